From an optimization exercise on the open Yosys and OpenROAD flow, aimed at small area, a short achievable clock period and few clock cycles; shortcuts taken in it are not production practice.
Function was checked by simulation only, so behaviour that the tests miss may differ from the original.
Runs are listed by start time; runs that overlapped did not see each other's results, and the first one shown may already differ from the original design.
The series may have gaps, and a smaller design here may also do less where the tests do not look.
Power figures rest on the tool's default switching activity, not on a simulated workload.

==> run.sh <==
#!/bin/bash
# synth_recipe.tcl (not shown) runs the flow's synth.tcl, then flattens the netlist and writes it again
# the make line also repeats each setting of config.mk as NAME=value (left out here)
make -C /OpenROAD-flow-scripts/flow DESIGN_CONFIG=/design/flow/config.mk WORK_HOME=/design/flow/orfs CLKGATE_MAP_FILE= SYNTH_SCRIPT=/design/flow/synth_recipe.tcl finish
==> config.mk <==
export PLATFORM = sky130hd
export DESIGN_NAME = go_back_n_sender_window
export DESIGN_NICKNAME = go_back_n_sender_window
export VERILOG_FILES = /design/flow/design.v
export SDC_FILE = /design/flow/constraint.sdc
export NUM_CORES = 4
export LEC_CHECK = 0
export CAP_MARGIN = 20
export CORE_MARGIN = 2
export CORE_UTILIZATION = 40
export SLEW_MARGIN = 20
==> constraint.sdc <==
create_clock -name core_clock -period 5.5 [get_ports {clk}]
set_input_delay 1.1000 -clock core_clock [delete_from_list [all_inputs] [get_ports {clk}]]
set_output_delay 1.1000 -clock core_clock [all_outputs]
set_load 0.01 [all_outputs]
==> design.v <==
package gbn_pkg;
    typedef logic [1:0] op_t;
    localparam op_t OP_SEND = 2'd0;
    localparam op_t OP_ACK  = 2'd1;
    localparam op_t OP_TICK = 2'd2;
    localparam op_t OP_NONE = 2'd3;
    typedef logic [2:0] event_t;
    localparam event_t EV_SENT    = 3'd0;
    localparam event_t EV_REFUSED = 3'd1;
    localparam event_t EV_ACK_OK  = 3'd2;
    localparam event_t EV_ACK_IGN = 3'd3;
    localparam event_t EV_RESENT  = 3'd4;
    localparam logic REG_WINDOW  = 1'b0;
    localparam logic REG_TIMEOUT = 1'b1;
    localparam int WIN_W       = 5;
    localparam int TIMEOUT_W   = 20;
    localparam int CFG_W       = 20;
    localparam int SEQ_OUT_W   = 7;
    localparam int SLOT_OUT_W  = 4;
    localparam int TIME_W      = 32;
    localparam int WINDOW_RESET = 10;
    localparam logic [TIMEOUT_W-1:0] TIMEOUT_RESET = 20'd100000;
    typedef struct packed {
        logic   capture;
        logic   time_tick;
        logic   walk_start;
        logic   walk_step;
        logic   do_send;
        logic   ack_release;
        logic   stamp;
        logic   diff_load;
        logic   emit;
        logic   last;
        event_t ev;
    } cmd_t;
    typedef struct packed {
        logic full;
        logic empty;
        logic walk_end;
        logic match;
        logic timeout;
        logic resend_last;
        logic out_free;
    } status_t;
endpackage
module gbn_controller (
    input  logic              clk,
    input  logic              rst_n,
    input  logic              in_valid,
    input  logic [1:0]        operation,
    input  gbn_pkg::status_t  st,
    output logic              in_stall,
    output gbn_pkg::cmd_t     cmd
);
    localparam logic [2:0] ST_IDLE   = 3'd0;
    localparam logic [2:0] ST_SEND   = 3'd1;
    localparam logic [2:0] ST_ACK    = 3'd2;
    localparam logic [2:0] ST_TICK   = 3'd3;
    localparam logic [2:0] ST_TCMP   = 3'd4;
    localparam logic [2:0] ST_RESEND = 3'd5;
    logic [2:0] state_reg, state_next;
    assign in_stall = (state_reg != ST_IDLE);
    always_comb
    begin
        state_next = state_reg;
        cmd        = '0;
        cmd.ev     = gbn_pkg::EV_SENT;
        case (state_reg)
            ST_IDLE:
            begin
                if (in_valid)
                begin
                    cmd.capture    = 1'b1;
                    cmd.walk_start = 1'b1;
                    case (operation)
                        gbn_pkg::OP_SEND: state_next = ST_SEND;
                        gbn_pkg::OP_ACK:  state_next = ST_ACK;
                        gbn_pkg::OP_TICK:
                        begin
                            cmd.time_tick = 1'b1;
                            state_next    = ST_TICK;
                        end
                        default: state_next = ST_IDLE;
                    endcase
                end
            end
            ST_SEND:
            begin
                if (st.out_free)
                begin
                    cmd.emit = 1'b1;
                    cmd.last = 1'b1;
                    if (st.full)
                        cmd.ev = gbn_pkg::EV_REFUSED;
                    else
                    begin
                        cmd.ev      = gbn_pkg::EV_SENT;
                        cmd.do_send = 1'b1;
                    end
                    state_next = ST_IDLE;
                end
            end
            ST_ACK:
            begin
                if (st.walk_end || st.match)
                begin
                    if (st.out_free)
                    begin
                        cmd.emit = 1'b1;
                        cmd.last = 1'b1;
                        if (st.walk_end)
                            cmd.ev = gbn_pkg::EV_ACK_IGN;
                        else
                        begin
                            cmd.ev          = gbn_pkg::EV_ACK_OK;
                            cmd.ack_release = 1'b1;
                        end
                        state_next = ST_IDLE;
                    end
                end
                else
                    cmd.walk_step = 1'b1;
            end
            ST_TICK:
            begin
                if (st.empty)
                    state_next = ST_IDLE;
                else
                begin
                    cmd.diff_load = 1'b1;
                    state_next    = ST_TCMP;
                end
            end
            ST_TCMP:
            begin
                if (st.timeout)
                    state_next = ST_RESEND;
                else
                    state_next = ST_IDLE;
            end
            ST_RESEND:
            begin
                if (st.out_free)
                begin
                    cmd.emit  = 1'b1;
                    cmd.ev    = gbn_pkg::EV_RESENT;
                    cmd.stamp = 1'b1;
                    cmd.last  = st.resend_last;
                    if (st.resend_last)
                        state_next = ST_IDLE;
                    else
                        cmd.walk_step = 1'b1;
                end
            end
            default:
                state_next = ST_IDLE;
        endcase
    end
    always_ff @(posedge clk or negedge rst_n)
    begin
        if (!rst_n)
            state_reg <= ST_IDLE;
        else
            state_reg <= state_next;
    end
endmodule
module gbn_datapath #(
    parameter int MAX_SLOTS        = 16,
    parameter int SEQUENCE_MODULUS = 127
) (
    input  logic                              clk,
    input  logic                              rst_n,
    input  logic                              cfg_write,
    input  logic                              cfg_index,
    input  logic [gbn_pkg::CFG_W-1:0]         cfg_data,
    input  logic [gbn_pkg::SEQ_OUT_W-1:0]     ack_sequence,
    input  logic                              out_stall,
    input  gbn_pkg::cmd_t                     cmd,
    output gbn_pkg::status_t                  st,
    output logic                              out_valid,
    output logic [2:0]                        event_res,
    output logic [gbn_pkg::SEQ_OUT_W-1:0]     sequence_res,
    output logic [gbn_pkg::SLOT_OUT_W-1:0]    slot,
    output logic [gbn_pkg::SLOT_OUT_W-1:0]    released_count,
    output logic                              last
);
    localparam int PW = (MAX_SLOTS > 1) ? $clog2(MAX_SLOTS) : 1;
    localparam int LW = PW + 1;
    localparam int SW = (SEQUENCE_MODULUS > 1) ? $clog2(SEQUENCE_MODULUS) : 1;
    localparam int TW = gbn_pkg::TIME_W;
    localparam int RESET_LEN =
        (gbn_pkg::WINDOW_RESET > MAX_SLOTS) ? MAX_SLOTS : gbn_pkg::WINDOW_RESET;
    logic [SW-1:0] seq_mem [MAX_SLOTS];
    logic [TW-1:0] time_mem [MAX_SLOTS];
    logic [LW-1:0] ring_len_reg, ring_len_next;
    logic [gbn_pkg::TIMEOUT_W-1:0] timeout_reg, timeout_next;
    logic [PW-1:0] oldest_reg, oldest_next;
    logic [PW-1:0] next_ptr_reg, next_ptr_next;
    logic [SW-1:0] next_seq_reg, next_seq_next;
    logic [TW-1:0] time_reg, time_next;
    logic [PW-1:0] walk_reg, walk_next;
    logic [LW-1:0] count_reg, count_next;
    logic [gbn_pkg::SEQ_OUT_W-1:0] ack_reg;
    logic [TW-1:0] diff_reg;
    logic [SW-1:0] rd_seq_reg;
    logic [TW-1:0] rd_time_reg;
    logic          out_valid_reg, out_valid_next;
    logic [2:0]    ev_reg;
    logic [gbn_pkg::SEQ_OUT_W-1:0]  seq_out_reg;
    logic [gbn_pkg::SLOT_OUT_W-1:0] slot_out_reg;
    logic [gbn_pkg::SLOT_OUT_W-1:0] rel_out_reg;
    logic          last_reg;
    logic [gbn_pkg::WIN_W-1:0] win;
    logic [LW-1:0] len_wr;
    logic [PW-1:0] next_after_next, next_after_walk;
    logic [SW:0]   seq_inc;
    logic          out_free;
    function automatic logic [PW-1:0] ring_step(input logic [PW-1:0] p,
                                                input logic [LW-1:0] len);
        logic [LW-1:0] inc;
        inc = {1'b0, p} + 1'b1;
        if (inc == len)
            ring_step = '0;
        else
            ring_step = inc[PW-1:0];
    endfunction
    assign win = cfg_data[gbn_pkg::WIN_W-1:0];
    always_comb
    begin
        if (win < 5'd2)
            len_wr = LW'(2);
        else if (32'(win) > 32'(MAX_SLOTS))
            len_wr = LW'(MAX_SLOTS);
        else
            len_wr = LW'(win);
    end
    assign next_after_next = ring_step(next_ptr_reg, ring_len_reg);
    assign next_after_walk = ring_step(walk_reg, ring_len_reg);
    assign seq_inc         = {1'b0, next_seq_reg} + 1'b1;
    assign out_free        = !out_valid_reg || !out_stall;
    assign st.full        = (next_after_next == oldest_reg);
    assign st.empty       = (oldest_reg == next_ptr_reg);
    assign st.walk_end    = (walk_reg == next_ptr_reg);
    assign st.match       = (32'(rd_seq_reg) == 32'(ack_reg));
    assign st.timeout     = (diff_reg > {{(TW - gbn_pkg::TIMEOUT_W){1'b0}}, timeout_reg});
    assign st.resend_last = (next_after_walk == next_ptr_reg);
    assign st.out_free    = out_free;
    always_comb
    begin
        ring_len_next = ring_len_reg;
        timeout_next  = timeout_reg;
        oldest_next   = oldest_reg;
        next_ptr_next = next_ptr_reg;
        next_seq_next = next_seq_reg;
        time_next     = time_reg;
        if (cmd.time_tick)
            time_next = time_reg + 1'b1;
        if (cmd.do_send)
        begin
            next_ptr_next = next_after_next;
            if (seq_inc == (SW+1)'(SEQUENCE_MODULUS))
                next_seq_next = '0;
            else
                next_seq_next = seq_inc[SW-1:0];
        end
        if (cmd.ack_release)
            oldest_next = next_after_walk;
        if (cfg_write)
        begin
            if (cfg_index == gbn_pkg::REG_WINDOW)
            begin
                ring_len_next = len_wr;
                oldest_next   = '0;
                next_ptr_next = '0;
            end
            else
                timeout_next = cfg_data[gbn_pkg::TIMEOUT_W-1:0];
        end
    end
    always_comb
    begin
        walk_next  = walk_reg;
        count_next = count_reg;
        if (cmd.walk_start)
        begin
            walk_next  = oldest_reg;
            count_next = '0;
        end
        else if (cmd.walk_step)
        begin
            walk_next  = next_after_walk;
            count_next = count_reg + 1'b1;
        end
    end
    always_comb
    begin
        out_valid_next = out_valid_reg;
        if (out_free)
            out_valid_next = cmd.emit;
    end
    always_ff @(posedge clk or negedge rst_n)
    begin
        if (!rst_n)
        begin
            ring_len_reg  <= LW'(RESET_LEN);
            timeout_reg   <= gbn_pkg::TIMEOUT_RESET;
            oldest_reg    <= '0;
            next_ptr_reg  <= '0;
            next_seq_reg  <= '0;
            time_reg      <= '0;
            out_valid_reg <= 1'b0;
        end
        else
        begin
            ring_len_reg  <= ring_len_next;
            timeout_reg   <= timeout_next;
            oldest_reg    <= oldest_next;
            next_ptr_reg  <= next_ptr_next;
            next_seq_reg  <= next_seq_next;
            time_reg      <= time_next;
            out_valid_reg <= out_valid_next;
        end
    end
    always_ff @(posedge clk)
    begin
        walk_reg  <= walk_next;
        count_reg <= count_next;
        if (cmd.capture)
            ack_reg <= ack_sequence;
        if (cmd.diff_load)
            diff_reg <= time_reg - rd_time_reg;
    end
    always_ff @(posedge clk)
    begin
        if (cmd.do_send)
        begin
            seq_mem[next_ptr_reg]  <= next_seq_reg;
            time_mem[next_ptr_reg] <= time_reg;
        end
        else if (cmd.stamp)
            time_mem[walk_reg] <= time_reg;
    end
    always_ff @(posedge clk)
    begin
        rd_seq_reg  <= seq_mem[walk_next];
        rd_time_reg <= time_mem[walk_next];
    end
    always_ff @(posedge clk)
    begin
        if (out_free && cmd.emit)
        begin
            ev_reg   <= cmd.ev;
            last_reg <= cmd.last;
            case (cmd.ev)
                gbn_pkg::EV_SENT:
                begin
                    seq_out_reg  <= gbn_pkg::SEQ_OUT_W'(next_seq_reg);
                    slot_out_reg <= gbn_pkg::SLOT_OUT_W'(next_ptr_reg);
                    rel_out_reg  <= '0;
                end
                gbn_pkg::EV_ACK_OK:
                begin
                    seq_out_reg  <= ack_reg;
                    slot_out_reg <= gbn_pkg::SLOT_OUT_W'(walk_reg);
                    rel_out_reg  <= gbn_pkg::SLOT_OUT_W'(count_reg + 1'b1);
                end
                gbn_pkg::EV_ACK_IGN:
                begin
                    seq_out_reg  <= ack_reg;
                    slot_out_reg <= '0;
                    rel_out_reg  <= '0;
                end
                gbn_pkg::EV_RESENT:
                begin
                    seq_out_reg  <= gbn_pkg::SEQ_OUT_W'(rd_seq_reg);
                    slot_out_reg <= gbn_pkg::SLOT_OUT_W'(walk_reg);
                    rel_out_reg  <= '0;
                end
                default:
                begin
                    seq_out_reg  <= '0;
                    slot_out_reg <= '0;
                    rel_out_reg  <= '0;
                end
            endcase
        end
    end
    assign out_valid      = out_valid_reg;
    assign event_res      = ev_reg;
    assign sequence_res   = seq_out_reg;
    assign slot           = slot_out_reg;
    assign released_count = rel_out_reg;
    assign last           = last_reg;
endmodule
module go_back_n_sender_window #(
    parameter int MAX_SLOTS        = 16,
    parameter int SEQUENCE_MODULUS = 127
) (
    input  logic        clk,
    input  logic        rst_n,
    input  logic        cfg_write,
    input  logic        cfg_index,
    input  logic [19:0] cfg_data,
    input  logic        in_valid,
    output logic        in_stall,
    input  logic [1:0]  operation,
    input  logic [6:0]  ack_sequence,
    output logic        out_valid,
    input  logic        out_stall,
    output logic [2:0]  event_res,
    output logic [6:0]  sequence_res,
    output logic [3:0]  slot,
    output logic [3:0]  released_count,
    output logic        last
);
    gbn_pkg::cmd_t    cmd;
    gbn_pkg::status_t st;
    gbn_controller u_ctrl (
        .clk       (clk),
        .rst_n     (rst_n),
        .in_valid  (in_valid),
        .operation (operation),
        .st        (st),
        .in_stall  (in_stall),
        .cmd       (cmd)
    );
    gbn_datapath #(
        .MAX_SLOTS        (MAX_SLOTS),
        .SEQUENCE_MODULUS (SEQUENCE_MODULUS)
    ) u_dp (
        .clk            (clk),
        .rst_n          (rst_n),
        .cfg_write      (cfg_write),
        .cfg_index      (cfg_index),
        .cfg_data       (cfg_data),
        .ack_sequence   (ack_sequence),
        .out_stall      (out_stall),
        .cmd            (cmd),
        .st             (st),
        .out_valid      (out_valid),
        .event_res      (event_res),
        .sequence_res   (sequence_res),
        .slot           (slot),
        .released_count (released_count),
        .last           (last)
    );
endmodule
==> impl_metrics.env, run 1 <==
export IMPL_status="finished clean"
export IMPL_slowest_delay_ns=0.81
export IMPL_overflow=0
export IMPL_drc=0
export IMPL_critical_path_required_ns=6.06
export IMPL_reg2reg_to="u_dp.rd_time_reg[15]$_DFF_P_"
export IMPL_diodes=0
export IMPL_reg2reg_from="u_dp.walk_reg[0]$_DFF_P_"
export IMPL_cts_max_level=3
export IMPL_p_clk_share_pct=26.4
export IMPL_slew_viol_final=0
export IMPL_design_portCount=56
export IMPL_synth_seq_area_share_pct=66.2
export IMPL_period_share_pct=89.7
export IMPL_slew_headroom_pct=28.2
export IMPL_place_congestion=0.842
export IMPL_post_route_cells_drive_above_1_share_pct=12.6
export IMPL_postSynthAreaPerCell_um2=13.8
export IMPL_antenna_left=0
export IMPL_cp_slowest_cell="o211a_2"
export IMPL_p_int_uw=13400
export IMPL_top_register="u_dp.time_mem"
export IMPL_crit_path_start_kind="flop"
export IMPL_power_share_switching_pct=36.1
export IMPL_async_reset_ff_share_pct=9.44
export IMPL_synth_area_um2=35300
export IMPL_viasPerCell=5.66
export IMPL_num_rows=108
export IMPL_place_hpwl_um=50300
export IMPL_cp_max_fo=25
export IMPL_crit_path_start="u_dp.walk_reg[0]$_DFF_P_"
export IMPL_final_nets=2686
export IMPL_fin_skew_ns=0.0317
export IMPL_ys_warn_count=2
export IMPL_drtIter0Drc=2238
export IMPL_final_setup_tns_ns=0
export IMPL_multi_input_area_um2=10400
export IMPL_synth_flop_cell="edfxtp_1"
export IMPL_final_hold_viol_count=0
export IMPL_fillers=7589
export IMPL_timing_hold_ws_ns=0.435
export IMPL_ff2ff_path_depth=13
export IMPL_largest_reg_flops=512
export IMPL_synth_cell_types=74
export IMPL_port_buffers=55
export IMPL_cts_setup_buffers=0
export IMPL_area_delta_synth_final_pct=13.2
export IMPL_tightest_slew_ns=1.07
export IMPL_cts_sink_count=805
export IMPL_irDropWorstVdd_mv=0.471
export IMPL_fp_coreArea_um2=87000
export IMPL_antenna_found_initial=0
export IMPL_cp_arrival_ns=5.49
export IMPL_finalCriticalPeriod_ns=4.93
export IMPL_fmax_mhz=203
export IMPL_worstPathCellList="ha_1 > xnor2_1 > o211ai_1 > a211oi_1 > mux2i_1 > nand4_2 > o21ai_4 > o21ai_0 > a31oi_2 > o211a_2 > buf_4 > o211ai_1 > nand4_1"
export IMPL_clk_pin_slew_worst_paths_ns=0.06
export IMPL_cts_resized=0
export IMPL_cts_tree="built"
export IMPL_reg_top3="u_dp.time_mem: 512 flops, u_dp.seq_mem: 112 flops"
export IMPL_syn_nets=2646
export IMPL_ff_latch_area_um2=23300
export IMPL_wl_per_cell_um=23.3
export IMPL_setup_violations=0
export IMPL_r2r_slack_ns=0.57
export IMPL_numCtsBuffers=85
export IMPL_syn_inst=2547
export IMPL_firstDrtPassIters=6
export IMPL_p_per_area_nw_per_um2=523
export IMPL_dieArea_um2=90600
export IMPL_initial_utilization_pct=40.5
export IMPL_endpoint_kind="flop"
export IMPL_crit_type="reg -> reg"
export IMPL_insertion_delay_ns=0.65
export IMPL_p_seq_share_pct=37.2
export IMPL_grt_pass1_wl_um=134000
export IMPL_die_h_um=301
export IMPL_crit_top_cell="o211ai_1"
export IMPL_drv_cap=0
export IMPL_rsz0062_at_grt="false"
export IMPL_p_leak_uw=0.0139
export IMPL_postCtsHoldBufs=0
export IMPL_root_buffer="clkbuf_16"
export IMPL_synth_edf_count=682
export IMPL_combPwrFrac_pct=36.5
export IMPL_cts_buffer_depth=3
export IMPL_hp_class="in -> async"
export IMPL_vias=21597
export IMPL_grt_pass1_vias=21523
export IMPL_die_x_um=301
export IMPL_p_sw_uw=7530
export IMPL_grtUsageTotal_pct=19.5
export IMPL_wl_um=88900
export IMPL_synth_seq_cells=805
export IMPL_grt_max_degree=157
[cells in the mapped netlist, types with 47 or more instances]
library cell  instances  share of area (%)
mux2_1               60                1.9
clkbuf_1            112                1.2
edfxtp_1            682                 58
xnor2_1              57                1.4
inv_1               242                2.6
o211ai_1            472                 10
dfxtp_1              47                2.7
nand4_1              56               0.99
nand2_1              69               0.73
nor2_1               88               0.94
ha_1                 63                2.2
mux2_2              116                3.7
dfrtp_1              68                4.8
[per-stage QoR]
step / power, µW / util (%) / setup slack, ns / cell area, µm² / std cells
6_report: 20900 / 45.9 / 0.569 / 39900 / 3813
5_1_grt: 22000 / 45.9 / 0.230 / 39900 / 3813
4_1_cts: 21000 / 45.9 / 0.687 / 39900 / 3812
2_1_floorplan: 13300 / - / 0.844 / 35300 / 2547
3_5_place_dp: 15500 / 42.8 / 0.699 / 37200 / 3654
3_3_place_gp: 15300 / 42.8 / 0.808 / 37200 / 3654
[cell type report]
class                   instances  area share [%]
clock buffers                 123            5.89
clock inverters                35           0.771
inverters                     242            2.29
multi-input cells            1337            26.0
flip-flops and latches        805            58.4
well taps                    1155            3.62
repair buffers                116            2.98
[cells in the final DEF (no fill, tap or decap), drive strengths merged, types with 29 or more instances in the layout]
master,count
o21ai,39
nand2,69
inv,244
dfrtp,68
ha,63
nor2,88
xor2,33
nand3,29
edfxtp,682
o211ai,472
xnor2,57
nand4,57
mux2,177
a21oi,35
clkdlybuf4s50,54
buf,62
clkbuf,123
dfxtp,47
[layer usage]
| layer | part of all wire, % | GRT usage, % |
|---|---|---|
| met3 | 6.3 | 3.18 |
| met5 | 0 | 0 |
| met4 | 2.6 | 6.57 |
| met1 | 44 | 27.0 |
| met2 | 47 | 31.3 |
[worst max path at each step]
| stage | slack, ns | endpoint | cells after the start |
|---|---|---|---|
| 5_1_grt | 0.23 | u_dp.rd_time_reg[5]$_DFF_P_ | 13 |
| 2_1_floorplan | 0.84 | u_dp.time_mem[1][0]$_DFFE_PP_ | 12 |
| 4_1_cts | 0.69 | u_dp.rd_time_reg[15]$_DFF_P_ | 13 |
| 3_3_place_gp | 0.81 | u_dp.rd_time_reg[8]$_DFF_P_ | 11 |
| 6_report | 0.57 | u_dp.rd_time_reg[15]$_DFF_P_ | 13 |
| 3_5_place_dp | 0.70 | u_dp.rd_time_reg[5]$_DFF_P_ | 13 |
[power groups by stage]
stage                     clock, µW  combinational, µW  sequential (µW)
after floorplan                   0               5610             7690
after global placement            0               7440             7860
after detailed placement          0               7580             7880
after CTS                      5610               7600             7760
after global routing           5850               8290             7820
final                          5510               7610             7760
[critical path, delay by kind of cell, from the launching register on]
family / cells / cell delay, ns
fa+ha+maj: 1 / 0.38
xor+xnor: 1 / 0.25
simple gates: 2 / 0.26
flops: 1 / 0.65
compound gates: 7 / 2.64
buf+inv: 1 / 0.37
mux: 1 / 0.29
[cells by family (layout without fill, tap and decap cells)]
family | Yosys count | count (layout) | share of synthesized area (%)
AND/OR/NAND/NOR | 347 | 347 | 5.01
AO/OA/AOI/OAI | 651 | 651 | 13.5
XOR/XNOR | 90 | 90 | 2.26
adder cells (fa/ha/maj) | 64 | 64 | 2.29
multiplexers | 185 | 185 | 5.89
buffers and inverters | 405 | 516 | 4.85
flip-flops | 805 | 805 | 66.2
Testbench counts, summed over its fixed seeds: cycles 22,610.
==> inputs of run 2 (changes only) <==
==> design.v (replaced) <==
package gbn_pkg;
    typedef logic [1:0] op_t;
    localparam op_t OP_SEND = 2'd0;
    localparam op_t OP_ACK  = 2'd1;
    localparam op_t OP_TICK = 2'd2;
    localparam op_t OP_NONE = 2'd3;
    typedef logic [2:0] event_t;
    localparam event_t EV_SENT    = 3'd0;
    localparam event_t EV_REFUSED = 3'd1;
    localparam event_t EV_ACK_OK  = 3'd2;
    localparam event_t EV_ACK_IGN = 3'd3;
    localparam event_t EV_RESENT  = 3'd4;
    localparam logic REG_WINDOW  = 1'b0;
    localparam logic REG_TIMEOUT = 1'b1;
    localparam int WIN_W       = 5;
    localparam int TIMEOUT_W   = 20;
    localparam int CFG_W       = 20;
    localparam int SEQ_OUT_W   = 7;
    localparam int SLOT_OUT_W  = 4;
    localparam int TIME_W      = 32;
    localparam int WINDOW_RESET = 10;
    localparam logic [TIMEOUT_W-1:0] TIMEOUT_RESET = 20'd100000;
    typedef struct packed {
        logic   capture;
        logic   time_tick;
        logic   walk_start;
        logic   walk_step;
        logic   do_send;
        logic   ack_release;
        logic   stamp;
        logic   diff_load;
        logic   emit;
        logic   last;
        event_t ev;
    } cmd_t;
    typedef struct packed {
        logic full;
        logic empty;
        logic walk_end;
        logic match;
        logic timeout;
        logic resend_last;
        logic out_free;
    } status_t;
endpackage
module go_back_n_sender_window #(
    parameter int MAX_SLOTS        = 16,
    parameter int SEQUENCE_MODULUS = 127
) (
    input  logic        clk,
    input  logic        rst_n,
    input  logic        cfg_write,
    input  logic        cfg_index,
    input  logic [19:0] cfg_data,
    input  logic        in_valid,
    output logic        in_stall,
    input  logic [1:0]  operation,
    input  logic [6:0]  ack_sequence,
    output logic        out_valid,
    input  logic        out_stall,
    output logic [2:0]  event_res,
    output logic [6:0]  sequence_res,
    output logic [3:0]  slot,
    output logic [3:0]  released_count,
    output logic        last
);
    logic       e_v;
    logic [1:0] e_op;
    logic [6:0] e_ack;
    logic [3:0]  lm1;       
    logic [19:0] tmo;
    logic [3:0]  oldest, newest, cnt;
    logic [6:0]  s, os;     
    logic [19:0] now;
    logic [19:0] stamp [16];
    logic        rs_active;
    logic [3:0]  rem;
    logic        pend;      
    logic        ov;
    logic [2:0]  o_ev;
    logic [6:0]  o_seq;
    logic [3:0]  o_slot, o_rel;
    logic        o_last;
    logic out_free, exec;
    assign out_free = !ov || !out_stall;
    assign exec     = e_v && !rs_active && out_free;
    assign in_stall = e_v && !exec;
    logic is_send, is_ack, is_tick;
    assign is_send = (e_op == 2'd0);
    assign is_ack  = (e_op == 2'd1);
    assign is_tick = (e_op == 2'd2);
    logic full, empty;
    assign full  = (cnt == lm1);
    assign empty = (cnt == 4'd0);
    function automatic logic [3:0] ring_inc(input logic [3:0] p, input logic [3:0] m1);
        ring_inc = (p == m1) ? 4'd0 : p + 4'd1;
    endfunction
    function automatic logic [6:0] seq_inc(input logic [6:0] q);
        seq_inc = (q == 7'd126) ? 7'd0 : q + 7'd1;
    endfunction
    logic [7:0] adiff;
    logic [6:0] adist;
    logic       found;
    logic [4:0] psum, ksum;
    logic [3:0] ack_slot, ack_next, ack_k;
    assign adiff = {1'b0, e_ack} - {1'b0, os};
    assign adist  = adiff[7] ? (adiff[6:0] - 7'd1) : adiff[6:0];
    assign found = (e_ack != 7'd127) && (adist < {3'd0, cnt});
    assign ack_k = adist[3:0] + 4'd1;
    assign psum  = {1'b0, oldest} + {1'b0, adist[3:0]};
    assign ksum  = {1'b0, oldest} + {1'b0, adist[3:0]} + 5'd1;
    assign ack_slot = (psum > {1'b0, lm1}) ? 4'(psum - {1'b0, lm1} - 5'd1) : psum[3:0];
    assign ack_next = (ksum > {1'b0, lm1}) ? 4'(ksum - {1'b0, lm1} - 5'd1) : ksum[3:0];
    logic [19:0] age;
    logic        expired, fire;
    assign age     = now - stamp[oldest];
    assign expired = pend ? (tmo == 20'd0) : (age >= tmo);
    assign fire    = is_tick && !empty && expired;
    logic [3:0] lm1_wr;
    always_comb
    begin
        if (cfg_data[4:0] < 5'd2)
            lm1_wr = 4'd1;
        else if (cfg_data[4:0] > 5'd16)
            lm1_wr = 4'd15;
        else
            lm1_wr = 4'(cfg_data[4:0] - 5'd1);
    end
    always_ff @(posedge clk or negedge rst_n)
    begin
        if (!rst_n)
        begin
            e_v       <= 1'b0;
            lm1       <= 4'd9;
            tmo       <= 20'd100000;
            oldest    <= 4'd0;
            newest    <= 4'd0;
            cnt       <= 4'd0;
            s         <= 7'd0;
            os        <= 7'd0;
            now       <= 20'd0;
            rs_active <= 1'b0;
            pend      <= 1'b0;
            ov        <= 1'b0;
        end
        else
        begin
            if (!in_stall)
                e_v <= in_valid;
            pend <= 1'b0;
            if (out_free)
                ov <= rs_active || (exec && (is_send || (is_ack) || fire));
            if (rs_active && out_free)
                rs_active <= (rem != 4'd1);
            if (exec)
            begin
                if (is_send && !full)
                begin
                    newest <= ring_inc(newest, lm1);
                    s      <= seq_inc(s);
                    cnt    <= cnt + 4'd1;
                end
                if (is_ack && found)
                begin
                    oldest <= ack_next;
                    os     <= seq_inc(e_ack);
                    cnt    <= cnt - ack_k;
                end
                if (is_tick)
                    now <= now + 20'd1;
                if (fire)
                begin
                    rs_active <= (cnt != 4'd1);
                    pend      <= 1'b1;
                end
            end
            if (cfg_write)
            begin
                if (cfg_index == 1'b0)
                begin
                    lm1    <= lm1_wr;
                    oldest <= 4'd0;
                    newest <= 4'd0;
                    cnt    <= 4'd0;
                    os     <= s;
                end
                else
                    tmo <= cfg_data;
            end
        end
    end
    always_ff @(posedge clk)
    begin
        if (!in_stall)
        begin
            e_op  <= operation;
            e_ack <= ack_sequence;
        end
        if (rs_active && out_free)
            rem <= rem - 4'd1;
        else if (exec && fire)
            rem <= cnt - 4'd1;
        if (out_free)
        begin
            if (rs_active)
            begin
                o_ev   <= 3'd4;
                o_seq  <= seq_inc(o_seq);
                o_slot <= ring_inc(o_slot, lm1);
                o_rel  <= 4'd0;
                o_last <= (rem == 4'd1);
            end
            else
            begin
                o_last <= 1'b1;
                o_rel  <= 4'd0;
                if (is_send)
                begin
                    o_ev   <= full ? 3'd1 : 3'd0;
                    o_seq  <= full ? 7'd0 : s;
                    o_slot <= full ? 4'd0 : newest;
                end
                else if (is_ack)
                begin
                    o_ev   <= found ? 3'd2 : 3'd3;
                    o_seq  <= e_ack;
                    o_slot <= found ? ack_slot : 4'd0;
                    o_rel  <= found ? ack_k : 4'd0;
                end
                else
                begin
                    o_ev   <= 3'd4;
                    o_seq  <= os;
                    o_slot <= oldest;
                    o_last <= (cnt == 4'd1);
                end
            end
        end
    end
    always_ff @(posedge clk)
    begin
        for (int i = 0; i < 16; i++)
            if (pend || (newest == 4'(i)))
                stamp[i] <= now;
    end
    assign out_valid      = ov;
    assign event_res      = o_ev;
    assign sequence_res   = o_seq;
    assign slot           = o_slot;
    assign released_count = o_rel;
    assign last           = o_last;
endmodule
==> impl_metrics.env, run 2 <==
export IMPL_largest_reg_flops=320
export IMPL_critical_path_required_ns=5.80
export IMPL_design_portCount=56
export IMPL_fin_ws_ns=0.234
export IMPL_clk_pin_slew_worst_paths_ns=0.06
export IMPL_synth_edf_count=352
export IMPL_antenna_left=0
export IMPL_vias=13315
export IMPL_tightest_slew_ns=1.12
export IMPL_cts_max_level=2
export IMPL_reg_top3="stamp: 320 flops, now: 20 flops, tmo: 20 flops"
export IMPL_port_buffers=55
export IMPL_hp_class="in -> async"
export IMPL_viasPerCell=5.86
export IMPL_wl_um=55800
export IMPL_place_ws_ns=-0.0787
export IMPL_netlist_top_cells_count="edfxtp_1, a22oi_1, ha_1"
export IMPL_grtUsageTotal_pct=22.0
export IMPL_grt_max_degree=56
export IMPL_grt_pass1_vias=12816
export IMPL_fp_coreArea_um2=48600
export IMPL_syn_inst=1480
export IMPL_p_leak_uw=0.00850
export IMPL_die_h_um=225
export IMPL_fin_skew_ns=0.0206
export IMPL_fmax_mhz=190
export IMPL_synth_cell_types=68
export IMPL_place_congestion=0.866
export IMPL_dieArea_um2=50700
export IMPL_finalPower_uw=14800
export IMPL_final_setup_tns_ns=0
export IMPL_yosys_area_top_type="edfxtp_1"
export IMPL_ys_warn_count=2
export IMPL_layout_common_cells="edfxtp_1, a22oi_1, ha_1, buf_4, a21oi_1"
export IMPL_cp_arrival_ns=5.57
export IMPL_numCtsBuffers=45
export IMPL_place_hpwl_um=36300
export IMPL_setup_violations=0
export IMPL_initial_utilization_pct=40.2
export IMPL_synth_area_um2=19600
export IMPL_num_rows=81
export IMPL_crit_type="reg -> reg"
export IMPL_cts_sink_count=426
export IMPL_final_hold_viol_count=0
export IMPL_synth_seq_cells=426
export IMPL_drv_cap=0
export IMPL_overflow=0
export IMPL_dpl_instance_area_um2=21400
export IMPL_period_share_pct=95.8
export IMPL_drtIter0Drc=1475
export IMPL_syn_nets=1609
export IMPL_drc=0
export IMPL_stdcell_area_um2=23000
export IMPL_cts_tree="built"
export IMPL_synth_top_area_share_pct=54.0
export IMPL_slew_viol_final=0
export IMPL_antenna_found_initial=0
export IMPL_cp_max_fo=9
export IMPL_finalCriticalPeriod_ns=5.27
export IMPL_final_common_cell="edfxtp_1"
export IMPL_area_delta_synth_final_pct=17.6
export IMPL_postSynthAreaPerCell_um2=13.2
export IMPL_root_buffer="clkbuf_16"
export IMPL_final_nets=1740
export IMPL_synth_flop_cell="edfxtp_1"
export IMPL_crit_path_start_kind="flop"
export IMPL_postCtsHoldBufs=0
export IMPL_synth_most_common_cell="edfxtp_1"
export IMPL_timing_hold_ws_ns=0.423
export IMPL_die_x_um=225
export IMPL_post_route_cells_drive_above_1_share_pct=14.5
export IMPL_cts_buffer_depth=3
export IMPL_insertion_delay_ns=0.59
export IMPL_wl_per_cell_um=24.5
export IMPL_p_per_area_nw_per_um2=641
export IMPL_irDropWorstVdd_mv=0.367
export IMPL_endpoint_kind="flop"
export IMPL_synthTopCellsByArea="edfxtp_1, dfrtp_1, ha_1"
export IMPL_status="finished clean"
export IMPL_firstDrtPassIters=5
export IMPL_slew_headroom_pct=25.1
export IMPL_grt_pass1_wl_um=82300
export IMPL_top_register="stamp"
export IMPL_synth_seq_area_share_pct=63.5
export IMPL_async_reset_ff_share_pct=17.4
## run 2: changes by cell type in the layout (fill, tap and decap cells not counted), sizes merged, moves of 24 or more
cell,before,now
o211ai,472,7
edfxtp,682,352
inv,244,75
mux2,177,19
a22oi,3,107
clkbuf,123,51
dfxtp,47,0
a21oi,35,78
buf,62,90
ha,63,88
nand3,29,53
## run 2: metal layers
metal,wire length (µm),up-vias,track usage [%]
li1,-,5973,-
met1,24700,6701,31.4
met2,25000,549,33.5
met3,4550,92,4.85
met4,1500,0,6.67
met5,0,-,0
## run 2: critical path: stages, from the launching register on
cell and delay, ns:
dfrtp_2 0.50, inv_1 0.15, nand2_2 0.13, nor2_2 0.31, buf_4 0.28, a22oi_1 0.11
nand4_1 0.16, o22ai_1 0.12, ha_1 0.44, a21o_1 0.21, a21o_1 0.16, a21oi_1 0.18
nor2b_1 0.08, a41o_1 0.21, o31ai_1 0.30, a22oi_1 0.17, xor2_1 0.17, ha_1 0.28
o21ai_0 0.07, nand2b_1 0.07, a21oi_1 0.06, nor2_1 0.08, nor2_1 0.09, a2111oi_2 0.37
nand2_2 0.14, nand2b_4 0.13
## run 2: timing repair
item	CTS	global route
pin swaps	0	2
resized for setup	1	26
endpoints found under the setup margin	5	9
setup buffers	0	2
## run 2: cells by family (layout without fill, tap and decap cells)
kind of cell    count (synthesis)  in the layout  share of synthesized area, %
xor+xnor                       83             83                          3.79
other cells                     0              2                             0
buf+inv                       132            299                          2.63
simple gates                  327            327                          8.42
flops                         426            426                          63.5
compound gates                392            392                          13.9
fa+ha+maj                      94             94                          6.24
mux                            26             26                          1.45
## run 2: final timing paths
| path | startpoint | endpoint | slack, ns | depth (start not counted) |
|---|---|---|---|---|
| min in group core_clock | tmo[1]$_DFFE_PN0P_ | tmo[1]$_DFFE_PN0P_ | 0.53 | 2 |
| setup / recovery | oldest[1]$_DFF_PN0_ | rem[0]$_DFFE_PP_ | 0.23 | 25 |
| max in group asynchronous | rst_n | oldest[3]$_DFF_PN0_ | 3.98 | 2 |
| setup reg to reg | oldest[1]$_DFF_PN0_ | rem[0]$_DFFE_PP_ | 0.23 | 25 |
| hold reg to reg | tmo[1]$_DFFE_PN0P_ | tmo[1]$_DFFE_PN0P_ | 0.53 | 2 |
| hold / removal | rst_n | now[3]$_DFFE_PN0P_ | 0.42 | 1 |
## run 2: layout make-up
cell class                      instances  area [µm²]
Clock inverter                         32         349
Multi-Input combinational cell        922        6770
Fill cell                            4301       25600
Clock buffer                           51        1160
Sequential cell                       426       12400
Antenna cell                            2        5.00
Inverter                               72         270
Tap cell                              622         778
Timing Repair Buffer                  144        1240
## run 2: metrics by stage
step | utilization [%] | instances
after floorplan | - | 1480
after global placement | 44.0 | 2184
after detailed placement | 44.0 | 2184
after CTS | 47.1 | 2267
after global routing | 47.3 | 2269
final | 47.3 | 2271
## run 2: report_power, final
group          internal [µW]  switching [µW]  total (µW)
Clock                   1810            1310        3120
Combinational           2810            3960        6760
Sequential              4450             422        4870
Testbench counts for the RTL of run 2, summed over its fixed seeds: cycles 8,214.
==> inputs of run 3 (changes only) <==
--- a/design.v
+++ b/design.v
@@ -68,3 +68,3 @@
     logic [1:0] e_op;
-    logic [6:0] e_ack;
+    logic [6:0] e_a;
     logic [3:0]  lm1;       
@@ -74,3 +74,7 @@
     logic [19:0] now;
+    logic [19:0] ylo;       
+    logic        zge;       
+    logic [3:0]  ph_old, ph_new;
     logic [19:0] stamp [16];
+    logic [19:0] ost;       
     logic        rs_active;
@@ -100,19 +104,22 @@
     endfunction
-    logic [7:0] adiff;
-    logic [6:0] adist;
-    logic       found;
+    logic       a_lt_os, a_lt_s, wrap, found;
+    logic [3:0] d4, k4, ph_idx;
     logic [4:0] psum, ksum;
-    logic [3:0] ack_slot, ack_next, ack_k;
-    assign adiff = {1'b0, e_ack} - {1'b0, os};
-    assign adist  = adiff[7] ? (adiff[6:0] - 7'd1) : adiff[6:0];
-    assign found = (e_ack != 7'd127) && (adist < {3'd0, cnt});
-    assign ack_k = adist[3:0] + 4'd1;
-    assign psum  = {1'b0, oldest} + {1'b0, adist[3:0]};
-    assign ksum  = {1'b0, oldest} + {1'b0, adist[3:0]} + 5'd1;
+    logic [3:0] ack_slot, ack_next;
+    assign a_lt_os = (e_a < os);
+    assign a_lt_s  = (e_a < s);
+    assign wrap    = (os > s);
+    assign found   = (e_a != 7'd127) &&
+                     (wrap ? (!a_lt_os || a_lt_s) : (!a_lt_os && a_lt_s));
+    assign d4     = e_a[3:0] - os[3:0] - {3'd0, a_lt_os};
+    assign k4     = e_a[3:0] - os[3:0] + {3'd0, !a_lt_os};
+    assign ph_idx = ph_old + k4;
+    assign psum   = {1'b0, oldest} + {1'b0, d4};
+    assign ksum   = {1'b0, oldest} + {1'b0, k4};
     assign ack_slot = (psum > {1'b0, lm1}) ? 4'(psum - {1'b0, lm1} - 5'd1) : psum[3:0];
     assign ack_next = (ksum > {1'b0, lm1}) ? 4'(ksum - {1'b0, lm1} - 5'd1) : ksum[3:0];
-    logic [19:0] age;
-    logic        expired, fire;
-    assign age     = now - stamp[oldest];
-    assign expired = pend ? (tmo == 20'd0) : (age >= tmo);
+    logic g_ge, n_lt, expired, fire;
+    assign g_ge    = (ylo >= ost);
+    assign n_lt    = (now < ost);
+    assign expired = pend ? (tmo == 20'd0) : (n_lt ? (zge || g_ge) : (zge && g_ge));
     assign fire    = is_tick && !empty && expired;
@@ -141,2 +148,4 @@
             now       <= 20'd0;
+            ph_old    <= 4'd0;
+            ph_new    <= 4'd0;
             rs_active <= 1'b0;
@@ -151,3 +160,3 @@
             if (out_free)
-                ov <= rs_active || (exec && (is_send || (is_ack) || fire));
+                ov <= rs_active || (exec && (is_send || is_ack || fire));
             if (rs_active && out_free)
@@ -159,2 +168,3 @@
                     newest <= ring_inc(newest, lm1);
+                    ph_new <= ph_new + 4'd1;
                     s      <= seq_inc(s);
@@ -165,4 +175,5 @@
                     oldest <= ack_next;
-                    os     <= seq_inc(e_ack);
-                    cnt    <= cnt - ack_k;
+                    ph_old <= ph_idx;
+                    os     <= seq_inc(e_a);
+                    cnt    <= cnt - k4;
                 end
@@ -184,2 +195,3 @@
                     cnt    <= 4'd0;
+                    ph_old <= ph_new;
                     os     <= s;
@@ -195,8 +207,25 @@
         begin
-            e_op  <= operation;
-            e_ack <= ack_sequence;
-        end
-        if (rs_active && out_free)
-            rem <= rem - 4'd1;
-        else if (exec && fire)
+            e_op <= operation;
+            e_a  <= ack_sequence;
+        end
+        if (exec && is_tick)
+        begin
+            ylo <= ylo + 20'd1;
+            zge <= (now == 20'hFFFFF) ? (tmo == 20'd0) : (zge || (ylo == 20'hFFFFF));
+        end
+        else
+        begin
+            ylo <= now - tmo;
+            zge <= (now >= tmo);
+        end
+        if (pend || empty)
+            ost <= now;
+        else if (exec && is_ack && found)
+            ost <= stamp[ph_idx];
+        if (rs_active)
+        begin
+            if (out_free)
+                rem <= rem - 4'd1;
+        end
+        else
             rem <= cnt - 4'd1;
@@ -225,5 +254,5 @@
                     o_ev   <= found ? 3'd2 : 3'd3;
-                    o_seq  <= e_ack;
+                    o_seq  <= e_a;
                     o_slot <= found ? ack_slot : 4'd0;
-                    o_rel  <= found ? ack_k : 4'd0;
+                    o_rel  <= found ? k4 : 4'd0;
                 end
@@ -242,3 +271,3 @@
         for (int i = 0; i < 16; i++)
-            if (pend || (newest == 4'(i)))
+            if (pend || (ph_new == 4'(i)))
                 stamp[i] <= now;
==> impl_metrics.env, run 3 <==
export IMPL_cts_max_level=2
export IMPL_rsz0062_at_grt="false"
export IMPL_instances_no_fill=2833
export IMPL_synth_seq_area_share_pct=57.6
export IMPL_grt_max_degree=47
export IMPL_drv_cap=0
export IMPL_postCtsHoldBufs=0
export IMPL_fp_coreArea_um2=58800
export IMPL_crit_type="reg -> reg"
export IMPL_cts_buffer_depth=3
export IMPL_wl_um=62900
export IMPL_reg2reg_from="e_a[0]$_DFFE_PN_"
export IMPL_cp_arrival_ns=5.50
export IMPL_final_nets=2195
export IMPL_drc=0
export IMPL_overflow=0
export IMPL_wl_per_cell_um=22.2
export IMPL_syn_nets=2111
export IMPL_root_buffer="clkbuf_16"
export IMPL_r2r_slack_ns=0.34
export IMPL_post_route_cells_drive_above_1_share_pct=11.0
export IMPL_postSynthAreaPerCell_um2=12.2
export IMPL_port_buffers=55
export IMPL_worstPathCellList="inv_1 > ha_1 > nor2b_1 > o21a_1 > o31ai_1 > a21oi_1 > inv_1 > ha_1 > ha_2 > fa_4 > and2_1 > nor4_1 > a2111oi_0 > a21oi_1 > nor2_1 > o22a_1 > o21ai_0"
export IMPL_vias=16049
export IMPL_reg2reg_to="ost[14]$_DFFE_PP_"
export IMPL_hp_class="in -> async"
export IMPL_area_delta_synth_final_pct=14.1
export IMPL_final_hold_viol_count=0
export IMPL_cp_max_fo=34
export IMPL_ff2ff_path_depth=17
export IMPL_viasPerCell=5.67
export IMPL_cp_slowest_cell="fa_4"
export IMPL_synth_most_common_cell="edfxtp_1"
export IMPL_synth_edf_count=372
export IMPL_antenna_left=0
export IMPL_multi_input_area_um2=9400
export IMPL_finalCriticalPeriod_ns=5.16
export IMPL_largest_reg_flops=320
export IMPL_slew_headroom_pct=31.3
export IMPL_place_congestion=0.874
export IMPL_grtUsageMet1_pct=28.0
export IMPL_clk_pin_slew_worst_paths_ns=0.06
export IMPL_synth_cell_types=81
export IMPL_period_share_pct=93.8
export IMPL_critical_path_required_ns=5.84
export IMPL_synth_seq_cells=475
export IMPL_numCtsBuffers=50
export IMPL_cts_sink_count=475
export IMPL_grt_pass1_wl_um=96200
export IMPL_fin_skew_ns=0.0297
export IMPL_fillers=5231
export IMPL_syn_inst=1940
export IMPL_firstDrtPassIters=7
export IMPL_crit_path_start_kind="flop"
export IMPL_gr_usage_met3_pct=3.43
export IMPL_fmax_mhz=194
export IMPL_dpl_instance_area_um2=25400
export IMPL_die_h_um=247
export IMPL_grt_pass1_vias=15899
export IMPL_final_setup_tns_ns=0
export IMPL_top_register="stamp"
export IMPL_die_x_um=247
export IMPL_endpoint_kind="flop"
export IMPL_stdcell_area_um2=27000
export IMPL_slew_viol_final=0
export IMPL_async_reset_ff_share_pct=17.3
export IMPL_synth_top_area_share_pct=47.1
export IMPL_initial_utilization_pct=40.3
export IMPL_drtIter0Drc=1441
export IMPL_num_rows=89
export IMPL_insertion_delay_ns=0.63
export IMPL_yosys_area_top_type="edfxtp_1"
export IMPL_synth_area_um2=23700
export IMPL_synth_flop_cell="edfxtp_1"
export IMPL_status="finished clean"
export IMPL_dieArea_um2=61200
export IMPL_busiest_layer="met2"
export IMPL_ff_latch_area_um2=13700
export IMPL_final_common_cell="edfxtp_1"
export IMPL_synthTopCellsByArea="edfxtp_1, dfrtp_1, ha_1"
export IMPL_setup_violations=0
export IMPL_ys_warn_count=2
export IMPL_layout_common_cells="edfxtp_1, nand2_1, ha_1"
export IMPL_diodes=0
export IMPL_placed_cells=2739
export IMPL_design_portCount=56
export IMPL_grt_met2_usage_pct=34.2
export IMPL_grtUsageTotal_pct=20.7
export IMPL_netlist_top_cells_count="edfxtp_1, nand2_1, ha_1"
export IMPL_cts_tree="built"
export IMPL_tightest_slew_ns=1.02
export IMPL_critPathTopFamily="adder cells"
export IMPL_critical_path_buf_inv_count=2
export IMPL_place_hpwl_um=40500
export IMPL_slowest_delay_ns=1.06
export IMPL_antenna_found_initial=0
run 3: layout make-up:
cell class / count / share of cell area, %
sequential: 475 / 50.5
multi-input combinational: 1286 / 34.8
clock buffer: 58 / 4.82
timing repair buffer: 112 / 3.89
tap: 773 / 3.58
inverter: 99 / 1.38
clock inverter: 30 / 1.02
run 3: how the worst max path moves through the flow:
| stage | cells after the start | endpoint | slack, ns | from |
|---|---|---|---|---|
| after CTS | 17 | ost[14]$_DFFE_PP_ | 0.35 | e_a[0]$_DFFE_PN_ |
| after global placement | 21 | ost[8]$_DFFE_PP_ | 0.44 | os[1]$_DFF_PN0_ |
| after detailed placement | 17 | ost[14]$_DFFE_PP_ | 0.37 | e_a[0]$_DFFE_PN_ |
| after floorplan | 22 | oldest[1]$_DFF_PN0_ | 0.90 | e_a[1]$_DFFE_PN_ |
| after global routing | 22 | oldest[2]$_DFF_PN0_ | 0.04 | e_a[0]$_DFFE_PN_ |
| final | 17 | ost[14]$_DFFE_PP_ | 0.34 | e_a[0]$_DFFE_PN_ |
run 3: cell families after synthesis:
kind of cell / count (synthesis) / synth area share, %
muxes: 104 / 6.08
DFF: 475 / 57.6
AOI/OAI and AO/OA: 437 / 11.9
buffers and inverters: 179 / 2.96
xor gates and xnor gates: 103 / 3.84
adders and majority gates: 138 / 7.52
and+or+nand+nor: 504 / 10.1
run 3: timing repair:
action	in CTS	in global routing
hold endpoints to repair	0	0
endpoints found under the setup margin	0	2
setup buffers	0	6
resized for setup	0	1
run 3: metal layers:
metal,routed length (µm),vias to the layer above
met5,0,-
met4,1730,0
met3,3750,113
met2,30100,513
met1,27400,7976
li1,-,7447
run 3: per-stage QoR:
step / hold slack, ns / utilization, % / setup slack (ns)
floorplan: 0.465 / - / 0.898
global placement: 0.502 / 43.2 / 0.441
detailed placement: 0.507 / 43.2 / 0.367
CTS: 0.442 / 45.8 / 0.352
global route: 0.479 / 46.0 / 0.0355
finish: 0.456 / 46.0 / 0.342
Testbench counts for the RTL of run 3, summed over its fixed seeds: cycles 8,214.
Power of run 3 is not shown: default switching activity piles up to over one toggle a cycle in this logic, so the estimate is an artifact.
==> inputs of run 4 (changes only) <==
--- a/design.v
+++ b/design.v
@@ -66,2 +66,57 @@
 );
+    function automatic logic [21:0] padd(input logic [21:0] a, input logic [21:0] b,
+                                         input logic cin);
+        logic [21:0] g, p, gg, pp, ng, np, c;
+        g  = a & b;
+        p  = a ^ b;
+        gg = g;
+        pp = p;
+        for (int d = 1; d < 22; d = d * 2)
+        begin
+            ng = gg;
+            np = pp;
+            for (int i = d; i < 22; i++)
+            begin
+                ng[i] = gg[i] | (pp[i] & gg[i-d]);
+                np[i] = pp[i] & pp[i-d];
+            end
+            gg = ng;
+            pp = np;
+        end
+        c[0] = cin;
+        for (int i = 1; i < 22; i++)
+            c[i] = gg[i-1] | (pp[i-1] & cin);
+        padd = p ^ c;
+    endfunction
+    function automatic logic ult(input logic [21:0] a, input logic [21:0] b);
+        logic [21:0] gg, ee, ng, ne;
+        gg = ~a & b;
+        ee = ~(a ^ b);
+        for (int d = 1; d < 22; d = d * 2)
+        begin
+            ng = gg;
+            ne = ee;
+            for (int i = d; i < 22; i++)
+            begin
+                ng[i] = gg[i] | (ee[i] & gg[i-d]);
+                ne[i] = ee[i] & ee[i-d];
+            end
+            gg = ng;
+            ee = ne;
+        end
+        ult = gg[21];
+    endfunction
+    function automatic logic [3:0] inc4(input logic [3:0] x);
+        logic [21:0] r;
+        r = padd({18'd0, x}, 22'd0, 1'b1);
+        inc4 = r[3:0];
+    endfunction
+    function automatic logic [3:0] ring_inc(input logic [3:0] p, input logic [3:0] m1);
+        ring_inc = (p == m1) ? 4'd0 : inc4(p);
+    endfunction
+    function automatic logic [6:0] seq_inc(input logic [6:0] q);
+        logic [21:0] r;
+        r = padd({15'd0, q}, 22'd0, 1'b1);
+        seq_inc = (q == 7'd126) ? 7'd0 : r[6:0];
+    endfunction
     logic       e_v;
@@ -74,4 +129,2 @@
     logic [19:0] now;
-    logic [19:0] ylo;       
-    logic        zge;       
     logic [3:0]  ph_old, ph_new;
@@ -98,28 +151,48 @@
     assign empty = (cnt == 4'd0);
-    function automatic logic [3:0] ring_inc(input logic [3:0] p, input logic [3:0] m1);
-        ring_inc = (p == m1) ? 4'd0 : p + 4'd1;
-    endfunction
-    function automatic logic [6:0] seq_inc(input logic [6:0] q);
-        seq_inc = (q == 7'd126) ? 7'd0 : q + 7'd1;
-    endfunction
     logic       a_lt_os, a_lt_s, wrap, found;
-    logic [3:0] d4, k4, ph_idx;
-    logic [4:0] psum, ksum;
-    logic [3:0] ack_slot, ack_next;
-    assign a_lt_os = (e_a < os);
-    assign a_lt_s  = (e_a < s);
-    assign wrap    = (os > s);
+    assign a_lt_os = ult({15'd0, e_a}, {15'd0, os});
+    assign a_lt_s  = ult({15'd0, e_a}, {15'd0, s});
+    assign wrap    = ult({15'd0, s}, {15'd0, os});
     assign found   = (e_a != 7'd127) &&
                      (wrap ? (!a_lt_os || a_lt_s) : (!a_lt_os && a_lt_s));
-    assign d4     = e_a[3:0] - os[3:0] - {3'd0, a_lt_os};
-    assign k4     = e_a[3:0] - os[3:0] + {3'd0, !a_lt_os};
-    assign ph_idx = ph_old + k4;
-    assign psum   = {1'b0, oldest} + {1'b0, d4};
-    assign ksum   = {1'b0, oldest} + {1'b0, k4};
-    assign ack_slot = (psum > {1'b0, lm1}) ? 4'(psum - {1'b0, lm1} - 5'd1) : psum[3:0];
-    assign ack_next = (ksum > {1'b0, lm1}) ? 4'(ksum - {1'b0, lm1} - 5'd1) : ksum[3:0];
-    logic g_ge, n_lt, expired, fire;
-    assign g_ge    = (ylo >= ost);
-    assign n_lt    = (now < ost);
-    assign expired = pend ? (tmo == 20'd0) : (n_lt ? (zge || g_ge) : (zge && g_ge));
+    function automatic logic [3:0] add4(input logic [3:0] x, input logic [3:0] y);
+        logic [21:0] r;
+        r = padd({18'd0, x}, {18'd0, y}, 1'b0);
+        add4 = r[3:0];
+    endfunction
+    logic [3:0] wd;             
+    assign wd = add4(lm1, add4(~oldest, 4'd1));
+    function automatic logic [3:0] modl(input logic [3:0] x, input logic [3:0] o,
+                                        input logic [3:0] w);
+        if (!ult({18'd0, w}, {18'd0, x}))
+            modl = add4(o, x);
+        else
+            modl = add4(x, ~w);
+    endfunction
+    logic [3:0] nos, x_m, x_0, x_p;
+    logic [3:0] slot_m, slot_0, slot_p;
+    logic [3:0] d4, k4, ph_idx, ack_slot, ack_next, cnt_new;
+    assign nos = add4(~os[3:0], 4'd1);       
+    assign x_m = add4(e_a[3:0], ~os[3:0]);   
+    assign x_0 = add4(e_a[3:0], nos);        
+    assign x_p = add4(x_0, 4'd1);            
+    assign slot_m = modl(x_m, oldest, wd);
+    assign slot_0 = modl(x_0, oldest, wd);
+    assign slot_p = modl(x_p, oldest, wd);
+    assign d4       = a_lt_os ? x_m : x_0;
+    assign k4       = a_lt_os ? x_0 : x_p;
+    assign ack_slot = a_lt_os ? slot_m : slot_0;
+    assign ack_next = a_lt_os ? slot_0 : slot_p;
+    assign ph_idx   = a_lt_os ? add4(ph_old, x_0) : add4(ph_old, x_p);
+    assign cnt_new  = a_lt_os ? add4(cnt, ~x_m) : add4(cnt, ~x_0);    
+    logic        n_lt, expired, fire;
+    logic [21:0] xo, yo, zo, cs_s, cs_c, wsum;
+    assign n_lt  = ult({2'd0, now}, {2'd0, ost});
+    assign xo    = {1'b0, n_lt, now};
+    assign yo    = {2'b11, ~ost};
+    assign zo    = {2'b11, ~tmo};
+    assign cs_s  = xo ^ yo ^ zo;
+    assign cs_c  = (xo & yo) | (xo & zo) | (yo & zo);
+    assign wsum  = padd(cs_s, {cs_c[20:0], 1'b1}, 1'b1);
+    assign expired = pend ? (tmo == 20'd0) : !wsum[21];
     assign fire    = is_tick && !empty && expired;
@@ -135,2 +208,7 @@
     end
+    logic [21:0] now_inc, cnt_up, rem_dn, cnt_m1;
+    assign now_inc = padd({2'd0, now}, 22'd0, 1'b1);
+    assign cnt_up  = padd({18'd0, cnt}, 22'd0, 1'b1);
+    assign rem_dn  = padd({18'd0, rem}, {18'd0, 4'hF}, 1'b0);
+    assign cnt_m1  = padd({18'd0, cnt}, {18'd0, 4'hF}, 1'b0);
     always_ff @(posedge clk or negedge rst_n)
@@ -168,5 +246,5 @@
                     newest <= ring_inc(newest, lm1);
-                    ph_new <= ph_new + 4'd1;
+                    ph_new <= inc4(ph_new);
                     s      <= seq_inc(s);
-                    cnt    <= cnt + 4'd1;
+                    cnt    <= cnt_up[3:0];
                 end
@@ -177,6 +255,6 @@
                     os     <= seq_inc(e_a);
-                    cnt    <= cnt - k4;
+                    cnt    <= cnt_new;
                 end
                 if (is_tick)
-                    now <= now + 20'd1;
+                    now <= now_inc[19:0];
                 if (fire)
@@ -210,12 +288,2 @@
         end
-        if (exec && is_tick)
-        begin
-            ylo <= ylo + 20'd1;
-            zge <= (now == 20'hFFFFF) ? (tmo == 20'd0) : (zge || (ylo == 20'hFFFFF));
-        end
-        else
-        begin
-            ylo <= now - tmo;
-            zge <= (now >= tmo);
-        end
         if (pend || empty)
@@ -227,6 +295,6 @@
             if (out_free)
-                rem <= rem - 4'd1;
+                rem <= rem_dn[3:0];
         end
         else
-            rem <= cnt - 4'd1;
+            rem <= cnt_m1[3:0];
         if (out_free)
==> flow/run.sh (new file) <==
#!/bin/bash
# Standard layout (standard.sh, standard synthesis script and steps), with one change:
# ADDER_MAP_FILE is left empty so Yosys does not extract full/half-adder cells and ABC maps
# the arithmetic as ordinary logic. All make/tool output goes to standard_flow.log here;
# ORFS's per-step logs stay under orfs/logs.
set -euo pipefail
bash standard.sh ADDER_MAP_FILE= finish > standard_flow.log 2>&1
==> standard.sh (new file) <==
#!/bin/bash
# synth_recipe.tcl (not shown) runs the flow's synth.tcl, then flattens the netlist and writes it again
# the make line also repeats each setting of config.mk as NAME=value (left out here)
make -C /OpenROAD-flow-scripts/flow DESIGN_CONFIG=/design/flow/config.mk WORK_HOME=/design/flow/orfs CLKGATE_MAP_FILE= SYNTH_SCRIPT=/design/flow/synth_recipe.tcl "${@:-finish}"
--- a/config.mk
+++ b/config.mk
@@ -10,2 +10,3 @@
 export CORE_UTILIZATION = 40
+export SETUP_SLACK_MARGIN = 2.0
 export SLEW_MARGIN = 20
removed: run.sh
==> impl_metrics.env, run 4 <==
export IMPL_crit_type="reg -> reg"
export IMPL_wl_per_cell_um=24.6
export IMPL_synth_flop_cell="edfxtp_1"
export IMPL_place_hpwl_um=38800
export IMPL_synth_seq_area_share_pct=60.6
export IMPL_place_congestion=0.884
export IMPL_synth_comb_area_leader="compound AO/OA/AOI/OAI gates"
export IMPL_fin_ws_ns=1.86
export IMPL_cts_tree="built"
export IMPL_synthTopCellsByArea="edfxtp_1, dfrtp_1, xnor2_1"
export IMPL_synthMuxAreaShare_pct=2.27
export IMPL_endpoint_kind="flop"
export IMPL_vias=16125
export IMPL_synth_most_common_cell="edfxtp_1"
export IMPL_final_setup_tns_ns=0
export IMPL_initial_utilization_pct=40.5
export IMPL_grt_pass1_wl_um=95800
export IMPL_root_buffer="clkbuf_16"
export IMPL_wl_um=65900
export IMPL_cp_arrival_ns=4.00
export IMPL_fin_skew_ns=0.0232
export IMPL_status="finished clean"
export IMPL_synth_compound_area_share_pct=15.6
export IMPL_async_reset_ff_share_pct=18.1
export IMPL_rsz0062_at_grt="true"
export IMPL_syn_nets=1811
export IMPL_drv_cap=0
export IMPL_viasPerCell=6.02
export IMPL_final_nets=1982
export IMPL_crit_path_start_kind="flop"
export IMPL_top_register="stamp"
export IMPL_design_portCount=56
export IMPL_multi_input_area_um2=8610
export IMPL_die_x_um=238
export IMPL_p_sw_uw=6220
export IMPL_final_common_cell="edfxtp_1"
export IMPL_synth_edf_count=372
export IMPL_antenna_left=0
export IMPL_antenna_found_initial=1
export IMPL_combPwrFrac_pct=49.2
export IMPL_dieArea_um2=56500
export IMPL_irDropWorstVdd_mv=0.377
export IMPL_die_h_um=238
export IMPL_grt_max_degree=59
export IMPL_layout_common_cells="edfxtp_1, buf_4, nand2_1"
export IMPL_p_int_uw=9570
export IMPL_grtUsageTotal_pct=22.3
export IMPL_postSynthAreaPerCell_um2=12.3
export IMPL_synthSimpleGateAreaFrac_pct=9.92
export IMPL_hp_class="in -> async"
export IMPL_dpl_instance_area_um2=23300
export IMPL_period_share_pct=66.2
export IMPL_p_clk_share_pct=21.1
export IMPL_numCtsBuffers=49
export IMPL_syn_inst=1776
export IMPL_p_per_area_nw_per_um2=589
export IMPL_firstDrtPassIters=7
export IMPL_area_delta_synth_final_pct=22.7
export IMPL_cts_buffer_depth=3
export IMPL_cts_sink_count=454
export IMPL_ff_latch_area_um2=13300
export IMPL_synth_adder_area_share_pct=1.93
export IMPL_ys_warn_count=2
export IMPL_netlist_top_cells_count="edfxtp_1, nand2_1, nor2_1"
export IMPL_slew_headroom_pct=34.8
export IMPL_diodes=0
export IMPL_place_ws_ns=1.05
export IMPL_synth_cell_types=93
export IMPL_cp_max_fo=12
export IMPL_num_rows=85
export IMPL_synth_top_area_share_pct=51.2
export IMPL_p_seq_share_pct=29.7
export IMPL_drc=0
export IMPL_drtIter0Drc=1902
export IMPL_setup_violations=0
export IMPL_insertion_delay_ns=0.61
export IMPL_finalPower_uw=15800
export IMPL_grt_pass1_vias=15407
export IMPL_final_hold_viol_count=0
export IMPL_r2r_slack_ns=1.86
export IMPL_slew_viol_final=0
export IMPL_fmax_mhz=275
export IMPL_overflow=0
export IMPL_synth_seq_cells=454
export IMPL_largest_reg_flops=320
export IMPL_fillers=4616
export IMPL_yosys_area_top_type="edfxtp_1"
export IMPL_tightest_slew_ns=0.978
export IMPL_postCtsHoldBufs=0
export IMPL_fp_coreArea_um2=53900
export IMPL_critical_path_required_ns=5.85
export IMPL_stdcell_area_um2=26800
export IMPL_cts_max_level=2
export IMPL_finalCriticalPeriod_ns=3.64
export IMPL_p_leak_uw=0.00913
export IMPL_post_route_cells_drive_above_1_share_pct=21.6
export IMPL_clk_pin_slew_worst_paths_ns=0.06
export IMPL_port_buffers=55
export IMPL_power_share_switching_pct=39.4
export IMPL_synthXorXnorAreaFrac_pct=6.71
export IMPL_synth_area_um2=21800
-- run 4: cell count changes in the layout (fill, tap and decap cells not counted), moves of 24 or more --
cell | before | now
mux4_2 | 28 | 0
inv_1 | 98 | 45
xnor2_1 | 55 | 91
buf_4 | 52 | 136
maj3_1 | 2 | 33
nand2_1 | 165 | 120
o21ai_0 | 109 | 70
mux2i_1 | 37 | 13
ha_1 | 127 | 0
a222oi_1 | 6 | 52
a21oi_1 | 108 | 83
-- run 4: metal layers --
| metal | global-route usage [%] | vias up | share of wire [%] |
|---|---|---|---|
| met5 | 0 | - | 0 |
| met4 | 7.19 | 0 | 2.8 |
| met1 | 29.8 | 8076 | 42 |
| li1 | - | 7188 | - |
| met2 | 37.7 | 724 | 48 |
| met3 | 2.93 | 137 | 6.9 |
-- run 4: logic make-up (layout without fill, tap and decap cells) --
kind of cell    Yosys count  after routing
compound gates          478            478
buf+inv                 156            363
xor+xnor                154            154
mux                      45             46
flops                   454            454
simple gates            447            447
fa+ha+maj                42             42
-- run 4: path summary, 6_finish.rpt --
path,endpoint,start,cells after the start
worst max-delay path,ost[17]$_DFFE_PP_,e_a[1]$_DFFE_PN_,16
worst min-delay path,oldest[2]$_DFF_PN0_,rst_n,1
worst max register to register,ost[17]$_DFFE_PP_,e_a[1]$_DFFE_PN_,16
worst min register to register,tmo[0]$_DFFE_PN0P_,tmo[0]$_DFFE_PN0P_,1
max in group asynchronous,oldest[0]$_DFF_PN0_,rst_n,2
min in group core_clock,tmo[0]$_DFFE_PN0P_,tmo[0]$_DFFE_PN0P_,1
-- run 4: layout make-up --
class | count | area share [%]
Sequential cell | 454 | 49.5
Inverter | 48 | 0.686
Tap cell | 696 | 3.25
Clock buffer | 58 | 4.81
Clock inverter | 30 | 1.23
Timing Repair Buffer | 227 | 8.41
Multi-Input combinational cell | 1167 | 32.1
-- run 4: power groups by stage --
stage          Sequential (µW)  Clock [µW]  Combinational, µW
2_1_floorplan             4520           0               3920
3_3_place_gp              4750           0               5800
3_5_place_dp              4760           0               5850
4_1_cts                   4670        3370               6810
5_1_grt                   4730        3500               8220
6_report                  4680        3340               7770
-- run 4: what timing repair did --
item	4_1_cts	5_1_grt
resized for setup	85	105
pin swaps	39	49
endpoints found under the setup margin	67	61
cloned	3	4
setup buffers	58	56
-- run 4: critical path, stage by stage, from the launching register on --
cell and delay, ns:
edfxtp_1 0.40, buf_4 0.17, buf_4 0.15, xnor2_4 0.26, nor2_4 0.07, a211oi_4 0.29
xor3_2 0.46, o211ai_1 0.13, buf_4 0.16, o21ai_4 0.06, buf_12 0.14, buf_12 0.15
a222oi_1 0.34, nand3_1 0.17, o22ai_2 0.22, o21ai_2 0.09, o221a_2 0.13
-- run 4: per-stage QoR --
step / hold slack (ns) / cells / utilization [%]
finish: 0.416 / 2680 / 49.7
detailed placement: 0.541 / 2471 / 43.2
CTS: 0.420 / 2620 / 47.9
global route: 0.436 / 2680 / 49.7
global placement: 0.537 / 2471 / 43.2
floorplan: 0.500 / 1776 / -
Testbench counts for the RTL of run 4, summed over its fixed seeds: cycles 8,214.
==> inputs of run 5 (changes only) <==
--- a/config.mk
+++ b/config.mk
@@ -9,3 +9,3 @@
 export CORE_MARGIN = 2
-export CORE_UTILIZATION = 40
+export CORE_UTILIZATION = 70
 export SETUP_SLACK_MARGIN = 2.0
==> impl_metrics.env, run 5 <==
export IMPL_die_x_um=181
export IMPL_synthTopCellsByArea="edfxtp_1, dfrtp_1, xnor2_1"
export IMPL_netlist_top_cells_count="edfxtp_1, nand2_1, nor2_1"
export IMPL_crit_path_start_kind="flop"
export IMPL_antenna_left=0
export IMPL_irDropWorstVdd_mv=0.555
export IMPL_combPwrFrac_pct=48.5
export IMPL_postSynthAreaPerCell_um2=12.3
export IMPL_fmax_mhz=262
export IMPL_cts_max_level=2
export IMPL_tightest_slew_ns=1.02
export IMPL_hp_class="reg -> reg"
export IMPL_synth_adder_area_share_pct=1.93
export IMPL_overflow=0
export IMPL_finalPower_uw=15700
export IMPL_synth_top_area_share_pct=51.2
export IMPL_area_delta_synth_final_pct=19.0
export IMPL_reg2reg_to="ost[18]$_DFFE_PP_"
export IMPL_design_portCount=56
export IMPL_async_reset_ff_share_pct=18.1
export IMPL_synth_seq_area_share_pct=60.6
export IMPL_slew_headroom_pct=31.9
export IMPL_port_buffers=55
export IMPL_final_setup_tns_ns=0
export IMPL_synth_flop_cell="edfxtp_1"
export IMPL_p_leak_uw=0.00887
export IMPL_ys_warn_count=2
export IMPL_insertion_delay_ns=0.60
export IMPL_wl_um=68900
export IMPL_num_rows=64
export IMPL_die_h_um=181
export IMPL_endpoint_kind="flop"
export IMPL_instances_no_fill=2349
export IMPL_largest_reg_flops=320
export IMPL_cts_sink_count=454
export IMPL_hp_start="tmo[0]$_DFFE_PN0P_"
export IMPL_setup_violations=0
export IMPL_synth_comb_area_leader="compound AO/OA/AOI/OAI gates"
export IMPL_place_hpwl_um=39200
export IMPL_power_share_switching_pct=40.5
export IMPL_layout_common_cells="edfxtp_1, nand2_1, buf_4"
export IMPL_diodes=0
export IMPL_firstDrtPassIters=9
export IMPL_slew_viol_final=0
export IMPL_synth_most_common_cell="edfxtp_1"
export IMPL_p_seq_share_pct=30.1
export IMPL_drv_cap=0
export IMPL_rsz0062_at_grt="true"
export IMPL_p_int_uw=9320
export IMPL_final_hold_viol_count=0
export IMPL_cts_tree="built"
export IMPL_crit_type="reg -> reg"
export IMPL_cts_buffer_depth=3
export IMPL_fin_skew_ns=0.0585
export IMPL_fillers=1537
export IMPL_clk_pin_slew_worst_paths_ns=0.06
export IMPL_synth_cell_types=93
export IMPL_vias=17346
export IMPL_fp_coreArea_um2=30700
export IMPL_reg2reg_from="e_a[2]$_DFFE_PN_"
export IMPL_grtUsageTotal_pct=40.3
export IMPL_p_per_area_nw_per_um2=603
export IMPL_root_buffer="clkbuf_16"
export IMPL_synthSimpleGateAreaFrac_pct=9.92
export IMPL_syn_nets=1811
export IMPL_place_congestion=0.940
export IMPL_cp_arrival_ns=4.15
export IMPL_numCtsBuffers=46
export IMPL_drc=0
export IMPL_ff2ff_path_depth=11
export IMPL_hold_depth=1
export IMPL_post_route_cells_drive_above_1_share_pct=20.0
export IMPL_antenna_found_initial=1
export IMPL_drtIter0Drc=3069
export IMPL_synth_seq_cells=454
export IMPL_cp_max_fo=8
export IMPL_synthMuxAreaShare_pct=2.27
export IMPL_dieArea_um2=32600
export IMPL_wl_per_cell_um=29.3
export IMPL_top_register="stamp"
export IMPL_placed_cells=2172
export IMPL_p_sw_uw=6340
export IMPL_initial_utilization_pct=71.2
export IMPL_period_share_pct=69.5
export IMPL_yosys_area_top_type="edfxtp_1"
export IMPL_final_nets=1951
export IMPL_grt_pass1_wl_um=99100
export IMPL_synth_area_um2=21800
export IMPL_viasPerCell=7.38
export IMPL_grt_pass1_vias=16473
export IMPL_p_clk_share_pct=21.4
export IMPL_min_to="tmo[0]$_DFFE_PN0P_"
export IMPL_synthXorXnorAreaFrac_pct=6.71
export IMPL_synth_compound_area_share_pct=15.6
export IMPL_critical_path_required_ns=5.83
export IMPL_status="finished clean"
export IMPL_final_common_cell="edfxtp_1"
export IMPL_grt_max_degree=60
export IMPL_finalCriticalPeriod_ns=3.82
export IMPL_synth_edf_count=372
export IMPL_syn_inst=1776
export IMPL_r2r_slack_ns=1.68
## run 5: cell type report
cell class | count | area [µm²] | share of cell area [%]
clock buffers | 58 | 1220 | 4.68
multi-input cells | 1168 | 8580 | 33.0
well taps | 396 | 495 | 1.91
inverters | 48 | 184 | 0.708
flip-flops and latches | 454 | 13300 | 51.0
repair buffers | 198 | 1840 | 7.08
clock inverters | 27 | 404 | 1.56
## run 5: routing by layer
metal | track usage, % | vias to the layer above | part of all wire [%]
li1 | - | 7121 | -
met1 | 50.5 | 8270 | 32
met2 | 66.2 | 1593 | 47
met3 | 7.48 | 360 | 13
met4 | 23.8 | 2 | 7.3
met5 | 0 | - | 0.019
## run 5: stage by stage
step	area (µm²)	hold WS, ns	setup WS (ns)	util, %
2_1_floorplan	21800	0.500	2.03	-
4_1_cts	25300	0.556	1.90	82.7
5_1_grt	26000	0.567	1.54	84.7
3_3_place_gp	22900	0.540	1.14	74.6
3_5_place_dp	22900	0.533	0.986	74.6
6_report	26000	0.557	1.68	84.7
## run 5: timing repair
action                     in CTS  in global routing
setup endpoints to repair      69                 63
hold buffers                    0                  0
resized for setup             102                 75
cloned                          1                  4
pin swaps                      28                 48
setup buffers                  53                 34
## run 5: critical path, cell delays in order, from the launching register on
cell	delay [ns]
edfxtp_1	0.46
and2b_1	0.42
nor2_4	0.15
xnor2_1	0.60
o21ai_0	0.27
a31oi_2	0.29
buf_4	0.17
xnor3_2	0.32
nor2_4	0.38
a32oi_1	0.18
a211oi_2	0.25
a21oi_2	0.09
## run 5: worst max-delay path by stage
stage	startpoint	endpoint	slack (ns)	depth (start not counted)
global placement	out_stall	now[19]$_DFFE_PN0P_	1.14	13
global route	e_a[2]$_DFFE_PN_	ost[18]$_DFFE_PP_	1.54	11
floorplan	out_stall	now[19]$_DFFE_PN0P_	2.03	11
finish	e_a[2]$_DFFE_PN_	ost[18]$_DFFE_PP_	1.68	11
CTS	os[2]$_DFF_PN0_	ost[18]$_DFFE_PP_	1.90	13
detailed placement	out_stall	now[18]$_DFFE_PN0P_	0.99	13
## run 5: power groups by stage
stage	clock network (µW)	logic, µW	registers (µW)
detailed placement	0	5690	4760
floorplan	0	3920	4520
CTS	3340	6540	4680
global placement	0	5570	4740
global route	3480	7880	4750
finish	3350	7590	4720
## run 5: kinds of logic after synthesis
kind of cell	count (synthesis)
muxes	45
AOI/OAI and AO/OA	478
buffers and inverters	156
adders and majority gates	42
and+or+nand+nor	447
xor gates and xnor gates	154
DFF	454
==> inputs of run 6 (changes only) <==
--- a/design.v
+++ b/design.v
@@ -124,2 +124,5 @@
     logic [6:0] e_a;
+    logic       e_c;        
+    logic       e_lts;      
+    logic [3:0] e_x0;       
     logic [3:0]  lm1;       
@@ -127,2 +130,3 @@
     logic [3:0]  oldest, newest, cnt;
+    logic [3:0]  wd_n;
     logic [6:0]  s, os;     
@@ -152,4 +156,4 @@
     logic       a_lt_os, a_lt_s, wrap, found;
-    assign a_lt_os = ult({15'd0, e_a}, {15'd0, os});
-    assign a_lt_s  = ult({15'd0, e_a}, {15'd0, s});
+    assign a_lt_os = e_c;
+    assign a_lt_s  = e_lts;
     assign wrap    = ult({15'd0, s}, {15'd0, os});
@@ -163,3 +167,9 @@
     logic [3:0] wd;             
-    assign wd = add4(lm1, add4(~oldest, 4'd1));
+    function automatic logic [3:0] wmod(input logic [3:0] x, input logic [3:0] w,
+                                        input logic [3:0] m1);
+        if (!ult({18'd0, w}, {18'd0, x}))
+            wmod = add4(w, add4(~x, 4'd1));
+        else
+            wmod = add4(add4(w, m1), add4(~x, 4'd2));
+    endfunction
     function automatic logic [3:0] modl(input logic [3:0] x, input logic [3:0] o,
@@ -171,8 +181,7 @@
     endfunction
-    logic [3:0] nos, x_m, x_0, x_p;
+    logic [3:0] x_m, x_0, x_p;
     logic [3:0] slot_m, slot_0, slot_p;
     logic [3:0] d4, k4, ph_idx, ack_slot, ack_next, cnt_new;
-    assign nos = add4(~os[3:0], 4'd1);       
-    assign x_m = add4(e_a[3:0], ~os[3:0]);   
-    assign x_0 = add4(e_a[3:0], nos);        
+    assign x_0 = e_x0;                       
+    assign x_m = add4(x_0, 4'hF);            
     assign x_p = add4(x_0, 4'd1);            
@@ -185,14 +194,11 @@
     assign ack_next = a_lt_os ? slot_0 : slot_p;
+    assign wd_n     = a_lt_os ? wmod(x_0, wd, lm1) : wmod(x_p, wd, lm1);
     assign ph_idx   = a_lt_os ? add4(ph_old, x_0) : add4(ph_old, x_p);
     assign cnt_new  = a_lt_os ? add4(cnt, ~x_m) : add4(cnt, ~x_0);    
-    logic        n_lt, expired, fire;
-    logic [21:0] xo, yo, zo, cs_s, cs_c, wsum;
-    assign n_lt  = ult({2'd0, now}, {2'd0, ost});
-    assign xo    = {1'b0, n_lt, now};
-    assign yo    = {2'b11, ~ost};
-    assign zo    = {2'b11, ~tmo};
-    assign cs_s  = xo ^ yo ^ zo;
-    assign cs_c  = (xo & yo) | (xo & zo) | (yo & zo);
-    assign wsum  = padd(cs_s, {cs_c[20:0], 1'b1}, 1'b1);
-    assign expired = pend ? (tmo == 20'd0) : !wsum[21];
+    logic [19:0] ylo;
+    logic        zge;
+    logic        n_lt, g_ge, expired, fire;
+    assign n_lt    = ult({2'd0, now}, {2'd0, ost});
+    assign g_ge    = !ult({2'd0, ylo}, {2'd0, ost});
+    assign expired = pend ? (tmo == 20'd0) : (n_lt ? (zge || g_ge) : (zge && g_ge));
     assign fire    = is_tick && !empty && expired;
@@ -208,3 +214,18 @@
     end
-    logic [21:0] now_inc, cnt_up, rem_dn, cnt_m1;
+    logic       upd_os, upd_s, c_keep, c_ack, lts_keep, lts_send;
+    logic [6:0] os_ack, s_send;
+    logic [3:0] x0_keep, x0_ack;
+    assign upd_os   = exec && is_ack && found;           
+    assign upd_s    = exec && is_send && !full;          
+    assign os_ack   = seq_inc(e_a);
+    assign s_send   = seq_inc(s);
+    assign c_keep   = ult({15'd0, ack_sequence}, {15'd0, os});
+    assign c_ack    = ult({15'd0, ack_sequence}, {15'd0, os_ack});
+    assign lts_keep = ult({15'd0, ack_sequence}, {15'd0, s});
+    assign lts_send = ult({15'd0, ack_sequence}, {15'd0, s_send});
+    assign x0_keep  = add4(ack_sequence[3:0], add4(~os[3:0], 4'd1));
+    assign x0_ack   = add4(ack_sequence[3:0], add4(~os_ack[3:0], 4'd1));
+    logic [21:0] now_inc, cnt_up, rem_dn, cnt_m1, ylo_inc, ylo_new;
+    assign ylo_inc = padd({2'd0, ylo}, 22'd0, 1'b1);
+    assign ylo_new = padd({2'd0, now}, {2'h3, ~tmo}, 1'b1);
     assign now_inc = padd({2'd0, now}, 22'd0, 1'b1);
@@ -221,2 +242,3 @@
             oldest    <= 4'd0;
+            wd        <= 4'd9;
             newest    <= 4'd0;
@@ -247,3 +269,3 @@
                     ph_new <= inc4(ph_new);
-                    s      <= seq_inc(s);
+                    s      <= s_send;
                     cnt    <= cnt_up[3:0];
@@ -253,4 +275,5 @@
                     oldest <= ack_next;
+                    wd     <= wd_n;
                     ph_old <= ph_idx;
-                    os     <= seq_inc(e_a);
+                    os     <= os_ack;
                     cnt    <= cnt_new;
@@ -271,2 +294,3 @@
                     oldest <= 4'd0;
+                    wd     <= lm1_wr;
                     newest <= 4'd0;
@@ -285,4 +309,17 @@
         begin
-            e_op <= operation;
-            e_a  <= ack_sequence;
+            e_op  <= operation;
+            e_a   <= ack_sequence;
+            e_c   <= upd_os ? c_ack : c_keep;
+            e_lts <= upd_s ? lts_send : lts_keep;
+            e_x0  <= upd_os ? x0_ack : x0_keep;
+        end
+        if (exec && is_tick)
+        begin
+            ylo <= ylo_inc[19:0];
+            zge <= (now == 20'hFFFFF) ? (tmo == 20'd0) : (zge || (ylo == 20'hFFFFF));
+        end
+        else
+        begin
+            ylo <= ylo_new[19:0];
+            zge <= !ult({2'd0, now}, {2'd0, tmo});
         end
--- a/config.mk
+++ b/config.mk
@@ -10,3 +10,3 @@
 export CORE_UTILIZATION = 70
-export SETUP_SLACK_MARGIN = 2.0
+export SETUP_SLACK_MARGIN = 2.5
 export SLEW_MARGIN = 20
==> impl_metrics.env, run 6 <==
export IMPL_status="finished clean"
export IMPL_place_congestion=0.917
export IMPL_cp_arrival_ns=3.69
export IMPL_layout_common_cells="edfxtp_1, nand2_1, a21oi_1"
export IMPL_period_share_pct=60.9
export IMPL_busiest_layer="met2"
export IMPL_slew_viol_final=0
export IMPL_synth_cell_types=78
export IMPL_ys_warn_count=2
export IMPL_netlist_top_cells_count="edfxtp_1, nand2_1, a21oi_1"
export IMPL_dpl_instance_area_um2=24900
export IMPL_ff2ff_path_depth=11
export IMPL_synth_flop_cell="edfxtp_1"
export IMPL_postCtsHoldBufs=0
export IMPL_stdcell_area_um2=28500
export IMPL_die_x_um=189
export IMPL_antenna_left=0
export IMPL_initial_utilization_pct=71.4
export IMPL_synth_seq_area_share_pct=58.0
export IMPL_crit_type="reg -> reg"
export IMPL_crit_path_start_kind="flop"
export IMPL_cts_buffer_depth=3
export IMPL_tightest_slew_ns=1.20
export IMPL_rsz0062_at_grt="true"
export IMPL_r2r_slack_ns=2.15
export IMPL_place_hpwl_um=41900
export IMPL_largest_reg_flops=320
export IMPL_reg2reg_from="e_x0[1]$_DFFE_PN_"
export IMPL_fp_coreArea_um2=33600
export IMPL_syn_nets=2180
export IMPL_cp_max_fo=10
export IMPL_dieArea_um2=35800
export IMPL_final_common_cell="edfxtp_1"
export IMPL_postSynthAreaPerCell_um2=11.2
export IMPL_reg2reg_to="ost[18]$_DFFE_PP_"
export IMPL_grt_max_degree=54
export IMPL_async_reset_ff_share_pct=17.7
export IMPL_root_buffer="clkbuf_16"
export IMPL_top_register="stamp"
export IMPL_antenna_found_initial=2
export IMPL_final_nets=2292
export IMPL_drc=0
export IMPL_synthTopCellsByArea="edfxtp_1, dfrtp_1, xnor2_1"
export IMPL_setup_violations=0
export IMPL_viasPerCell=7.17
export IMPL_design_portCount=56
export IMPL_yosys_area_top_type="edfxtp_1"
export IMPL_grtUsageTotal_pct=39.8
export IMPL_die_h_um=189
export IMPL_diodes=0
export IMPL_post_route_cells_drive_above_1_share_pct=18.5
export IMPL_clk_pin_slew_worst_paths_ns=0.06
export IMPL_fillers=1692
export IMPL_fin_util_pct=84.9
export IMPL_fin_skew_ns=0.0573
export IMPL_final_setup_tns_ns=0
export IMPL_area_delta_synth_final_pct=18.9
export IMPL_synth_edf_count=378
export IMPL_endpoint_kind="flop"
export IMPL_syn_inst=2145
export IMPL_grt_pass1_wl_um=108000
export IMPL_finalCriticalPeriod_ns=3.35
export IMPL_hp_class="in -> async"
export IMPL_wl_per_cell_um=27.7
export IMPL_drtIter0Drc=3327
export IMPL_firstDrtPassIters=8
export IMPL_instances_no_fill=2744
export IMPL_overflow=0
export IMPL_critical_path_required_ns=5.84
export IMPL_insertion_delay_ns=0.64
export IMPL_vias=19687
export IMPL_drv_cap=0
export IMPL_port_buffers=55
export IMPL_cts_tree="built"
export IMPL_wl_um=76000
export IMPL_gr_usage_met3_pct=8.97
export IMPL_num_rows=67
export IMPL_synth_area_um2=24000
export IMPL_grt_met2_usage_pct=61.3
export IMPL_slew_headroom_pct=19.8
export IMPL_crit_path_start="e_x0[1]$_DFFE_PN_"
export IMPL_synth_most_common_cell="edfxtp_1"
export IMPL_numCtsBuffers=48
export IMPL_final_hold_viol_count=0
export IMPL_synth_top_area_share_pct=47.3
export IMPL_grt_pass1_vias=18348
export IMPL_fmax_mhz=299
export IMPL_cts_sink_count=485
export IMPL_placed_cells=2542
export IMPL_grtUsageMet1_pct=55.7
export IMPL_cts_max_level=2
export IMPL_synth_seq_cells=485
-- run 6: cell count changes after synthesis, sizes merged, moves of 14 or more --
cell / previous run / this run
nor3: 29 / 46
a222oi: 52 / 16
o21ai: 91 / 114
nand2: 124 / 187
xnor2: 101 / 129
inv: 46 / 72
a21oi: 92 / 152
o22ai: 27 / 13
a22oi: 35 / 68
dfxtp: 0 / 21
nor2: 111 / 128
clkbuf: 73 / 114
nor2b: 26 / 50
-- run 6: what timing repair did --
item,CTS,global route
setup endpoints to repair,74,74
pin swaps,32,46
hold endpoints to repair,0,0
gates resized for setup,150,101
cloned,5,3
setup buffers,58,47
-- run 6: worst max path at each step --
stage                                     end  cells past startpoint
after floorplan                 e_c$_DFFE_PN_                     10
after CTS                   ost[18]$_DFFE_PP_                     10
after global routing         ost[5]$_DFFE_PP_                     11
final                       ost[18]$_DFFE_PP_                     11
after global placement               in_stall                      6
after detailed placement  now[18]$_DFFE_PN0P_                     10
-- run 6: cell type report --
type	instances	area [µm²]	share of cell area, %
Sequential cell	485	14000	49.0
Clock buffer	64	1300	4.56
Timing Repair Buffer	197	1990	6.96
Multi-Input combinational cell	1453	10100	35.4
Inverter	72	285	0.999
Clock inverter	25	334	1.17
Tap cell	448	561	1.96
-- run 6: critical path: stages (launching register included) --
cell	delay (ns)
edfxtp_1	0.45
buf_6	0.19
xor2_2	0.23
a21oi_1	0.37
a31o_2	0.34
nor2_4	0.13
buf_4	0.20
a22oi_1	0.21
nand2_1	0.10
or4_4	0.55
o22ai_2	0.17
o21ai_1	0.11
-- run 6: cells by family (layout without fill, tap and decap cells) --
group	Yosys count	in the layout	synth area share, %
AND/OR/NAND/NOR	623	624	12.7
XOR/XNOR	184	185	6.77
flip-flops	485	485	58.0
adder cells (fa/ha/maj)	44	44	1.86
buffers and inverters	209	358	3.36
multiplexers	52	52	2.30
AO/OA/AOI/OAI	548	548	15.0
-- run 6: metal layers --
layer	part of all wire (%)	wire length (µm)
met3	14	10800
met4	5.4	4090
met1	35	26800
met2	45	34300
met5	0	0
-- run 6: through the flow --
| stage | setup slack, ns | hold WS [ns] |
|---|---|---|
| 3_3_place_gp | 1.53 | 0.523 |
| 4_1_cts | 2.28 | 0.459 |
| 3_5_place_dp | 1.53 | 0.536 |
| 2_1_floorplan | 2.23 | 0.486 |
| 6_report | 2.15 | 0.452 |
| 5_1_grt | 2.13 | 0.485 |
Testbench counts for the RTL of run 6, summed over its fixed seeds: cycles 8,214.
Power of run 6 is not shown: the default activity estimate is doubtful for this run.
==> inputs of run 7 (changes only) <==
--- a/design.v
+++ b/design.v
@@ -128,3 +128,3 @@
     logic [3:0]  lm1;       
-    logic [19:0] tmo;
+    logic        tz;        
     logic [3:0]  oldest, newest, cnt;
@@ -202,3 +202,3 @@
     assign g_ge    = !ult({2'd0, ylo}, {2'd0, ost});
-    assign expired = pend ? (tmo == 20'd0) : (n_lt ? (zge || g_ge) : (zge && g_ge));
+    assign expired = pend ? tz : (n_lt ? (zge || g_ge) : (zge && g_ge));
     assign fire    = is_tick && !empty && expired;
@@ -229,3 +229,3 @@
     assign ylo_inc = padd({2'd0, ylo}, 22'd0, 1'b1);
-    assign ylo_new = padd({2'd0, now}, {2'h3, ~tmo}, 1'b1);
+    assign ylo_new = padd({2'd0, now}, {2'h3, ~cfg_data}, 1'b1);    
     assign now_inc = padd({2'd0, now}, 22'd0, 1'b1);
@@ -240,3 +240,5 @@
             lm1       <= 4'd9;
-            tmo       <= 20'd100000;
+            tz        <= 1'b0;
+            ylo       <= 20'hE7960;     
+            zge       <= 1'b0;
             oldest    <= 4'd0;
@@ -281,3 +283,7 @@
                 if (is_tick)
+                begin
                     now <= now_inc[19:0];
+                    ylo <= ylo_inc[19:0];
+                    zge <= (now == 20'hFFFFF) ? tz : (zge || (ylo == 20'hFFFFF));
+                end
                 if (fire)
@@ -301,3 +307,7 @@
                 else
-                    tmo <= cfg_data;
+                begin
+                    tz  <= (cfg_data == 20'd0);
+                    ylo <= ylo_new[19:0];
+                    zge <= !ylo_new[20];
+                end
             end
@@ -315,12 +325,2 @@
         end
-        if (exec && is_tick)
-        begin
-            ylo <= ylo_inc[19:0];
-            zge <= (now == 20'hFFFFF) ? (tmo == 20'd0) : (zge || (ylo == 20'hFFFFF));
-        end
-        else
-        begin
-            ylo <= ylo_new[19:0];
-            zge <= !ult({2'd0, now}, {2'd0, tmo});
-        end
         if (pend || empty)
--- a/config.mk
+++ b/config.mk
@@ -10,2 +10,4 @@
 export CORE_UTILIZATION = 70
+export CTS_CLUSTER_DIAMETER = 100
+export CTS_CLUSTER_SIZE = 25
 export SETUP_SLACK_MARGIN = 2.5
==> impl_metrics.env, run 7 <==
export IMPL_worstPathCellList="buf_6 > nand2_2 > a31oi_4 > xnor3_2 > buf_12 > and2_4 > buf_12 > buf_4 > buf_6 > a221oi_2 > a21oi_1 > a221o_1 > a2111oi_4 > o21ai_1"
export IMPL_final_hold_viol_count=0
export IMPL_status="finished clean"
export IMPL_antenna_left=0
export IMPL_slew_viol_final=0
export IMPL_critical_path_required_ns=5.85
export IMPL_postCtsHoldBufs=0
export IMPL_instances_no_fill=2652
export IMPL_synthTopCellsByArea="edfxtp_1, dfrtp_1, xnor2_1"
export IMPL_cp_slowest_cell="edfxtp_1"
export IMPL_synth_seq_area_share_pct=58.1
export IMPL_fin_skew_ns=0.0416
export IMPL_post_route_cells_drive_above_1_share_pct=21.3
export IMPL_layout_common_cells="edfxtp_1, buf_4, nand2_1"
export IMPL_power_share_switching_pct=39.2
export IMPL_irDropWorstVdd_mv=0.395
export IMPL_syn_nets=2086
export IMPL_async_reset_ff_share_pct=18.9
export IMPL_hp_class="in -> async"
export IMPL_viasPerCell=7.28
export IMPL_largest_reg_flops=320
export IMPL_drv_cap=0
export IMPL_cts_sink_count=466
export IMPL_synth_flop_cell="edfxtp_1"
export IMPL_cp_max_fo=6
export IMPL_numCtsBuffers=22
export IMPL_combPwrFrac_pct=44.2
export IMPL_top_register="stamp"
export IMPL_cts_max_level=1
export IMPL_tightest_slew_ns=1.19
export IMPL_setup_violations=0
export IMPL_critPathTopFamily="compound AO/OA/AOI/OAI gates"
export IMPL_dieArea_um2=34900
export IMPL_grt_pass1_vias=18063
export IMPL_place_congestion=0.914
export IMPL_ys_warn_count=2
export IMPL_finalCriticalPeriod_ns=3.57
export IMPL_antenna_found_initial=2
export IMPL_p_sw_uw=4700
export IMPL_grtUsageTotal_pct=39.6
export IMPL_synth_top_area_share_pct=48.6
export IMPL_firstDrtPassIters=9
export IMPL_die_x_um=187
export IMPL_p_clk_share_pct=15.8
export IMPL_reg2reg_from="e_x0[0]$_DFFE_PN_"
export IMPL_area_delta_synth_final_pct=17.2
export IMPL_ff2ff_path_depth=14
export IMPL_fp_coreArea_um2=32700
export IMPL_rsz0062_at_grt="true"
export IMPL_cp_arrival_ns=3.92
export IMPL_reg2reg_to="ost[10]$_DFFE_PP_"
export IMPL_synth_area_um2=23400
export IMPL_final_setup_tns_ns=0
export IMPL_netlist_top_cells_count="edfxtp_1, nand2_1, nor2_1"
export IMPL_root_buffer="clkbuf_16"
export IMPL_final_nets=2228
export IMPL_yosys_area_top_type="edfxtp_1"
export IMPL_overflow=0
export IMPL_final_common_cell="edfxtp_1"
export IMPL_placed_cells=2455
export IMPL_syn_inst=2051
export IMPL_crit_type="reg -> reg"
export IMPL_grt_max_degree=54
export IMPL_critical_path_buf_inv_count=5
export IMPL_synth_edf_count=378
export IMPL_drc=0
export IMPL_fillers=1714
export IMPL_insertion_delay_ns=0.59
export IMPL_endpoint_kind="flop"
export IMPL_design_portCount=56
export IMPL_slew_headroom_pct=20.4
export IMPL_port_buffers=55
export IMPL_synth_most_common_cell="edfxtp_1"
export IMPL_period_share_pct=65.0
export IMPL_finalPower_uw=12000
export IMPL_p_seq_share_pct=40.1
export IMPL_slowest_delay_ns=0.55
export IMPL_num_rows=66
export IMPL_wl_um=74200
export IMPL_die_h_um=187
export IMPL_r2r_slack_ns=1.93
export IMPL_synth_cell_types=100
export IMPL_synth_seq_cells=466
export IMPL_grt_pass1_wl_um=106000
export IMPL_p_per_area_nw_per_um2=438
export IMPL_crit_path_start_kind="flop"
export IMPL_fmax_mhz=280
export IMPL_wl_per_cell_um=28.0
export IMPL_p_int_uw=7290
export IMPL_postSynthAreaPerCell_um2=11.4
export IMPL_clk_pin_slew_worst_paths_ns=0.10
export IMPL_fin_util_pct=83.8
export IMPL_cts_buffer_depth=3
export IMPL_vias=19296
export IMPL_p_leak_uw=0.0100
export IMPL_initial_utilization_pct=71.5
export IMPL_drtIter0Drc=3420
export IMPL_place_hpwl_um=40800
export IMPL_cts_tree="built"
[run 7: repair_timing]
item / 4_1_cts / 5_1_grt
setup endpoints to repair: 83 / 45
setup buffers: 97 / 49
cloned: 8 / 2
pin swaps: 82 / 59
gates resized for setup: 230 / 98
[run 7: worst max-delay path by stage]
| stage | from | endpoint | cells after the start | slack, ns |
|---|---|---|---|---|
| final | e_x0[0]$_DFFE_PN_ | ost[10]$_DFFE_PP_ | 14 | 1.93 |
| after global routing | e_x0[0]$_DFFE_PN_ | ost[10]$_DFFE_PP_ | 13 | 1.89 |
| after CTS | e_x0[0]$_DFFE_PN_ | ost[1]$_DFFE_PP_ | 12 | 2.26 |
| after detailed placement | e_x0[1]$_DFFE_PN_ | ost[13]$_DFFE_PP_ | 10 | 1.13 |
| after global placement | e_x0[1]$_DFFE_PN_ | ost[13]$_DFFE_PP_ | 10 | 1.29 |
| after floorplan | out_stall | zge$_DFF_PN0_ | 10 | 2.18 |
[run 7: logic make-up (layout without fill, tap and decap cells)]
group                    after synthesis  count (layout)  share of synthesized area [%]
XOR/XNOR                             183             184                           7.16
buffers and inverters                204             356                           3.58
flip-flops                           466             466                           58.1
multiplexers                          19              19                          0.883
AO/OA/AOI/OAI                        561             561                           16.1
adder cells (fa/ha/maj)               51              52                           2.24
AND/OR/NAND/NOR                      567             570                           11.9
other                                  0               2                              0
[run 7: power by group through the flow]
stage                     sequential [µW]  clock [µW]  combinational [µW]
after floorplan                      4630           0                2590
after global placement               4850           0                3470
after detailed placement             4870           0                3580
after CTS                            4760        1840                4630
after global routing                 4850        1980                5490
final                                4810        1890                5300
[run 7: layer usage]
layer	track usage (%)	part of all wire, %
met1	54.2	36
met2	60.1	45
met3	10.2	14
met4	18.1	5.5
met5	0.412	0.018
[run 7: area by class of cell]
| cell class | instances | area (µm²) | area share [%] |
|---|---|---|---|
| Timing Repair Buffer | 246 | 2320 | 8.46 |
| Sequential cell | 466 | 13600 | 49.7 |
| Clock inverter | 2 | 25.0 | 0.0914 |
| Antenna cell | 2 | 5.00 | 0.0183 |
| Clock buffer | 37 | 607 | 2.22 |
| Inverter | 71 | 275 | 1.00 |
| Multi-Input combinational cell | 1386 | 9990 | 36.5 |
| Tap cell | 442 | 553 | 2.02 |
[run 7: metrics by stage]
step	cell area (µm²)	hold slack [ns]	setup slack, ns
floorplan	23500	0.471	2.18
global placement	24300	0.541	1.29
detailed placement	24300	0.569	1.13
CTS	26600	0.526	2.26
global route	27400	0.546	1.89
finish	27400	0.497	1.93
Testbench counts for the RTL of run 7, summed over its fixed seeds: cycles 8,214.
==> inputs of run 8 (changes only) <==
--- a/design.v
+++ b/design.v
@@ -127,2 +127,3 @@
     logic [3:0] e_x0;       
+    logic [3:0] e_p0;       
     logic [3:0]  lm1;       
@@ -195,3 +196,3 @@
     assign wd_n     = a_lt_os ? wmod(x_0, wd, lm1) : wmod(x_p, wd, lm1);
-    assign ph_idx   = a_lt_os ? add4(ph_old, x_0) : add4(ph_old, x_p);
+    assign ph_idx   = a_lt_os ? e_p0 : add4(e_p0, 4'd1);
     assign cnt_new  = a_lt_os ? add4(cnt, ~x_m) : add4(cnt, ~x_0);    
@@ -324,2 +325,3 @@
             e_x0  <= upd_os ? x0_ack : x0_keep;
+            e_p0  <= upd_os ? add4(ph_idx, x0_ack) : add4(ph_old, x0_keep);
         end
--- a/config.mk
+++ b/config.mk
@@ -10,4 +10,2 @@
 export CORE_UTILIZATION = 70
-export CTS_CLUSTER_DIAMETER = 100
-export CTS_CLUSTER_SIZE = 25
 export SETUP_SLACK_MARGIN = 2.5
==> impl_metrics.env, run 8 <==
export IMPL_drv_cap=0
export IMPL_insertion_delay_ns=0.59
export IMPL_period_share_pct=56.9
export IMPL_netlist_top_cells_count="edfxtp_1, nand2_1, xnor2_1"
export IMPL_grt_pass1_wl_um=94800
export IMPL_post_route_cells_drive_above_1_share_pct=19.1
export IMPL_initial_utilization_pct=71.3
export IMPL_final_common_cell="edfxtp_1"
export IMPL_dieArea_um2=34700
export IMPL_top_register="stamp"
export IMPL_async_reset_ff_share_pct=18.7
export IMPL_crit_type="in -> reg"
export IMPL_postSynthAreaPerCell_um2=11.9
export IMPL_cts_sink_count=470
export IMPL_ys_warn_count=2
export IMPL_cp_slowest_cell="or4_4"
export IMPL_num_rows=66
export IMPL_cts_buffer_depth=3
export IMPL_synth_cell_types=90
export IMPL_worstPathCellList="buf_8 > a21o_4 > buf_6 > or4_4 > nor4_4 > nand4_1 > buf_6 > nor4_4 > and3_4 > nand3_2 > xnor2_1 > nand2_1 > o21ai_1"
export IMPL_instances_no_fill=2534
export IMPL_synth_most_common_cell="edfxtp_1"
export IMPL_slowest_delay_ns=0.52
export IMPL_slew_viol_final=0
export IMPL_syn_inst=1959
export IMPL_vias=17320
export IMPL_numCtsBuffers=47
export IMPL_grt_pass1_vias=16576
export IMPL_area_delta_synth_final_pct=15.8
export IMPL_synthTopCellsByArea="edfxtp_1, dfrtp_1, xnor2_1"
export IMPL_final_hold_viol_count=0
export IMPL_cts_max_level=2
export IMPL_place_hpwl_um=36700
export IMPL_drc=0
export IMPL_slew_headroom_pct=24.2
export IMPL_syn_nets=1994
export IMPL_rsz0062_at_grt="true"
export IMPL_place_congestion=0.868
export IMPL_cp_arrival_ns=3.64
export IMPL_postCtsHoldBufs=0
export IMPL_cp_max_fo=4
export IMPL_synth_top_area_share_pct=49.3
export IMPL_placed_cells=2346
export IMPL_diodes=0
export IMPL_clk_pin_slew_worst_paths_ns=0.06
export IMPL_dpl_instance_area_um2=24100
export IMPL_endpoint_kind="flop"
export IMPL_layout_common_cells="edfxtp_1, nand2_1, xnor2_1"
export IMPL_synth_seq_cells=470
export IMPL_largest_reg_flops=320
export IMPL_stdcell_area_um2=26900
export IMPL_final_setup_tns_ns=0
export IMPL_tightest_slew_ns=1.14
export IMPL_fmax_mhz=319
export IMPL_synth_seq_area_share_pct=58.9
export IMPL_critical_path_buf_inv_count=3
export IMPL_status="finished clean"
export IMPL_synth_area_um2=23200
export IMPL_root_buffer="clkbuf_16"
export IMPL_final_nets=2088
export IMPL_grtUsageTotal_pct=36.6
export IMPL_setup_violations=0
export IMPL_wl_per_cell_um=25.4
export IMPL_port_buffers=55
export IMPL_die_x_um=186
export IMPL_design_portCount=56
export IMPL_synth_flop_cell="edfxtp_1"
export IMPL_timing_hold_ws_ns=0.586
export IMPL_firstDrtPassIters=6
export IMPL_critPathTopFamily="simple AND/OR/NAND/NOR gates"
export IMPL_grt_max_degree=60
export IMPL_synth_edf_count=382
export IMPL_finalCriticalPeriod_ns=3.13
export IMPL_crit_path_start_kind="input port"
export IMPL_fin_skew_ns=0.0229
export IMPL_drtIter0Drc=2111
export IMPL_yosys_area_top_type="edfxtp_1"
export IMPL_viasPerCell=6.84
export IMPL_fp_coreArea_um2=32600
export IMPL_wl_um=64400
export IMPL_irDropWorstVdd_mv=0.351
export IMPL_hp_class="in -> async"
export IMPL_antenna_left=0
export IMPL_p_per_area_nw_per_um2=421
export IMPL_die_h_um=186
export IMPL_critical_path_required_ns=6.01
export IMPL_p_leak_uw=0.00947
export IMPL_overflow=0
export IMPL_antenna_found_initial=0
export IMPL_cts_tree="built"
run 8: changes by cell type in the layout (fill, tap and decap cells not counted), moves of 13 or more:
cell       change
a21oi_1       -29
a221oi_2      -20
a222oi_1      +24
buf_4         -44
buf_6         -15
clkbuf_16     +25
mux2_2        +17
nand3_1       -34
o21ai_0       -22
o22ai_1       -13
run 8: worst paths after layout:
kind                                     startpoint                  to  slack [ns]  depth (start not counted)
worst max-delay path                      out_stall   ylo[18]$_DFF_PN1_        2.37                         13
worst min-delay path                          rst_n   ylo[16]$_DFF_PN0_        0.59                          1
worst max register to register  rs_active$_DFF_PN0_   ylo[18]$_DFF_PN1_        2.39                         12
worst min register to register   lm1[0]$_DFFE_PN1P_  lm1[0]$_DFFE_PN1P_        0.60                          2
max in group asynchronous                     rst_n    s[0]$_DFFE_PN0P_        3.79                          2
min in group core_clock          lm1[0]$_DFFE_PN1P_  lm1[0]$_DFFE_PN1P_        0.60                          2
run 8: repair_timing:
| item | in CTS | in global routing |
|---|---|---|
| gates resized for setup | 103 | 78 |
| pin swaps | 22 | 46 |
| endpoints found under the setup margin | 108 | 73 |
| setup buffers | 42 | 50 |
| cloned | 6 | 1 |
run 8: per-layer routing:
metal / GRT usage [%] / part of all wire [%] / up-vias
met4: 18.5 / 5.6 / 0
met2: 60.1 / 48 / 1114
met1: 48.3 / 37 / 8452
met5: 0 / 0 / -
li1: - / - / 7534
met3: 5.20 / 9.4 / 220
run 8: power breakdown:
group          switching, µW  total (µW)  internal (µW)  leakage (µW)
Combinational           1950        3310           1360       0.00417
Clock                   1400        3150           1750      0.000728
Sequential               446        4880           4440       0.00458
Total                   3790       11300           7550       0.00947
run 8: through the flow:
step	util, %	worst slack [ns]	total power, µW
2_1_floorplan	-	2.28	6870
3_3_place_gp	73.8	1.29	7650
3_5_place_dp	73.9	1.21	7740
4_1_cts	80.4	2.37	11100
5_1_grt	82.5	2.23	11700
6_report	82.5	2.37	11300
run 8: cell families after synthesis:
| logic type | synth area share (%) |
|---|---|
| and+or+nand+nor | 10.3 |
| AOI/OAI and AO/OA | 15.0 |
| DFF | 58.9 |
| buffers and inverters | 3.72 |
| xor gates and xnor gates | 7.42 |
| adders and majority gates | 2.87 |
| muxes | 1.81 |
run 8: final cells by class:
type / count / area (µm²)
tap: 442 / 553
fill: 1806 / 5700
sequential: 470 / 13700
inverter: 78 / 293
multi-input combinational: 1282 / 9310
clock buffer: 63 / 1250
clock inverter: 25 / 244
timing repair buffer: 174 / 1540
Testbench counts for the RTL of run 8, summed over its fixed seeds: cycles 8,214.
==> inputs of run 9 (changes only) <==
--- a/config.mk
+++ b/config.mk
@@ -10,2 +10,4 @@
 export CORE_UTILIZATION = 70
+export CTS_CLUSTER_DIAMETER = 100
+export CTS_CLUSTER_SIZE = 25
 export SETUP_SLACK_MARGIN = 2.5
==> impl_metrics.env, run 9 <==
export IMPL_cts_sink_count=470
export IMPL_stdcell_area_um2=26000
export IMPL_tightest_slew_ns=1.14
export IMPL_antenna_found_initial=0
export IMPL_layout_common_cells="edfxtp_1, nand2_1, nor2_1"
export IMPL_fmax_mhz=320
export IMPL_antenna_left=0
export IMPL_p_int_uw=6570
export IMPL_num_rows=66
export IMPL_insertion_delay_ns=0.58
export IMPL_synthTopCellsByArea="edfxtp_1, dfrtp_1, xnor2_1"
export IMPL_design_portCount=56
export IMPL_grt_pass1_wl_um=91300
export IMPL_synth_cell_types=90
export IMPL_fin_skew_ns=0.0373
export IMPL_period_share_pct=56.8
export IMPL_area_delta_synth_final_pct=11.6
export IMPL_cp_slowest_cell="or4_4"
export IMPL_hp_class="in -> async"
export IMPL_final_common_cell="edfxtp_1"
export IMPL_ff2ff_path_depth=12
export IMPL_syn_nets=1994
export IMPL_firstDrtPassIters=6
export IMPL_cp_max_fo=4
export IMPL_top_register="stamp"
export IMPL_dieArea_um2=34700
export IMPL_final_setup_tns_ns=0
export IMPL_postSynthAreaPerCell_um2=11.9
export IMPL_fin_ws_ns=2.38
export IMPL_timing_hold_ws_ns=0.567
export IMPL_p_clk_share_pct=18.8
export IMPL_dpl_instance_area_um2=24100
export IMPL_fillers=1981
export IMPL_async_reset_ff_share_pct=18.7
export IMPL_cp_arrival_ns=3.60
export IMPL_synth_area_um2=23200
export IMPL_final_hold_viol_count=0
export IMPL_crit_path_start_kind="input port"
export IMPL_place_congestion=0.868
export IMPL_rsz0062_at_grt="true"
export IMPL_synth_most_common_cell="edfxtp_1"
export IMPL_drc=0
export IMPL_slew_viol_final=0
export IMPL_die_h_um=186
export IMPL_p_sw_uw=3430
export IMPL_overflow=0
export IMPL_r2r_slack_ns=2.42
export IMPL_status="finished clean"
export IMPL_synth_seq_area_share_pct=58.9
export IMPL_met1_length_um=23400
export IMPL_crit_type="in -> reg"
export IMPL_place_hpwl_um=36700
export IMPL_p_per_area_nw_per_um2=385
export IMPL_setup_violations=0
export IMPL_numCtsBuffers=22
export IMPL_synth_top_area_share_pct=49.3
export IMPL_combPwrFrac_pct=32.7
export IMPL_drtIter0Drc=2048
export IMPL_grt_max_degree=60
export IMPL_finalCriticalPeriod_ns=3.12
export IMPL_power_share_switching_pct=34.3
export IMPL_yosys_area_top_type="edfxtp_1"
export IMPL_port_buffers=55
export IMPL_viasPerCell=6.80
export IMPL_root_buffer="clkbuf_16"
export IMPL_largest_reg_flops=320
export IMPL_p_leak_uw=0.00898
export IMPL_endpoint_kind="flop"
export IMPL_reg2reg_to="ylo[16]$_DFF_PN0_"
export IMPL_grtUsageTotal_pct=34.9
export IMPL_initial_utilization_pct=71.3
export IMPL_cts_max_level=1
export IMPL_slowest_delay_ns=0.51
export IMPL_post_route_cells_drive_above_1_share_pct=16.5
export IMPL_dr_max_layer_used="met4"
export IMPL_synth_flop_cell="edfxtp_1"
export IMPL_critical_path_required_ns=5.98
export IMPL_diodes=0
export IMPL_fp_coreArea_um2=32600
export IMPL_wl_per_cell_um=24.7
export IMPL_syn_inst=1959
export IMPL_irDropWorstVdd_mv=0.417
export IMPL_reg2reg_from="rs_active$_DFF_PN0_"
export IMPL_wl_um=61100
export IMPL_clk_pin_slew_worst_paths_ns=0.10
export IMPL_synth_seq_cells=470
export IMPL_worstPathCellList="buf_8 > a21o_4 > buf_12 > or4_4 > nor4_4 > nand4_1 > buf_6 > nor4_4 > and3_4 > buf_6 > xnor2_2 > nand2_1 > o31a_1"
export IMPL_netlist_top_cells_count="edfxtp_1, nand2_1, xnor2_1"
export IMPL_p_seq_share_pct=48.6
export IMPL_synth_edf_count=382
export IMPL_slew_headroom_pct=24.1
export IMPL_dr_wl_met2_um=30000
export IMPL_drv_cap=0
export IMPL_dr_wl_met3_um=4870
export IMPL_grt_pass1_vias=15937
export IMPL_final_nets=2049
export IMPL_cts_buffer_depth=3
export IMPL_place_ws_ns=1.21
export IMPL_die_x_um=186
export IMPL_vias=16809
export IMPL_cts_tree="built"
export IMPL_ys_warn_count=2
==> run 9: cell counts after synthesis <==
No cell type changed its count.
==> run 9: how the worst max path moves through the flow <==
stage                    start           endpoint  slack (ns)  cells after the start
3_3_place_gp   ack_sequence[0]    e_lts$_DFFE_PN_        1.29                     11
2_1_floorplan  ack_sequence[1]    e_lts$_DFFE_PN_        2.28                     11
3_5_place_dp   ack_sequence[0]    e_lts$_DFFE_PN_        1.21                     11
5_1_grt              out_stall  ylo[16]$_DFF_PN0_        2.27                     13
6_report             out_stall  ylo[16]$_DFF_PN0_        2.38                     13
4_1_cts              out_stall  ylo[18]$_DFF_PN1_        2.30                     13
==> run 9: cells by family (layout without fill, tap and decap cells) <==
| kind of cell | Yosys count | in the layout | synth area share, % |
|---|---|---|---|
| AO/OA/AOI/OAI | 488 | 489 | 15.0 |
| AND/OR/NAND/NOR | 489 | 495 | 10.3 |
| multiplexers | 38 | 38 | 1.81 |
| buffers and inverters | 213 | 276 | 3.72 |
| adder cells (fa/ha/maj) | 64 | 64 | 2.87 |
| flip-flops | 470 | 470 | 58.9 |
| XOR/XNOR | 197 | 197 | 7.42 |
==> run 9: per-layer routing <==
layer / global-route usage (%) / vias up
li1: - / 7457
met1: 46.7 / 8272
met2: 58.8 / 914
met3: 3.74 / 166
met4: 15.3 / 0
met5: 0 / -
==> run 9: metrics by stage <==
step                std cells  power (µW)  utilization (%)
floorplan                1959        6870                -
CTS                      2423        9770             77.6
global placement         2345        7650             73.8
finish                   2471       10000             79.6
detailed placement       2346        7740             73.9
global route             2471       10400             79.6
==> run 9: power by group through the flow <==
stage               Combinational, µW  Sequential (µW)  Clock [µW]
CTS                              3030             4870        1880
global placement                 2670             4980           0
floorplan                        2140             4730           0
finish                           3270             4860        1880
global route                     3520             4900        1990
detailed placement               2740             5010           0
==> run 9: what timing repair did <==
item	CTS	global route
cloned	7	1
setup buffers	31	47
pin swaps	18	35
endpoints found under the setup margin	107	50
gates resized for setup	90	76
hold buffers	0	0
==> run 9: worst max-delay path, delay by kind of cell <==
family,cells,cell delay (ns)
AOI/OAI and AO/OA,2,0.35
and+or+nand+nor,6,1.57
xor gates and xnor gates,1,0.10
buffers and inverters,4,0.48
==> run 9: final cells by class <==
cell class | count | area (µm²) | share of cell area [%]
Tap cell | 442 | 553 | 2.13
Timing Repair Buffer | 159 | 1410 | 5.42
Multi-Input combinational cell | 1283 | 9310 | 35.9
Clock buffer | 37 | 617 | 2.38
Inverter | 78 | 293 | 1.13
Sequential cell | 470 | 13700 | 52.9
Clock inverter | 2 | 35.0 | 0.135

==> what the ideal ports hide <==
The results above use ideal ports. As a check the final layouts listed here were re-extracted and re-timed, cells and wires unchanged.
Step 1, drivers: a clkbuf_16 drives clk and a buf_2 each remaining input, both assumed.
Step 2 adds t to the input delays and takes it off the output delays; t is the mean of the earliest and latest rising clock arrival at the registers after step 1. Input paths then give back, and output paths get back, about the clock's delay inside the block.
a / b / c = no drivers / after step 1 / after step 2; a / b = the first two.
run	t, ns	setup slack, ns	worst slew at a driven data input, ns
run 1	0.692	0.569 / 0.569 / 0.569	0.08
run 2	0.632	0.234 / 0.234 / 0.234	0.06
run 3	0.667	0.342 / 0.342 / 0.342	0.06
run 4	0.651	1.858 / 1.858 / 1.525	0.04
run 5	0.629	1.680 / 1.680 / 1.475	0.05
run 6	0.665	2.150 / 2.150 / 2.071	0.04
run 7	0.633	1.927 / 1.927 / 1.833	0.05
run 8	0.629	2.369 / 2.383 / 1.754	0.09
run 9	0.622	2.377 / 2.392 / 1.770	0.06
After both steps every run listed still meets setup and hold. The setup slack of run 8, which loses most, moves by +0.014 ns with the drivers and by -0.615 ns with both steps.
